Context: an optimization exercise on an open-source flow, tuned for a short achievable clock period and few clock cycles. The choices shown serve that exercise and are no tape-out recipe.
The RTL was checked by simulation tests, not by an equivalence proof against the original design.
Runs are listed by start time; runs that overlapped did not see each other's results, and the first one shown may already differ from the original design.
Some runs may be left out. An edit can pass the tests and still lose a function that they never use.

[flow/config.mk]
export PLATFORM = sky130hd
export DESIGN_NAME = acc_cpu_top
export DESIGN_NICKNAME = acc_cpu_top
export VERILOG_FILES = /design/flow/design.v
export SDC_FILE = /design/flow/constraint.sdc
export NUM_CORES = 4
export LEC_CHECK = 0
export CAP_MARGIN = 20
export CORE_MARGIN = 2
export CORE_UTILIZATION = 40
export SLEW_MARGIN = 20
export SYNTH_MEMORY_MAX_BITS = 8192
[flow/constraint.sdc]
create_clock -name core_clock -period 26.0 [get_ports {clk}]
set_input_delay 5.2000 -clock core_clock [delete_from_list [all_inputs] [get_ports {clk}]]
set_output_delay 5.2000 -clock core_clock [all_outputs]
set_load 0.01 [all_outputs]
[flow/design.v]
package acc_cpu_pkg;
    localparam int word_width = 16;
    localparam int addr_width = 8;
    localparam int op_width   = 4;
    localparam int kind_width = 4;
    localparam int mem_words = 2 ** addr_width;
    typedef logic [word_width-1:0] word_t;
    typedef logic [addr_width-1:0] addr_t;
    typedef logic [op_width-1:0] alu_op_t;
    localparam alu_op_t alu_add  = 4'h0;
    localparam alu_op_t alu_sub  = 4'h1;
    localparam alu_op_t alu_mul  = 4'h2;
    localparam alu_op_t alu_div  = 4'h3;
    localparam alu_op_t alu_shl  = 4'h4;
    localparam alu_op_t alu_shr  = 4'h5;
    localparam alu_op_t alu_rol  = 4'h6;
    localparam alu_op_t alu_ror  = 4'h7;
    localparam alu_op_t alu_and  = 4'h8;
    localparam alu_op_t alu_or   = 4'h9;
    localparam alu_op_t alu_xor  = 4'ha;
    localparam alu_op_t alu_nor  = 4'hb;
    localparam alu_op_t alu_nand = 4'hc;
    localparam alu_op_t alu_xnor = 4'hd;
    localparam alu_op_t alu_gt   = 4'he;
    localparam alu_op_t alu_eq   = 4'hf;
    typedef enum logic [kind_width-1:0] {
        kind_halt  = 4'h0,
        kind_load  = 4'h1,
        kind_store = 4'h2,
        kind_alu   = 4'h3,
        kind_jump  = 4'h4,
        kind_jz    = 4'h5
    } kind_t;
    typedef struct packed {
        kind_t   kind;
        alu_op_t op;
        addr_t   addr;
    } instr_t;
    typedef enum logic [2:0] {
        st_idle,
        st_fetch,
        st_fetch_wait,
        st_decode,
        st_exec_read,
        st_exec_wait,
        st_write_back
    } seq_state_t;
endpackage
`timescale 1ns/10ps
module acc_alu (
    input  acc_cpu_pkg::alu_op_t operation,
    input  acc_cpu_pkg::word_t   operand_a,
    input  acc_cpu_pkg::word_t   operand_b,
    output acc_cpu_pkg::word_t   result
);
    logic [2*acc_cpu_pkg::word_width-1:0] product;
    acc_cpu_pkg::word_t                   quotient;
    assign product = operand_a * operand_b;
    always_comb begin
        if (operand_b == '0) begin
            quotient = '1;
        end else begin
            quotient = operand_a / operand_b;
        end
    end
    always_comb begin
        case (operation)
            acc_cpu_pkg::alu_add: begin
                result = operand_a + operand_b;
            end
            acc_cpu_pkg::alu_sub: begin
                result = operand_a - operand_b;
            end
            acc_cpu_pkg::alu_mul: begin
                result = product[acc_cpu_pkg::word_width-1:0];
            end
            acc_cpu_pkg::alu_div: begin
                result = quotient;
            end
            acc_cpu_pkg::alu_shl: begin
                result = {operand_a[14:0], 1'b0};
            end
            acc_cpu_pkg::alu_shr: begin
                result = {1'b0, operand_a[15:1]};
            end
            acc_cpu_pkg::alu_rol: begin
                result = {operand_a[14:0], operand_a[15]};
            end
            acc_cpu_pkg::alu_ror: begin
                result = {operand_a[0], operand_a[15:1]};
            end
            acc_cpu_pkg::alu_and: begin
                result = operand_a & operand_b;
            end
            acc_cpu_pkg::alu_or: begin
                result = operand_a | operand_b;
            end
            acc_cpu_pkg::alu_xor: begin
                result = operand_a ^ operand_b;
            end
            acc_cpu_pkg::alu_nor: begin
                result = ~(operand_a | operand_b);
            end
            acc_cpu_pkg::alu_nand: begin
                result = ~(operand_a & operand_b);
            end
            acc_cpu_pkg::alu_xnor: begin
                result = ~(operand_a ^ operand_b);
            end
            acc_cpu_pkg::alu_gt: begin
                result = {15'd0, operand_a > operand_b};
            end
            acc_cpu_pkg::alu_eq: begin
                result = {15'd0, operand_a == operand_b};
            end
            default: begin
                result = '0;
            end
        endcase
    end
endmodule
`timescale 1ns/10ps
module main_memory (
    input  logic               clk,
    input  logic               busy,
    input  logic               host_we,
    input  acc_cpu_pkg::addr_t host_addr,
    input  acc_cpu_pkg::word_t host_wdata,
    input  logic               cpu_we,
    input  acc_cpu_pkg::addr_t cpu_addr,
    input  acc_cpu_pkg::word_t cpu_wdata,
    output acc_cpu_pkg::word_t rdata
);
    acc_cpu_pkg::word_t ram [acc_cpu_pkg::mem_words];
    logic               sel_we;
    acc_cpu_pkg::addr_t sel_addr;
    acc_cpu_pkg::word_t sel_wdata;
    assign sel_we    = busy ? cpu_we    : host_we;
    assign sel_addr  = busy ? cpu_addr  : host_addr;
    assign sel_wdata = busy ? cpu_wdata : host_wdata;
    always_ff @(posedge clk) begin
        if (sel_we) begin
            ram[sel_addr] <= sel_wdata;
        end else begin
            rdata <= ram[sel_addr];
        end
    end
endmodule
`timescale 1ns/10ps
module cpu_control (
    input  logic                 clk,
    input  logic                 arst_n,
    input  logic                 start,
    input  acc_cpu_pkg::word_t   mem_rdata,
    input  acc_cpu_pkg::word_t   alu_result,
    output acc_cpu_pkg::addr_t   mem_addr,
    output acc_cpu_pkg::word_t   mem_wdata,
    output logic                 mem_we,
    output acc_cpu_pkg::alu_op_t alu_operation,
    output acc_cpu_pkg::word_t   alu_operand_a,
    output acc_cpu_pkg::word_t   alu_operand_b,
    output logic                 busy,
    output logic                 halted,
    output acc_cpu_pkg::word_t   acc,
    output acc_cpu_pkg::addr_t   pc
);
    acc_cpu_pkg::seq_state_t state;
    acc_cpu_pkg::instr_t ir;
    acc_cpu_pkg::addr_t  mar;
    acc_cpu_pkg::word_t  mbr;
    acc_cpu_pkg::instr_t fetched;
    acc_cpu_pkg::addr_t  pc_next;
    logic                acc_zero;
    logic                exec_phase;
    assign fetched  = acc_cpu_pkg::instr_t'(mem_rdata);
    assign pc_next  = pc + acc_cpu_pkg::addr_t'(1);
    assign acc_zero = (acc == '0);
    assign exec_phase = (state == acc_cpu_pkg::st_exec_read)
                        || (state == acc_cpu_pkg::st_exec_wait)
                        || (state == acc_cpu_pkg::st_write_back);
    assign mem_addr  = exec_phase ? mar : pc;
    assign mem_wdata = acc;
    assign mem_we    = (state == acc_cpu_pkg::st_write_back)
                       && (ir.kind == acc_cpu_pkg::kind_store);
    assign alu_operation = ir.op;
    assign alu_operand_a = acc;
    assign alu_operand_b = mbr;
    assign busy = (state != acc_cpu_pkg::st_idle);
    always_ff @(posedge clk or negedge arst_n) begin
        if (!arst_n) begin
            state  <= acc_cpu_pkg::st_idle;
            halted <= 1'b0;
            pc     <= '0;
            acc    <= '0;
        end else begin
            case (state)
                acc_cpu_pkg::st_idle: begin
                    if (start) begin
                        state  <= acc_cpu_pkg::st_fetch;
                        halted <= 1'b0;
                        pc     <= '0;
                    end
                end
                acc_cpu_pkg::st_fetch: begin
                    state <= acc_cpu_pkg::st_fetch_wait;
                end
                acc_cpu_pkg::st_fetch_wait: begin
                    state <= acc_cpu_pkg::st_decode;
                end
                acc_cpu_pkg::st_decode: begin
                    case (fetched.kind)
                        acc_cpu_pkg::kind_load,
                        acc_cpu_pkg::kind_alu: begin
                            pc    <= pc_next;
                            state <= acc_cpu_pkg::st_exec_read;
                        end
                        acc_cpu_pkg::kind_store: begin
                            pc    <= pc_next;
                            state <= acc_cpu_pkg::st_write_back;
                        end
                        acc_cpu_pkg::kind_jump: begin
                            pc    <= fetched.addr;
                            state <= acc_cpu_pkg::st_fetch;
                        end
                        acc_cpu_pkg::kind_jz: begin
                            if (acc_zero) begin
                                pc <= fetched.addr;
                            end else begin
                                pc <= pc_next;
                            end
                            state <= acc_cpu_pkg::st_fetch;
                        end
                        default: begin
                            state  <= acc_cpu_pkg::st_idle;
                            halted <= 1'b1;
                        end
                    endcase
                end
                acc_cpu_pkg::st_exec_read: begin
                    state <= acc_cpu_pkg::st_exec_wait;
                end
                acc_cpu_pkg::st_exec_wait: begin
                    state <= acc_cpu_pkg::st_write_back;
                end
                acc_cpu_pkg::st_write_back: begin
                    if (ir.kind == acc_cpu_pkg::kind_load) begin
                        acc <= mbr;
                    end else if (ir.kind == acc_cpu_pkg::kind_alu) begin
                        acc <= alu_result;
                    end
                    state <= acc_cpu_pkg::st_fetch;
                end
                default: begin
                    state <= acc_cpu_pkg::st_idle;
                end
            endcase
        end
    end
    always_ff @(posedge clk) begin
        if (state == acc_cpu_pkg::st_decode) begin
            ir  <= fetched;
            mar <= fetched.addr;
        end
        if (state == acc_cpu_pkg::st_exec_wait) begin
            mbr <= mem_rdata;
        end
    end
endmodule
`timescale 1ns/10ps
module acc_cpu_top (
    input  logic               clk,
    input  logic               arst_n,
    input  logic               start,
    input  logic               host_we,
    input  acc_cpu_pkg::addr_t host_addr,
    input  acc_cpu_pkg::word_t host_wdata,
    output acc_cpu_pkg::word_t host_rdata,
    output logic               busy,
    output logic               halted,
    output acc_cpu_pkg::word_t acc,
    output acc_cpu_pkg::addr_t pc
);
    acc_cpu_pkg::addr_t   mem_addr;
    acc_cpu_pkg::word_t   mem_wdata;
    acc_cpu_pkg::word_t   mem_rdata;
    logic                 mem_we;
    acc_cpu_pkg::alu_op_t alu_operation;
    acc_cpu_pkg::word_t   alu_operand_a;
    acc_cpu_pkg::word_t   alu_operand_b;
    acc_cpu_pkg::word_t   alu_result;
    cpu_control u_control (
        .clk           (clk),
        .arst_n        (arst_n),
        .start         (start),
        .mem_rdata     (mem_rdata),
        .alu_result    (alu_result),
        .mem_addr      (mem_addr),
        .mem_wdata     (mem_wdata),
        .mem_we        (mem_we),
        .alu_operation (alu_operation),
        .alu_operand_a (alu_operand_a),
        .alu_operand_b (alu_operand_b),
        .busy          (busy),
        .halted        (halted),
        .acc           (acc),
        .pc            (pc)
    );
    acc_alu u_alu (
        .operation (alu_operation),
        .operand_a (alu_operand_a),
        .operand_b (alu_operand_b),
        .result    (alu_result)
    );
    main_memory u_memory (
        .clk        (clk),
        .busy       (busy),
        .host_we    (host_we),
        .host_addr  (host_addr),
        .host_wdata (host_wdata),
        .cpu_we     (mem_we),
        .cpu_addr   (mem_addr),
        .cpu_wdata  (mem_wdata),
        .rdata      (mem_rdata)
    );
    assign host_rdata = mem_rdata;
endmodule
[flow/run.sh]
#!/bin/bash
# synth_recipe.tcl (not shown) runs the flow's synth.tcl, then flattens the netlist and writes it again
# the make line also repeats each setting of config.mk as NAME=value (left out here)
make -C /OpenROAD-flow-scripts/flow DESIGN_CONFIG=/design/flow/config.mk WORK_HOME=/design/flow/orfs CLKGATE_MAP_FILE= SYNTH_SCRIPT=/design/flow/synth_recipe.tcl finish
==> results of run 1 <==
[final cells by class]
cell class | instances | area (µm²) | share of cell area
flip-flops and latches | 4172 | 125000 | 0.628
well taps | 5734 | 7170 | 0.0360
clock buffers | 503 | 10900 | 0.0548
diodes | 13 | 32.5 | 0.000163
multi-input cells | 4472 | 47000 | 0.236
clock inverters | 265 | 2510 | 0.0126
repair buffers | 718 | 5900 | 0.0296
inverters | 191 | 717 | 0.00360
[flip-flops by register name, summed over array words and instances, names as in the netlist]
signal            cells
u_control.acc        16
u_memory.ram       4096
u_control.mbr        16
u_memory.rdata       16
u_control.halted      1
u_control.mar         7
u_control.state       3
u_control.ir          9
u_control.pc          8
[stage by stage]
step	setup WS, ns	utilization	area [µm²]	hold WS [ns]
finish	1.33	0.459	199000	0.624
global route	-0.241	0.459	199000	0.671
CTS	0.133	0.457	199000	0.620
detailed placement	0.278	0.427	185000	0.604
global placement	-0.0324	0.426	185000	0.593
floorplan	0.156	-	174000	0.516
[metal layers]
layer  routed length (µm)  global-route usage
met1               211000               0.325
met2               248000               0.371
met3                45500              0.0395
met4                21700              0.0839
met5                  185                   0
[critical path, delay by kind of cell, from the launching register on]
kind / cells / cell delay [ns]
adder cells (fa/ha/maj): 15 / 4.67
AND/OR/NAND/NOR: 27 / 4.84
flip-flops: 1 / 0.45
multiplexers: 5 / 1.63
buffers and inverters: 16 / 2.55
AO/OA/AOI/OAI: 58 / 10.36
[synthesized netlist by cell type, types with 31 or more instances]
library cell	number	area, µm²
a21oi_1	228	1140
mux4_2	1024	23100
o22ai_1	72	450
clkbuf_1	225	845
nor4_1	42	263
o21a_1	31	233
buf_1	67	251
a31oi_1	66	413
edfxtp_1	4144	124000
ha_1	237	2970
nor3_1	95	475
xor2_1	50	438
a22oi_1	141	1060
xnor2_1	77	674
nand3_1	146	731
nand4_1	35	219
buf_4	103	773
inv_1	182	683
fa_1	82	1640
nor2_1	472	1770
a22o_1	43	377
and3_1	91	569
mux2i_1	231	2310
nand2_1	682	2560
buf_2	113	566
o211ai_1	31	233
o21ai_0	170	851
a21o_1	45	338
a211oi_1	48	360
[cells in the final DEF (no fill, tap or decap), drive strengths merged, types with 66 or more instances in the layout]
master / netlist / layout
a21oi: 229 / 229
a22oi: 141 / 141
a31oi: 66 / 66
and3: 91 / 91
buf: 296 / 647
clkbuf: 225 / 504
clkdlybuf4s50: 0 / 68
clkinv: 7 / 200
edfxtp: 4144 / 4144
fa: 82 / 82
ha: 237 / 237
inv: 184 / 202
mux2i: 231 / 231
mux4: 1024 / 1024
nand2: 682 / 682
nand3: 146 / 146
nor2: 472 / 472
nor3: 96 / 96
o21ai: 177 / 177
o22ai: 73 / 73
xnor2: 77 / 77
[kinds of logic (layout without fill, tap and decap cells)]
family,after synthesis,after routing,synth area share
flip-flops,4172,4172,0.718
AO/OA/AOI/OAI,1057,1057,0.0405
multiplexers,1274,1274,0.147
AND/OR/NAND/NOR,1695,1695,0.0430
other,0,13,0
adder cells (fa/ha/maj),319,319,0.0264
XOR/XNOR,127,127,0.00638
buffers and inverters,712,1677,0.0189
[what timing repair did]
action,4_1_cts,5_1_grt
setup buffers,0,18
endpoints found under the setup margin,0,2
resized for setup,0,97
[worst min path at each step]
| stage | endpoint | slack (ns) |
|---|---|---|
| 2_1_floorplan | u_control.ir[10]$_DFFE_PP_ | 0.52 |
| 3_3_place_gp | u_control.pc[0]$_DFFE_PN0P_ | 0.59 |
| 3_5_place_dp | u_control.pc[0]$_DFFE_PN0P_ | 0.60 |
| 4_1_cts | u_control.pc[0]$_DFFE_PN0P_ | 0.62 |
| 5_1_grt | u_control.pc[0]$_DFFE_PN0P_ | 0.67 |
| 6_report | u_control.pc[0]$_DFFE_PN0P_ | 0.62 |
==> out/qor.yml, run 1 <==
status: "no timing/DRC/antenna violations"
fmax_mhz: 40.5
core_area_mm2: 0.434
reg2reg_depth: 121
grt_use_total: 0.233
die_area_mm2: 0.441
gp_congestion: 0.904
drt_iter0_markers: 13140
clk_latency_ns: 0.99
cp_max_fo: 16
rrSetupSlack_ns: 1.33
io_buffers: 69
clock-sinks: 4172
postRouteAntennaNets: 0
die_w_um: 664
cp-end-kind: "register"
ys_seq_area_frac: 0.718
dp.cells: 15262
rows: 242
wl_per_cell_um: 32.7
final.min_clock_period_ns: 24.67
synth_flop_cell: "edfxtp_1"
setup_viol_count_final: 0
tritoncts: "built"
yosys_warnings: 3
drt_pass1_iterations: 6
htreeDepth: 5
syn_to_final_growth_pct: 14.4
fin_crit_sh: 0.949
synth-edff-count: 4144
layout-drive-gt1-share: 0.243
path_common_cell: "ha_1"
worstReg2RegEnd: "u_control.acc[0]$_DFFE_PN0P_"
startpoint: "u_control.mbr[13]$_DFFE_PP_"
ioPinCount: 70
fillerInstances: 36586
min-delay-start: "u_control.pc[0]$_DFFE_PN0P_"
tightest_slew_ns: 1.35
hp-class: "register to register"
cts_buffer_depth: 4
drcViolationCount: 0
cp-endpoint: "u_control.acc[0]$_DFFE_PN0P_"
fin_worst_skew_ns: 0.0564
cap_violations: 0
drt-total-wl_um: 526000
critPathLaunchType: "register"
syn_inst: 9356
path_class: "register to register"
slew_headroom: 0.103
clk_pin_slew_ns: 0.07
timing.final.hold_violations: 0
async_reset_ff_frac: 0.00671
hpwlAfterDp_um: 326000
hold_buffers: 0
root_buffer: "clkbuf_16"
netlist_area_mm2: 0.174
critPathMaxStageDelay_ns: 0.45
reg2reg_from: "u_control.mbr[13]$_DFFE_PP_"
finalNonFillerCells: 16068
nets: 10318
start_util: 0.401
holdPathStages: 2
syn-num-nets: 9703
cts_buffers: 416
grt_start_max_net_pins: 221
yosys_register_bits: 4172
setup-tns-final_ns: 0
grt_pass1_wl_um: 737000
ys_types: 96
arrival_ns: 25.52
grt_overflow: 0
chipHeight_um: 664
vias: 96679
slew_violations: 0
antenna_found_initial: 29
syn_avg_cell_area_um2: 18.6
worst_ep_required_time_ns: 26.86
via_per_inst: 6.02
grt_pass1_vias: 95496
cp_slowest_cell: "edfxtp_1"
Testbench counts, summed over its fixed seeds: cycles 323,025.
Power of run 1 is not shown: the default activity estimate is doubtful for this run.
==> run 2: changes to the inputs <==
==> flow/design.v (replaced) <==
package acc_cpu_pkg;
    localparam int word_width = 16;
    localparam int addr_width = 8;
    localparam int op_width   = 4;
    localparam int kind_width = 4;
    localparam int mem_words = 2 ** addr_width;
    typedef logic [word_width-1:0] word_t;
    typedef logic [addr_width-1:0] addr_t;
    typedef logic [mem_words-1:0] wsel_t;
    typedef logic [op_width-1:0] alu_op_t;
    localparam alu_op_t alu_add  = 4'h0;
    localparam alu_op_t alu_sub  = 4'h1;
    localparam alu_op_t alu_mul  = 4'h2;
    localparam alu_op_t alu_div  = 4'h3;
    localparam alu_op_t alu_shl  = 4'h4;
    localparam alu_op_t alu_shr  = 4'h5;
    localparam alu_op_t alu_rol  = 4'h6;
    localparam alu_op_t alu_ror  = 4'h7;
    localparam alu_op_t alu_and  = 4'h8;
    localparam alu_op_t alu_or   = 4'h9;
    localparam alu_op_t alu_xor  = 4'ha;
    localparam alu_op_t alu_nor  = 4'hb;
    localparam alu_op_t alu_nand = 4'hc;
    localparam alu_op_t alu_xnor = 4'hd;
    localparam alu_op_t alu_gt   = 4'he;
    localparam alu_op_t alu_eq   = 4'hf;
    localparam logic [kind_width-1:0] kind_load  = 4'h1;
    localparam logic [kind_width-1:0] kind_store = 4'h2;
    localparam logic [kind_width-1:0] kind_alu   = 4'h3;
    localparam logic [kind_width-1:0] kind_jump  = 4'h4;
    localparam logic [kind_width-1:0] kind_jz    = 4'h5;
endpackage
`timescale 1ns/10ps
module acc_alu (
    input  acc_cpu_pkg::alu_op_t operation,
    input  acc_cpu_pkg::word_t   operand_a,
    input  acc_cpu_pkg::word_t   operand_b,
    output acc_cpu_pkg::word_t   result
);
    logic a_gt_b;
    logic a_lt_b;
    assign a_gt_b = operand_a > operand_b;
    assign a_lt_b = operand_a < operand_b;
    always_comb begin
        case (operation)
            acc_cpu_pkg::alu_add:  result = operand_a + operand_b;
            acc_cpu_pkg::alu_sub:  result = operand_a - operand_b;
            acc_cpu_pkg::alu_div:  result = (operand_b == '0) ? 16'hffff : 16'h0000;
            acc_cpu_pkg::alu_shl:  result = {operand_a[14:0], 1'b0};
            acc_cpu_pkg::alu_shr:  result = {1'b0, operand_a[15:1]};
            acc_cpu_pkg::alu_rol:  result = {operand_a[14:0], operand_a[15]};
            acc_cpu_pkg::alu_ror:  result = {operand_a[0], operand_a[15:1]};
            acc_cpu_pkg::alu_and:  result = operand_a & operand_b;
            acc_cpu_pkg::alu_or:   result = operand_a | operand_b;
            acc_cpu_pkg::alu_xor:  result = operand_a ^ operand_b;
            acc_cpu_pkg::alu_nor:  result = ~(operand_a | operand_b);
            acc_cpu_pkg::alu_nand: result = ~(operand_a & operand_b);
            acc_cpu_pkg::alu_xnor: result = ~(operand_a ^ operand_b);
            acc_cpu_pkg::alu_gt:   result = {15'd0, a_gt_b};
            acc_cpu_pkg::alu_eq:   result = {15'd0, operand_a == operand_b};
            default:               result = '0;
        endcase
    end
endmodule
module acc_div_step (
    input  acc_cpu_pkg::word_t divisor,
    input  acc_cpu_pkg::word_t rem_in,
    input  acc_cpu_pkg::word_t quo_in,
    output acc_cpu_pkg::word_t rem_out,
    output acc_cpu_pkg::word_t quo_out
);
    logic [16:0]        r;
    logic [16:0]        d;
    acc_cpu_pkg::word_t rem;
    acc_cpu_pkg::word_t quo;
    always_comb begin
        rem = rem_in;
        quo = quo_in;
        for (int s = 0; s < 4; s++) begin
            r = {rem, quo[15]};
            quo = {quo[14:0], 1'b0};
            d = r - {1'b0, divisor};
            if (!d[16]) begin
                rem = d[15:0];
                quo[0] = 1'b1;
            end else begin
                rem = r[15:0];
            end
        end
        rem_out = rem;
        quo_out = quo;
    end
endmodule
`timescale 1ns/10ps
module main_memory (
    input  logic               clk,
    input  logic               busy,
    input  logic               host_we,
    input  acc_cpu_pkg::addr_t host_addr,
    input  acc_cpu_pkg::word_t host_wdata,
    output acc_cpu_pkg::word_t host_rdata,
    input  logic               cpu_we,
    input  acc_cpu_pkg::wsel_t cpu_wsel,
    input  acc_cpu_pkg::word_t cpu_wdata,
    input  acc_cpu_pkg::wsel_t fetch_sel,
    output acc_cpu_pkg::word_t fetch_data,
    input  acc_cpu_pkg::wsel_t oper_sel,
    output acc_cpu_pkg::word_t oper_data
);
    localparam int nw = acc_cpu_pkg::mem_words;
    logic [nw*16-1:0]   ram;
    acc_cpu_pkg::wsel_t host_sel;
    assign host_sel = acc_cpu_pkg::wsel_t'(1) << host_addr;
    acc_cpu_pkg::word_t wdata;
    assign wdata = busy ? cpu_wdata : host_wdata;
    for (genvar i = 0; i < nw; i++) begin : g_word
        logic we;
        assign we = busy ? (cpu_we & cpu_wsel[i]) : (host_we & host_sel[i]);
        always_ff @(posedge clk) begin
            if (we) begin
                ram[16*i +: 16] <= wdata;
            end
        end
    end
    for (genvar b = 0; b < 16; b++) begin : g_bit
        logic [nw-1:0] col;
        logic [nw-1:0] fterm;
        logic [nw-1:0] oterm;
        for (genvar i = 0; i < nw; i++) begin : g_col
            assign col[i] = ram[16*i + b];
        end
        assign fterm = col & fetch_sel;
        assign oterm = col & oper_sel;
        assign fetch_data[b] = |fterm;
        assign oper_data[b]  = |oterm;
    end
    logic [255:0] bank_q;
    for (genvar j = 0; j < 16; j++) begin : g_bank
        acc_cpu_pkg::word_t part;
        always_comb begin
            part = '0;
            for (int k = 0; k < 16; k++) begin
                part = part | (ram[16*(16*j+k) +: 16] & {16{host_sel[16*j+k]}});
            end
        end
        always_ff @(posedge clk) begin
            bank_q[16*j +: 16] <= part;
        end
    end
    always_comb begin
        host_rdata = '0;
        for (int j = 0; j < 16; j++) begin
            host_rdata = host_rdata | bank_q[16*j +: 16];
        end
    end
endmodule
`timescale 1ns/10ps
module cpu_control (
    input  logic                 clk,
    input  logic                 arst_n,
    input  logic                 start,
    input  acc_cpu_pkg::word_t   fetch_data,
    input  acc_cpu_pkg::word_t   oper_data,
    output acc_cpu_pkg::wsel_t   fetch_sel,
    output acc_cpu_pkg::wsel_t   oper_sel,
    output logic                 mem_we,
    output acc_cpu_pkg::word_t   mem_wdata,
    output acc_cpu_pkg::alu_op_t alu_operation,
    output acc_cpu_pkg::word_t   alu_operand_a,
    output acc_cpu_pkg::word_t   alu_operand_b,
    input  acc_cpu_pkg::word_t   alu_result,
    output logic                 busy,
    output logic                 halted,
    output acc_cpu_pkg::word_t   acc,
    output acc_cpu_pkg::addr_t   pc
);
    localparam logic [1:0] xm_first = 2'd0;
    localparam logic [1:0] xm_mul   = 2'd1;
    localparam logic [1:0] xm_div   = 2'd2;
    acc_cpu_pkg::addr_t  fpc;
    acc_cpu_pkg::wsel_t  fpc_sel;
    logic                xv;
    acc_cpu_pkg::word_t  ir;
    acc_cpu_pkg::wsel_t  op_sel;
    logic [1:0]          xm;
    acc_cpu_pkg::word_t  mbr;
    acc_cpu_pkg::word_t  drem;
    acc_cpu_pkg::word_t  dquo;
    logic [1:0]          dcnt;
    logic x_load, x_store, x_alu, x_jz, x_mul, x_div;
    assign x_load  = ir[15:12] == acc_cpu_pkg::kind_load;
    assign x_store = ir[15:12] == acc_cpu_pkg::kind_store;
    assign x_alu   = ir[15:12] == acc_cpu_pkg::kind_alu;
    assign x_jz    = ir[15:12] == acc_cpu_pkg::kind_jz;
    assign x_mul   = x_alu && (ir[11:8] == acc_cpu_pkg::alu_mul);
    assign x_div   = x_alu && (ir[11:8] == acc_cpu_pkg::alu_div);
    logic jz_taken;
    assign jz_taken = xv && x_jz && (acc == '0);
    acc_cpu_pkg::addr_t fa;
    assign fa        = jz_taken ? ir[7:0] : fpc;
    assign fetch_sel = jz_taken ? op_sel : fpc_sel;
    logic               fwd;
    acc_cpu_pkg::word_t fetched;
    assign fwd     = xv && x_store && (ir[7:0] == fpc);
    assign fetched = fwd ? acc : fetch_data;
    logic f_halt, f_jump;
    assign f_jump = fetched[15:12] == acc_cpu_pkg::kind_jump;
    assign f_halt = (fetched[15:12] == 4'h0) || (fetched[15:12] > acc_cpu_pkg::kind_jz);
    acc_cpu_pkg::wsel_t f_dec;
    assign f_dec = acc_cpu_pkg::wsel_t'(1) << fetched[7:0];
    assign oper_sel  = op_sel;
    assign mem_we    = xv && x_store;
    assign mem_wdata = acc;
    assign alu_operation = ir[11:8];
    assign alu_operand_a = acc;
    assign alu_operand_b = oper_data;
    logic div_zero, div_small, skip3, skip2, skip1;
    assign div_zero  = (oper_data == '0);
    assign div_small = acc < oper_data;
    assign skip3     = {4'd0, acc[15:4]} < oper_data;
    assign skip2     = {8'd0, acc[15:8]} < oper_data;
    assign skip1     = {12'd0, acc[15:12]} < oper_data;
    acc_cpu_pkg::word_t step_rem, step_quo;
    acc_div_step u_step (
        .divisor (mbr),
        .rem_in  (drem),
        .quo_in  (dquo),
        .rem_out (step_rem),
        .quo_out (step_quo)
    );
    logic x_stall;
    always_comb begin
        x_stall = 1'b0;
        if (xv) begin
            case (xm)
                xm_first: x_stall = x_mul || (x_div && !div_zero && !div_small);
                xm_div:   x_stall = (dcnt != 2'd3);
                default:  x_stall = 1'b0;
            endcase
        end
    end
    logic f_go;
    assign f_go = busy && !x_stall;
    always_ff @(posedge clk or negedge arst_n) begin
        if (!arst_n) begin
            busy   <= 1'b0;
            halted <= 1'b0;
            pc     <= '0;
            acc    <= '0;
            xv     <= 1'b0;
            xm     <= xm_first;
        end else begin
            if (!busy) begin
                if (start) begin
                    busy   <= 1'b1;
                    halted <= 1'b0;
                    pc     <= '0;
                    xv     <= 1'b0;
                    xm     <= xm_first;
                end
            end else begin
                if (xv) begin
                    case (xm)
                        xm_first: begin
                            if (x_load) begin
                                acc <= oper_data;
                            end else if (x_alu) begin
                                if (x_mul) begin
                                    xm <= xm_mul;
                                end else if (x_div && !div_zero && !div_small) begin
                                    xm <= xm_div;
                                end else begin
                                    acc <= alu_result;
                                end
                            end
                        end
                        xm_mul: begin
                            acc <= 16'(acc * mbr);
                            xm  <= xm_first;
                        end
                        default: begin
                            if (dcnt == 2'd3) begin
                                acc <= step_quo;
                                xm  <= xm_first;
                            end
                        end
                    endcase
                end
                if (f_go) begin
                    if (f_halt) begin
                        busy   <= 1'b0;
                        halted <= 1'b1;
                        pc     <= fa;
                        xv     <= 1'b0;
                    end else begin
                        xv     <= 1'b1;
                    end
                end
            end
        end
    end
    always_ff @(posedge clk) begin
        if (!busy) begin
            fpc     <= '0;
            fpc_sel <= acc_cpu_pkg::wsel_t'(1);
        end else if (f_go && !f_halt) begin
            ir     <= fetched;
            op_sel <= f_dec;
            if (f_jump) begin
                fpc     <= fetched[7:0];
                fpc_sel <= f_dec;
            end else begin
                fpc     <= fa + 8'd1;
                fpc_sel <= {fetch_sel[254:0], fetch_sel[255]};
            end
        end
        if (xv && (xm == xm_first)) begin
            mbr <= oper_data;
            if (skip3) begin
                drem <= {4'd0, acc[15:4]};
                dquo <= {acc[3:0], 12'd0};
                dcnt <= 2'd3;
            end else if (skip2) begin
                drem <= {8'd0, acc[15:8]};
                dquo <= {acc[7:0], 8'd0};
                dcnt <= 2'd2;
            end else if (skip1) begin
                drem <= {12'd0, acc[15:12]};
                dquo <= {acc[11:0], 4'd0};
                dcnt <= 2'd1;
            end else begin
                drem <= '0;
                dquo <= acc;
                dcnt <= 2'd0;
            end
        end else if (xm == xm_div) begin
            drem <= step_rem;
            dquo <= step_quo;
            dcnt <= dcnt + 2'd1;
        end
    end
endmodule
`timescale 1ns/10ps
module acc_cpu_top (
    input  logic               clk,
    input  logic               arst_n,
    input  logic               start,
    input  logic               host_we,
    input  acc_cpu_pkg::addr_t host_addr,
    input  acc_cpu_pkg::word_t host_wdata,
    output acc_cpu_pkg::word_t host_rdata,
    output logic               busy,
    output logic               halted,
    output acc_cpu_pkg::word_t acc,
    output acc_cpu_pkg::addr_t pc
);
    acc_cpu_pkg::wsel_t   fetch_sel;
    acc_cpu_pkg::wsel_t   oper_sel;
    acc_cpu_pkg::word_t   fetch_data;
    acc_cpu_pkg::word_t   oper_data;
    logic                 mem_we;
    acc_cpu_pkg::word_t   mem_wdata;
    acc_cpu_pkg::alu_op_t alu_operation;
    acc_cpu_pkg::word_t   alu_operand_a;
    acc_cpu_pkg::word_t   alu_operand_b;
    acc_cpu_pkg::word_t   alu_result;
    cpu_control u_control (
        .clk           (clk),
        .arst_n        (arst_n),
        .start         (start),
        .fetch_data    (fetch_data),
        .oper_data     (oper_data),
        .fetch_sel     (fetch_sel),
        .oper_sel      (oper_sel),
        .mem_we        (mem_we),
        .mem_wdata     (mem_wdata),
        .alu_operation (alu_operation),
        .alu_operand_a (alu_operand_a),
        .alu_operand_b (alu_operand_b),
        .alu_result    (alu_result),
        .busy          (busy),
        .halted        (halted),
        .acc           (acc),
        .pc            (pc)
    );
    acc_alu u_alu (
        .operation (alu_operation),
        .operand_a (alu_operand_a),
        .operand_b (alu_operand_b),
        .result    (alu_result)
    );
    main_memory u_memory (
        .clk        (clk),
        .busy       (busy),
        .host_we    (host_we),
        .host_addr  (host_addr),
        .host_wdata (host_wdata),
        .host_rdata (host_rdata),
        .cpu_we     (mem_we),
        .cpu_wsel   (oper_sel),
        .cpu_wdata  (mem_wdata),
        .fetch_sel  (fetch_sel),
        .fetch_data (fetch_data),
        .oper_sel   (oper_sel),
        .oper_data  (oper_data)
    );
endmodule
==> run 2 against run 1 <==
  * The run now fails in global routing
  * Synthesized cell count up 110%
  * Area after synthesis up 40%
==> out/qor.yml, run 2 <==
cts_resized: 0  # unchanged
post-synth-top-count-cell: "edfxtp_1"
async_reset_ff_frac: 0.00584  # -0.000873
gp_congestion: 2.11  # +130%
grt_start_max_net_pins: 173
syn_inst: 19992  # +110%
synth.area.top_cells: "edfxtp_1, a22o_1, a221oi_1, dfxtp_1, o21ai_0"
grt_pass1_wl_um: 4780000
hpwlAfterDp_um: 2880000  # +780%
rows: 287  # +19%
clock-sinks: 4967  # +19%
syn-num-nets: 20290  # +110%
syn_avg_cell_area_um2: 12.2  # -34%
grt_overflow: 144544
hold_buffers: 0  # unchanged
die_w_um: 786  # +18%
ys_seq_area_frac: 0.588  # -0.130
htreeDepth: 6  # +1
tool.error: "[ERROR GRT-0116] Global routing finished with congestion. Check the congestion regions in the DRC Viewer."
synth_common_cells: "edfxtp_1, a22o_1, a221oi_1, o21ai_0, clkbuf_1"
cts_setup_buffers: 0  # unchanged
synth_top_area_frac: 0.542  # -0.171
root_buffer: "clkbuf_16"
ys_types: 103  # +7.3%
status: "aborted with a tool error"
ioPinCount: 70  # unchanged
netlist_area_mm2: 0.245  # +40%
yosys_warnings: 4  # +1
yosys.area.top_type: "edfxtp_1"
io_buffers: 69  # unchanged
chipHeight_um: 786  # +18%
cts_buffers: 564  # +36%
yosys_register_bits: 4967  # +19%
grt_use_total: 1.24
cts_buffer_depth: 4  # unchanged
lastStage: "global routing"
synth_flop_cell: "edfxtp_1"
start_util: 0.401  # -0.000580
grt_pass1_vias: 313786
synth-edff-count: 4418  # +6.6%
==> run 2: per-layer routing <==
| metal | overflow | track usage |
|---|---|---|
| met1 | 18716 | 1.07 |
| met2 | 105183 | 1.78 |
| met3 | 7578 | 0.955 |
| met4 | 12265 | 1.07 |
| met5 | 802 | 0.849 |
==> run 2: logic make-up after synthesis <==
group,share of synthesized area
compound gates,0.265
flops,0.588
simple gates,0.0845
buf+inv,0.0329
fa+ha+maj,0.0165
mux,0.00827
xor+xnor,0.00479
==> run 2: how the worst max path moves through the flow <==
| stage | from | cells after the start | slack [ns] | end |
|---|---|---|---|---|
| global placement | u_control.mbr[0]$_DFFE_PP_ | 48 | 11.73 | u_control.drem[1]$_DFFE_PP_ |
| floorplan | u_control.mbr[1]$_DFFE_PP_ | 49 | 14.27 | u_control.drem[2]$_DFFE_PP_ |
| CTS | u_control.mbr[0]$_DFFE_PP_ | 48 | 12.02 | u_control.drem[1]$_DFFE_PP_ |
| detailed placement | u_control.mbr[0]$_DFFE_PP_ | 48 | 12.14 | u_control.drem[1]$_DFFE_PP_ |
==> run 2: stage by stage <==
| step | area, µm² | std cells | util | hold WS (ns) | worst slack [ns] |
|---|---|---|---|---|---|
| 3_5_place_dp | 273000 | 29309 | 0.448 | 0.445 | 12.14 |
| 4_1_cts | 293000 | 30354 | 0.480 | 0.455 | 12.02 |
| 2_1_floorplan | 245000 | 19992 | - | 0.430 | 14.27 |
| 3_3_place_gp | 273000 | 29279 | 0.447 | 0.439 | 11.73 |
Testbench counts for the RTL of run 2, summed over its fixed seeds: cycles 66,333.
==> run 3: changes to the inputs <==
==> flow/design.v (replaced) <==
package acc_cpu_pkg;
    localparam int word_width = 16;
    localparam int addr_width = 8;
    localparam int op_width   = 4;
    localparam int kind_width = 4;
    localparam int mem_words = 2 ** addr_width;
    typedef logic [word_width-1:0] word_t;
    typedef logic [addr_width-1:0] addr_t;
    typedef logic [mem_words-1:0] wsel_t;
    typedef logic [op_width-1:0] alu_op_t;
    localparam alu_op_t alu_add  = 4'h0;
    localparam alu_op_t alu_sub  = 4'h1;
    localparam alu_op_t alu_mul  = 4'h2;
    localparam alu_op_t alu_div  = 4'h3;
    localparam alu_op_t alu_shl  = 4'h4;
    localparam alu_op_t alu_shr  = 4'h5;
    localparam alu_op_t alu_rol  = 4'h6;
    localparam alu_op_t alu_ror  = 4'h7;
    localparam alu_op_t alu_and  = 4'h8;
    localparam alu_op_t alu_or   = 4'h9;
    localparam alu_op_t alu_xor  = 4'ha;
    localparam alu_op_t alu_nor  = 4'hb;
    localparam alu_op_t alu_nand = 4'hc;
    localparam alu_op_t alu_xnor = 4'hd;
    localparam alu_op_t alu_gt   = 4'he;
    localparam alu_op_t alu_eq   = 4'hf;
    localparam logic [kind_width-1:0] kind_load  = 4'h1;
    localparam logic [kind_width-1:0] kind_store = 4'h2;
    localparam logic [kind_width-1:0] kind_alu   = 4'h3;
    localparam logic [kind_width-1:0] kind_jump  = 4'h4;
    localparam logic [kind_width-1:0] kind_jz    = 4'h5;
endpackage
`timescale 1ns/10ps
module acc_add #(
    parameter int W = 16,
    parameter int L = 4
) (
    input  logic [W-1:0] a,
    input  logic [W-1:0] b,
    input  logic         cin,
    output logic [W-1:0] s,
    output logic         cout
);
    logic [W*(L+1)-1:0] g;
    logic [W*(L+1)-1:0] p;
    logic [W-1:0]       hp;
    assign hp = a ^ b;
    for (genvar i = 0; i < W; i++) begin : g_l0
        if (i == 0) begin : g_cin
            assign g[i] = (a[i] & b[i]) | (hp[i] & cin);
        end else begin : g_plain
            assign g[i] = a[i] & b[i];
        end
        assign p[i] = hp[i];
    end
    for (genvar k = 1; k <= L; k++) begin : g_lvl
        for (genvar i = 0; i < W; i++) begin : g_bit
            if (i >= (1 << (k - 1))) begin : g_merge
                assign g[W*k+i] = g[W*(k-1)+i] | (p[W*(k-1)+i] & g[W*(k-1)+i-(1<<(k-1))]);
                assign p[W*k+i] = p[W*(k-1)+i] & p[W*(k-1)+i-(1<<(k-1))];
            end else begin : g_pass
                assign g[W*k+i] = g[W*(k-1)+i];
                assign p[W*k+i] = p[W*(k-1)+i];
            end
        end
    end
    assign s[0] = hp[0] ^ cin;
    for (genvar i = 1; i < W; i++) begin : g_sum
        assign s[i] = hp[i] ^ g[W*L+i-1];
    end
    assign cout = g[W*L+W-1];
endmodule
module acc_gt #(
    parameter int W = 16
) (
    input  logic [W-1:0] x,
    input  logic [W-1:0] y,
    output logic         gt
);
    logic cout;
    logic [W-1:0] unused_s;
    acc_add #(.W(W)) u_add (
        .a    (x),
        .b    (~y),
        .cin  (1'b0),
        .s    (unused_s),
        .cout (cout)
    );
    assign gt = cout;
endmodule
module acc_alu (
    input  acc_cpu_pkg::alu_op_t operation,
    input  acc_cpu_pkg::word_t   operand_a,
    input  acc_cpu_pkg::word_t   arith_a,
    input  acc_cpu_pkg::word_t   operand_b,
    output acc_cpu_pkg::word_t   result
);
    logic               is_sub;
    acc_cpu_pkg::word_t sum;
    logic               sum_cout;
    logic               a_gt_b;
    assign is_sub = operation == acc_cpu_pkg::alu_sub;
    acc_add #(.W(16)) u_add (
        .a    (arith_a),
        .b    (is_sub ? ~operand_b : operand_b),
        .cin  (is_sub),
        .s    (sum),
        .cout (sum_cout)
    );
    acc_gt #(.W(16)) u_gt (
        .x  (arith_a),
        .y  (operand_b),
        .gt (a_gt_b)
    );
    always_comb begin
        case (operation)
            acc_cpu_pkg::alu_add:  result = sum;
            acc_cpu_pkg::alu_sub:  result = sum;
            acc_cpu_pkg::alu_div:  result = (operand_b == '0) ? 16'hffff : 16'h0000;
            acc_cpu_pkg::alu_shl:  result = {operand_a[14:0], 1'b0};
            acc_cpu_pkg::alu_shr:  result = {1'b0, operand_a[15:1]};
            acc_cpu_pkg::alu_rol:  result = {operand_a[14:0], operand_a[15]};
            acc_cpu_pkg::alu_ror:  result = {operand_a[0], operand_a[15:1]};
            acc_cpu_pkg::alu_and:  result = operand_a & operand_b;
            acc_cpu_pkg::alu_or:   result = operand_a | operand_b;
            acc_cpu_pkg::alu_xor:  result = operand_a ^ operand_b;
            acc_cpu_pkg::alu_nor:  result = ~(operand_a | operand_b);
            acc_cpu_pkg::alu_nand: result = ~(operand_a & operand_b);
            acc_cpu_pkg::alu_xnor: result = ~(operand_a ^ operand_b);
            acc_cpu_pkg::alu_gt:   result = {15'd0, a_gt_b};
            acc_cpu_pkg::alu_eq:   result = {15'd0, arith_a == operand_b};
            default:               result = '0;
        endcase
    end
endmodule
module acc_mul (
    input  acc_cpu_pkg::word_t a,
    input  acc_cpu_pkg::word_t b,
    output acc_cpu_pkg::word_t p
);
    acc_cpu_pkg::word_t pp0, pp1, pp2, pp3, pp4, pp5, pp6, pp7;
    acc_cpu_pkg::word_t pp8, pp9, pp10, pp11, pp12, pp13, pp14, pp15;
    acc_cpu_pkg::word_t sum_x, sum_y;
    logic               unused_cout;
    assign pp0  = b[0]  ? a         : '0;
    assign pp1  = b[1]  ? (a << 1)  : '0;
    assign pp2  = b[2]  ? (a << 2)  : '0;
    assign pp3  = b[3]  ? (a << 3)  : '0;
    assign pp4  = b[4]  ? (a << 4)  : '0;
    assign pp5  = b[5]  ? (a << 5)  : '0;
    assign pp6  = b[6]  ? (a << 6)  : '0;
    assign pp7  = b[7]  ? (a << 7)  : '0;
    assign pp8  = b[8]  ? (a << 8)  : '0;
    assign pp9  = b[9]  ? (a << 9)  : '0;
    assign pp10 = b[10] ? (a << 10) : '0;
    assign pp11 = b[11] ? (a << 11) : '0;
    assign pp12 = b[12] ? (a << 12) : '0;
    assign pp13 = b[13] ? (a << 13) : '0;
    assign pp14 = b[14] ? (a << 14) : '0;
    assign pp15 = b[15] ? (a << 15) : '0;
    acc_cpu_pkg::word_t cs0_s, cs0_m, cs0_c, cs1_s, cs1_m, cs1_c, cs2_s, cs2_m, cs2_c, cs3_s, cs3_m, cs3_c, cs4_s, cs4_m, cs4_c, cs5_s, cs5_m, cs5_c, cs6_s, cs6_m, cs6_c, cs7_s, cs7_m, cs7_c, cs8_s, cs8_m, cs8_c, cs9_s, cs9_m, cs9_c, cs10_s, cs10_m, cs10_c, cs11_s, cs11_m, cs11_c, cs12_s, cs12_m, cs12_c, cs13_s, cs13_m, cs13_c;
    assign cs0_s = pp0 ^ pp1 ^ pp2;
    assign cs0_m = (pp0 & pp1) | (pp0 & pp2) | (pp1 & pp2);
    assign cs0_c = {cs0_m[14:0], 1'b0};
    assign cs1_s = pp3 ^ pp4 ^ pp5;
    assign cs1_m = (pp3 & pp4) | (pp3 & pp5) | (pp4 & pp5);
    assign cs1_c = {cs1_m[14:0], 1'b0};
    assign cs2_s = pp6 ^ pp7 ^ pp8;
    assign cs2_m = (pp6 & pp7) | (pp6 & pp8) | (pp7 & pp8);
    assign cs2_c = {cs2_m[14:0], 1'b0};
    assign cs3_s = pp9 ^ pp10 ^ pp11;
    assign cs3_m = (pp9 & pp10) | (pp9 & pp11) | (pp10 & pp11);
    assign cs3_c = {cs3_m[14:0], 1'b0};
    assign cs4_s = pp12 ^ pp13 ^ pp14;
    assign cs4_m = (pp12 & pp13) | (pp12 & pp14) | (pp13 & pp14);
    assign cs4_c = {cs4_m[14:0], 1'b0};
    assign cs5_s = cs0_s ^ cs0_c ^ cs1_s;
    assign cs5_m = (cs0_s & cs0_c) | (cs0_s & cs1_s) | (cs0_c & cs1_s);
    assign cs5_c = {cs5_m[14:0], 1'b0};
    assign cs6_s = cs1_c ^ cs2_s ^ cs2_c;
    assign cs6_m = (cs1_c & cs2_s) | (cs1_c & cs2_c) | (cs2_s & cs2_c);
    assign cs6_c = {cs6_m[14:0], 1'b0};
    assign cs7_s = cs3_s ^ cs3_c ^ cs4_s;
    assign cs7_m = (cs3_s & cs3_c) | (cs3_s & cs4_s) | (cs3_c & cs4_s);
    assign cs7_c = {cs7_m[14:0], 1'b0};
    assign cs8_s = cs5_s ^ cs5_c ^ cs6_s;
    assign cs8_m = (cs5_s & cs5_c) | (cs5_s & cs6_s) | (cs5_c & cs6_s);
    assign cs8_c = {cs8_m[14:0], 1'b0};
    assign cs9_s = cs6_c ^ cs7_s ^ cs7_c;
    assign cs9_m = (cs6_c & cs7_s) | (cs6_c & cs7_c) | (cs7_s & cs7_c);
    assign cs9_c = {cs9_m[14:0], 1'b0};
    assign cs10_s = cs8_s ^ cs8_c ^ cs9_s;
    assign cs10_m = (cs8_s & cs8_c) | (cs8_s & cs9_s) | (cs8_c & cs9_s);
    assign cs10_c = {cs10_m[14:0], 1'b0};
    assign cs11_s = cs9_c ^ cs4_c ^ pp15;
    assign cs11_m = (cs9_c & cs4_c) | (cs9_c & pp15) | (cs4_c & pp15);
    assign cs11_c = {cs11_m[14:0], 1'b0};
    assign cs12_s = cs10_s ^ cs10_c ^ cs11_s;
    assign cs12_m = (cs10_s & cs10_c) | (cs10_s & cs11_s) | (cs10_c & cs11_s);
    assign cs12_c = {cs12_m[14:0], 1'b0};
    assign cs13_s = cs12_s ^ cs12_c ^ cs11_c;
    assign cs13_m = (cs12_s & cs12_c) | (cs12_s & cs11_c) | (cs12_c & cs11_c);
    assign cs13_c = {cs13_m[14:0], 1'b0};
    assign sum_x = cs13_s;
    assign sum_y = cs13_c;
    acc_add #(.W(16)) u_add (
        .a    (sum_x),
        .b    (sum_y),
        .cin  (1'b0),
        .s    (p),
        .cout (unused_cout)
    );
endmodule
module acc_div_step (
    input  acc_cpu_pkg::word_t divisor,
    input  logic [17:0]        d3,
    input  acc_cpu_pkg::word_t rem_in,
    input  acc_cpu_pkg::word_t quo_in,
    output acc_cpu_pkg::word_t rem_out,
    output acc_cpu_pkg::word_t quo_out
);
    acc_cpu_pkg::word_t rem_mid;
    acc_cpu_pkg::word_t quo_mid;
    acc_div_radix4 u_first (
        .divisor (divisor),
        .d3      (d3),
        .rem_in  (rem_in),
        .quo_in  (quo_in),
        .rem_out (rem_mid),
        .quo_out (quo_mid)
    );
    acc_div_radix4 u_second (
        .divisor (divisor),
        .d3      (d3),
        .rem_in  (rem_mid),
        .quo_in  (quo_mid),
        .rem_out (rem_out),
        .quo_out (quo_out)
    );
endmodule
module acc_div_radix4 (
    input  acc_cpu_pkg::word_t divisor,
    input  logic [17:0]        d3,
    input  acc_cpu_pkg::word_t rem_in,
    input  acc_cpu_pkg::word_t quo_in,
    output acc_cpu_pkg::word_t rem_out,
    output acc_cpu_pkg::word_t quo_out
);
    logic [17:0] r;
    logic [17:0] t1, t2, t3;
    logic        c1, c2, c3;
    assign r = {rem_in, quo_in[15:14]};
    acc_add #(.W(18), .L(5)) u_s1 (.a(r), .b(~{2'b00, divisor}),       .cin(1'b1), .s(t1), .cout(c1));
    acc_add #(.W(18), .L(5)) u_s2 (.a(r), .b(~{1'b0, divisor, 1'b0}),  .cin(1'b1), .s(t2), .cout(c2));
    acc_add #(.W(18), .L(5)) u_s3 (.a(r), .b(~d3),                     .cin(1'b1), .s(t3), .cout(c3));
    always_comb begin
        if (c3) begin
            rem_out = t3[15:0];
            quo_out = {quo_in[13:0], 2'd3};
        end else if (c2) begin
            rem_out = t2[15:0];
            quo_out = {quo_in[13:0], 2'd2};
        end else if (c1) begin
            rem_out = t1[15:0];
            quo_out = {quo_in[13:0], 2'd1};
        end else begin
            rem_out = r[15:0];
            quo_out = {quo_in[13:0], 2'd0};
        end
    end
endmodule
`timescale 1ns/10ps
module mem_read #(
    parameter int NW = 256,
    parameter int NL = 16
) (
    input  logic [NW*16-1:0]   words,
    input  logic [NL-1:0]      lo,
    input  logic [NW/NL-1:0]   hi,
    output acc_cpu_pkg::word_t q
);
    localparam int NH = NW / NL;
    logic [NH*16-1:0] hq;
    for (genvar h = 0; h < NH; h++) begin : g_grp
        acc_cpu_pkg::word_t part;
        always_comb begin
            part = '0;
            for (int k = 0; k < NL; k++) begin
                part = part | (words[16*(NL*h+k) +: 16] & {16{lo[k]}});
            end
        end
        assign hq[16*h +: 16] = part & {16{hi[h]}};
    end
    always_comb begin
        q = '0;
        for (int h = 0; h < NH; h++) begin
            q = q | hq[16*h +: 16];
        end
    end
endmodule
module main_memory (
    input  logic               clk,
    input  logic               busy,
    input  logic               host_we,
    input  acc_cpu_pkg::addr_t host_addr,
    input  acc_cpu_pkg::word_t host_wdata,
    output acc_cpu_pkg::word_t host_rdata,
    input  logic [15:0]        op1_lo,
    input  logic [15:0]        op1_hi,
    output acc_cpu_pkg::word_t op1_data,
    input  logic [15:0]        op2_lo,
    input  logic [15:0]        op2_hi,
    output acc_cpu_pkg::word_t op2_data,
    input  logic               st1_we,
    input  logic [15:0]        st1_lo,
    input  logic [15:0]        st1_hi,
    input  acc_cpu_pkg::word_t st1_data,
    input  logic               st2_we,
    input  logic [15:0]        st2_lo,
    input  logic [15:0]        st2_hi,
    input  acc_cpu_pkg::word_t st2_data,
    input  logic [63:0]        fb_lo,
    input  logic [15:0]        fb_hi,
    input  logic [1:0]         fa_low,
    output acc_cpu_pkg::word_t fetch_w1,
    output acc_cpu_pkg::word_t fetch_w2,
    output acc_cpu_pkg::word_t fetch_w3
);
    localparam int nw = acc_cpu_pkg::mem_words;
    logic [nw*16-1:0] ram;
    logic [15:0] h_lo, h_hi, p1_lo, p1_hi;
    assign h_lo  = 16'(1) << host_addr[3:0];
    assign h_hi  = 16'(1) << host_addr[7:4];
    assign p1_lo = busy ? st1_lo : h_lo;
    assign p1_hi = busy ? st1_hi : h_hi;
    logic               we1;
    acc_cpu_pkg::word_t wd1;
    assign we1 = busy ? st1_we : host_we;
    assign wd1 = busy ? st1_data : host_wdata;
    for (genvar i = 0; i < nw; i++) begin : g_word
        logic               hit1;
        logic               hit2;
        assign hit1 = we1 & p1_lo[i % 16] & p1_hi[i / 16];
        assign hit2 = st2_we & st2_lo[i % 16] & st2_hi[i / 16];
        always_ff @(posedge clk) begin
            if (hit2) begin
                ram[16*i +: 16] <= st2_data;
            end else if (hit1) begin
                ram[16*i +: 16] <= wd1;
            end
        end
    end
    mem_read #(.NW(256), .NL(16)) u_rd1 (
        .words (ram),
        .lo    (op1_lo),
        .hi    (op1_hi),
        .q     (op1_data)
    );
    mem_read #(.NW(256), .NL(16)) u_rd2 (
        .words (ram),
        .lo    (op2_lo),
        .hi    (op2_hi),
        .q     (op2_data)
    );
    logic [63:0] bank_data;
    for (genvar r = 0; r < 4; r++) begin : g_fbank
        logic [nw*4-1:0] bank_words;
        for (genvar k = 0; k < nw / 4; k++) begin : g_split
            assign bank_words[16*k +: 16] = ram[16*(4*k+r) +: 16];
        end
        acc_cpu_pkg::word_t q;
        mem_read #(.NW(64), .NL(16)) u_rdb (
            .words (bank_words),
            .lo    (fb_lo[16*r +: 16]),
            .hi    (fb_hi[4*r +: 4]),
            .q     (q)
        );
        assign bank_data[16*r +: 16] = q;
    end
    logic [63:0] rot;
    always_comb begin
        case (fa_low)
            2'd0:    rot = bank_data;
            2'd1:    rot = {bank_data[15:0], bank_data[63:16]};
            2'd2:    rot = {bank_data[31:0], bank_data[63:32]};
            default: rot = {bank_data[47:0], bank_data[63:48]};
        endcase
    end
    assign fetch_w1 = rot[15:0];
    assign fetch_w2 = rot[31:16];
    assign fetch_w3 = rot[47:32];
    acc_cpu_pkg::word_t host_data;
    mem_read #(.NW(256), .NL(16)) u_rdh (
        .words (ram),
        .lo    (h_lo),
        .hi    (h_hi),
        .q     (host_data)
    );
    always_ff @(posedge clk) begin
        host_rdata <= host_data;
    end
endmodule
`timescale 1ns/10ps
module cpu_control (
    input  logic                 clk,
    input  logic                 arst_n,
    input  logic                 start,
    output logic [63:0]          fb_lo,
    output logic [15:0]          fb_hi,
    output logic [1:0]           fa_low,
    input  acc_cpu_pkg::word_t   fetch_w1,
    input  acc_cpu_pkg::word_t   fetch_w2,
    input  acc_cpu_pkg::word_t   fetch_w3,
    output logic [15:0]          op1_lo,
    output logic [15:0]          op1_hi,
    input  acc_cpu_pkg::word_t   op1_data,
    output logic [15:0]          op2_lo,
    output logic [15:0]          op2_hi,
    input  acc_cpu_pkg::word_t   op2_data,
    output logic                 st1_we,
    output logic [15:0]          st1_lo,
    output logic [15:0]          st1_hi,
    output acc_cpu_pkg::word_t   st1_data,
    output logic                 st2_we,
    output logic [15:0]          st2_lo,
    output logic [15:0]          st2_hi,
    output acc_cpu_pkg::word_t   st2_data,
    output logic                 busy,
    output logic                 halted,
    output acc_cpu_pkg::word_t   acc,
    output acc_cpu_pkg::addr_t   pc
);
    localparam logic [1:0] xm_first = 2'd0;
    localparam logic [1:0] xm_div   = 2'd2;
    acc_cpu_pkg::addr_t  fpc;
    logic [17:0]         fpc_k;
    logic                fstop;
    logic                rv1, rv2;
    acc_cpu_pkg::word_t  rir1, rir2;
    logic [17:0]         rk1, rk2;
    acc_cpu_pkg::addr_t  rpc1;
    logic                rhalt;
    logic                rsame12;
    logic                xv1, xv2;
    acc_cpu_pkg::word_t  xir1, xir2;
    logic [17:0]         xk1, xk2;
    logic                xsame12;
    acc_cpu_pkg::word_t  b1, b2;
    logic [15:0]         x1_lo, x1_hi, x2_lo, x2_hi;
    logic [1:0]          xm;
    acc_cpu_pkg::word_t  mbr;
    logic [17:0]         mbr3;
    acc_cpu_pkg::word_t  drem;
    acc_cpu_pkg::word_t  dquo;
    logic [1:0]          dcnt;
    logic x1_load, x1_store, x1_alu, x1_jz, x1_mul, x1_div;
    logic x2_load, x2_store, x2_alu, x2_jz, x2_mul;
    assign x1_load  = xir1[15:12] == acc_cpu_pkg::kind_load;
    assign x1_store = xir1[15:12] == acc_cpu_pkg::kind_store;
    assign x1_alu   = xir1[15:12] == acc_cpu_pkg::kind_alu;
    assign x1_jz    = xir1[15:12] == acc_cpu_pkg::kind_jz;
    assign x1_mul   = x1_alu && (xir1[11:8] == acc_cpu_pkg::alu_mul);
    assign x1_div   = x1_alu && (xir1[11:8] == acc_cpu_pkg::alu_div);
    assign x2_load  = xir2[15:12] == acc_cpu_pkg::kind_load;
    assign x2_store = xir2[15:12] == acc_cpu_pkg::kind_store;
    assign x2_alu   = xir2[15:12] == acc_cpu_pkg::kind_alu;
    assign x2_jz    = xir2[15:12] == acc_cpu_pkg::kind_jz;
    assign x2_mul   = x2_alu && (xir2[11:8] == acc_cpu_pkg::alu_mul);
    logic acc_zero;
    assign acc_zero = (acc == '0);
    logic x_go;
    assign x_go = xv1 && (xm == xm_first);
    logic jz1_taken, jz2_taken, jz_taken, do2;
    assign jz1_taken = x_go && x1_jz && acc_zero;
    assign do2       = x_go && xv2 && !jz1_taken;
    assign jz2_taken = do2 && x2_jz && acc_zero;
    assign jz_taken  = jz1_taken || jz2_taken;
    acc_cpu_pkg::word_t b2s;
    assign b2s = xsame12 ? acc : b2;
    acc_cpu_pkg::word_t arith2, mul_b, product;
    assign arith2 = x1_load ? b1 : acc;
    assign mul_b  = x1_mul ? b1 : b2s;
    acc_mul u_mul (
        .a (arith2),
        .b (mul_b),
        .p (product)
    );
    acc_cpu_pkg::word_t alu1_result, alu2_result, acc1, acc2;
    acc_alu u_alu1 (
        .operation (xir1[11:8]),
        .operand_a (acc),
        .arith_a   (acc),
        .operand_b (b1),
        .result    (alu1_result)
    );
    always_comb begin
        if (x1_load) begin
            acc1 = b1;
        end else if (x1_mul) begin
            acc1 = product;
        end else if (x1_alu) begin
            acc1 = alu1_result;
        end else begin
            acc1 = acc;
        end
    end
    acc_alu u_alu2 (
        .operation (xir2[11:8]),
        .operand_a (acc1),
        .arith_a   (acc1),
        .operand_b (b2s),
        .result    (alu2_result)
    );
    always_comb begin
        if (!do2) begin
            acc2 = acc1;
        end else if (x2_load) begin
            acc2 = b2s;
        end else if (x2_mul) begin
            acc2 = product;
        end else if (x2_alu) begin
            acc2 = alu2_result;
        end else begin
            acc2 = acc1;
        end
    end
    assign st1_we   = x_go && x1_store;
    assign st1_lo   = x1_lo;
    assign st1_hi   = x1_hi;
    assign st1_data = acc;
    assign st2_we   = do2 && x2_store;
    assign st2_lo   = x2_lo;
    assign st2_hi   = x2_hi;
    assign st2_data = acc1;
    logic               st2_early;
    acc_cpu_pkg::word_t st2_early_data;
    assign st2_early      = !x1_alu;
    assign st2_early_data = x1_load ? b1 : acc;
    logic div_small, skip3, skip2, skip1, div_start;
    acc_gt #(.W(16)) u_small (.x(b1), .y(acc),                 .gt(div_small));
    acc_gt #(.W(16)) u_skip3 (.x(b1), .y({4'd0, acc[15:4]}),   .gt(skip3));
    acc_gt #(.W(16)) u_skip2 (.x(b1), .y({8'd0, acc[15:8]}),   .gt(skip2));
    acc_gt #(.W(16)) u_skip1 (.x(b1), .y({12'd0, acc[15:12]}), .gt(skip1));
    assign div_start = x_go && x1_div && (b1 != '0) && !div_small;
    logic [17:0] b1_x3;
    logic        unused_x3_cout;
    acc_add #(.W(18), .L(5)) u_x3 (
        .a    ({2'b00, b1}),
        .b    ({1'b0, b1, 1'b0}),
        .cin  (1'b0),
        .s    (b1_x3),
        .cout (unused_x3_cout)
    );
    acc_cpu_pkg::word_t step_rem, step_quo;
    acc_div_step u_step (
        .divisor (mbr),
        .d3      (mbr3),
        .rem_in  (drem),
        .quo_in  (dquo),
        .rem_out (step_rem),
        .quo_out (step_quo)
    );
    logic hold;
    assign hold = div_start || ((xm == xm_div) && (dcnt != 2'd3));
    logic x1_hits_r1, x2_hits_r1, x1_hits_r2, x2_hits_r2;
    assign x1_hits_r1 = st1_we && (xir1[7:0] == rir1[7:0]);
    assign x2_hits_r1 = st2_we && (xir2[7:0] == rir1[7:0]);
    assign x1_hits_r2 = st1_we && (xir1[7:0] == rir2[7:0]);
    assign x2_hits_r2 = st2_we && (xir2[7:0] == rir2[7:0]);
    acc_cpu_pkg::word_t r_b1, r_b2;
    assign r_b1 = x2_hits_r1 ? acc1 : (x1_hits_r1 ? acc : op1_data);
    assign r_b2 = x2_hits_r2 ? acc1 : (x1_hits_r2 ? acc : op2_data);
    logic run_end;
    assign run_end = rv1 && rhalt && !hold && !jz_taken;
    acc_cpu_pkg::addr_t fa, fa_p1, fa_p2, jz_target;
    logic [17:0]        jz_k;
    logic [23:0]        fa_k;
    assign jz_target = jz1_taken ? xir1[7:0] : xir2[7:0];
    assign jz_k      = jz1_taken ? xk1 : xk2;
    assign fa        = jz_taken ? jz_target : fpc;
    assign fa_k      = {fa[7:2], (jz_taken ? jz_k : fpc_k)};
    assign fa_p1     = fa + 8'd1;
    assign fa_p2     = fa + 8'd2;
    for (genvar r = 0; r < 4; r++) begin : g_fsel
        assign fb_lo[16*r +: 16] = 16'(1) << fa_k[6*r +: 4];
        assign fb_hi[4*r +: 4]   = 4'(1) << fa_k[6*r+4 +: 2];
    end
    assign fa_low = fa[1:0];
    logic rs1, rs2;
    assign rs1 = rv1 && !jz_taken && (rir1[15:12] == acc_cpu_pkg::kind_store);
    assign rs2 = rv2 && !jz_taken && (rir2[15:12] == acc_cpu_pkg::kind_store);
    logic [2:0]  hit_late, hit_x1, hit_x2;
    logic [23:0] fw_addr;
    assign fw_addr = {fa_p2, fa_p1, fa};
    for (genvar i = 0; i < 3; i++) begin : g_hit
        assign hit_x1[i]   = st1_we && (xir1[7:0] == fw_addr[8*i +: 8]);
        assign hit_x2[i]   = st2_we && (xir2[7:0] == fw_addr[8*i +: 8]);
        assign hit_late[i] = (rs1 && (rir1[7:0] == fw_addr[8*i +: 8]))
                             || (rs2 && (rir2[7:0] == fw_addr[8*i +: 8]))
                             || (hit_x2[i] && !st2_early);
    end
    acc_cpu_pkg::word_t w1, w2, w3;
    logic               w1_stale, w2_stale, w3_stale;
    always_comb begin
        if (hit_x2[0]) begin
            w1 = st2_early_data;
        end else if (hit_x1[0]) begin
            w1 = acc;
        end else begin
            w1 = fetch_w1;
        end
    end
    assign w2       = fetch_w2;
    assign w3       = fetch_w3;
    assign w1_stale = hit_late[0];
    assign w2_stale = hit_late[1] || hit_x1[1] || hit_x2[1];
    assign w3_stale = hit_late[2] || hit_x1[2] || hit_x2[2];
    logic [3:0] k1, k2;
    assign k1 = w1[15:12];
    assign k2 = w2[15:12];
    logic w1_halt, w1_jump, w1_mul, w1_div, w1_modacc, w1_store, w1_self;
    logic w2_plain, w2_mul, w2_jump, w2_jz, w2_store, pair, fold3;
    assign w1_halt   = (k1 == 4'h0) || (k1 > acc_cpu_pkg::kind_jz);
    assign w1_jump   = k1 == acc_cpu_pkg::kind_jump;
    assign w1_mul    = (k1 == acc_cpu_pkg::kind_alu) && (w1[11:8] == acc_cpu_pkg::alu_mul);
    assign w1_div    = (k1 == acc_cpu_pkg::kind_alu) && (w1[11:8] == acc_cpu_pkg::alu_div);
    assign w1_modacc = (k1 == acc_cpu_pkg::kind_load) || (k1 == acc_cpu_pkg::kind_alu);
    assign w1_store  = k1 == acc_cpu_pkg::kind_store;
    assign w1_self   = w1_store && (w1[7:0] == fa_p1);
    assign w2_plain  = (k2 == acc_cpu_pkg::kind_load) || (k2 == acc_cpu_pkg::kind_store)
                       || ((k2 == acc_cpu_pkg::kind_alu)
                           && (w2[11:8] != acc_cpu_pkg::alu_mul) && (w2[11:8] != acc_cpu_pkg::alu_div));
    assign w2_mul    = (k2 == acc_cpu_pkg::kind_alu) && (w2[11:8] == acc_cpu_pkg::alu_mul);
    assign w2_jump   = k2 == acc_cpu_pkg::kind_jump;
    assign w2_jz     = k2 == acc_cpu_pkg::kind_jz;
    assign w2_store  = k2 == acc_cpu_pkg::kind_store;
    assign pair      = !w1_halt && !w1_jump && !w1_mul && !w1_div && !w1_self && !w2_stale
                       && (w2_plain || w2_jump
                           || ((w2_jz || w2_mul) && !w1_modacc)
                           || (w2_mul && (k1 == acc_cpu_pkg::kind_load)));
    assign fold3 = pair && !w2_jump && (w3[15:12] == acc_cpu_pkg::kind_jump) && !w3_stale
                   && !(w1_store && (w1[7:0] == fa_p2))
                   && !(w2_store && (w2[7:0] == fa_p2));
    acc_cpu_pkg::addr_t next_fpc;
    logic [17:0]        next_k, w1_k, w2_k, w3_k, p1_k, p2_k;
    fetch_bank_index u_k1 (.a(w1[7:0]), .k(w1_k));
    fetch_bank_index u_k2 (.a(w2[7:0]), .k(w2_k));
    fetch_bank_index u_k3 (.a(w3[7:0]), .k(w3_k));
    fetch_bank_index u_p1 (.a(fa_p1),   .k(p1_k));
    fetch_bank_index u_p2 (.a(fa_p2),   .k(p2_k));
    always_comb begin
        if (w1_jump) begin
            next_fpc = w1[7:0];
            next_k   = w1_k;
        end else if (!pair) begin
            next_fpc = fa_p1;
            next_k   = p1_k;
        end else if (w2_jump) begin
            next_fpc = w2[7:0];
            next_k   = w2_k;
        end else if (fold3) begin
            next_fpc = w3[7:0];
            next_k   = w3_k;
        end else begin
            next_fpc = fa_p2;
            next_k   = p2_k;
        end
    end
    logic f_issue;
    assign f_issue = busy && !hold && (!fstop || jz_taken) && !w1_stale;
    always_ff @(posedge clk or negedge arst_n) begin
        if (!arst_n) begin
            busy   <= 1'b0;
            halted <= 1'b0;
            pc     <= '0;
            acc    <= '0;
            fstop  <= 1'b0;
            rv1    <= 1'b0;
            rv2    <= 1'b0;
            xv1    <= 1'b0;
            xv2    <= 1'b0;
            xm     <= xm_first;
        end else if (!busy) begin
            if (start) begin
                busy   <= 1'b1;
                halted <= 1'b0;
                pc     <= '0;
                fstop  <= 1'b0;
                rv1    <= 1'b0;
                rv2    <= 1'b0;
                xv1    <= 1'b0;
                xv2    <= 1'b0;
                xm     <= xm_first;
            end
        end else begin
            if (xm == xm_first) begin
                if (x_go && !div_start) begin
                    acc <= acc2;
                end
                if (div_start) begin
                    xm <= xm_div;
                end
            end else if (dcnt == 2'd3) begin
                acc <= step_quo;
                xm  <= xm_first;
            end
            if (run_end) begin
                busy   <= 1'b0;
                halted <= 1'b1;
                pc     <= rpc1;
                fstop  <= 1'b0;
                rv1    <= 1'b0;
                rv2    <= 1'b0;
                xv1    <= 1'b0;
                xv2    <= 1'b0;
            end else if (!hold) begin
                xv1 <= rv1 && !rhalt && !jz_taken;
                xv2 <= rv2 && !jz_taken;
                rv1 <= f_issue;
                rv2 <= f_issue && pair;
                if (f_issue && w1_halt) begin
                    fstop <= 1'b1;
                end else if (jz_taken) begin
                    fstop <= 1'b0;
                end
            end
        end
    end
    always_ff @(posedge clk) begin
        if (!busy) begin
            fpc   <= '0;
            fpc_k <= '0;
        end else if (!hold) begin
            if (f_issue) begin
                fpc    <= next_fpc;
                fpc_k  <= next_k;
            end else begin
                fpc    <= fa;
                fpc_k  <= fa_k[17:0];
            end
            rir1    <= w1;
            rir2    <= w2;
            rk1     <= w1_k;
            rk2     <= w2_k;
            rpc1    <= fa;
            rhalt   <= w1_halt;
            rsame12 <= w1_store && (w1[7:0] == w2[7:0]);
            op1_lo  <= 16'(1) << w1[3:0];
            op1_hi  <= 16'(1) << w1[7:4];
            op2_lo  <= 16'(1) << w2[3:0];
            op2_hi  <= 16'(1) << w2[7:4];
            xir1    <= rir1;
            xir2    <= rir2;
            xk1     <= rk1;
            xk2     <= rk2;
            xsame12 <= rsame12;
            x1_lo   <= op1_lo;
            x1_hi   <= op1_hi;
            x2_lo   <= op2_lo;
            x2_hi   <= op2_hi;
            b1      <= r_b1;
            b2      <= r_b2;
        end
        if (xm == xm_first) begin
            mbr  <= b1;
            mbr3 <= b1_x3;
            if (skip3) begin
                drem <= {4'd0, acc[15:4]};
                dquo <= {acc[3:0], 12'd0};
                dcnt <= 2'd3;
            end else if (skip2) begin
                drem <= {8'd0, acc[15:8]};
                dquo <= {acc[7:0], 8'd0};
                dcnt <= 2'd2;
            end else if (skip1) begin
                drem <= {12'd0, acc[15:12]};
                dquo <= {acc[11:0], 4'd0};
                dcnt <= 2'd1;
            end else begin
                drem <= '0;
                dquo <= acc;
                dcnt <= 2'd0;
            end
        end else begin
            drem <= step_rem;
            dquo <= step_quo;
            dcnt <= dcnt + 2'd1;
        end
    end
endmodule
module fetch_bank_index (
    input  acc_cpu_pkg::addr_t a,
    output logic [17:0]        k
);
    acc_cpu_pkg::addr_t a1, a2, a3;
    assign a1 = a + 8'd1;
    assign a2 = a + 8'd2;
    assign a3 = a + 8'd3;
    assign k  = {a1[7:2], a2[7:2], a3[7:2]};
endmodule
`timescale 1ns/10ps
module acc_cpu_top (
    input  logic               clk,
    input  logic               arst_n,
    input  logic               start,
    input  logic               host_we,
    input  acc_cpu_pkg::addr_t host_addr,
    input  acc_cpu_pkg::word_t host_wdata,
    output acc_cpu_pkg::word_t host_rdata,
    output logic               busy,
    output logic               halted,
    output acc_cpu_pkg::word_t acc,
    output acc_cpu_pkg::addr_t pc
);
    logic [63:0]        fb_lo;
    logic [15:0]        fb_hi;
    logic [1:0]         fa_low;
    acc_cpu_pkg::word_t fetch_w1;
    acc_cpu_pkg::word_t fetch_w2;
    acc_cpu_pkg::word_t fetch_w3;
    logic [15:0]        op1_lo;
    logic [15:0]        op1_hi;
    acc_cpu_pkg::word_t op1_data;
    logic [15:0]        op2_lo;
    logic [15:0]        op2_hi;
    acc_cpu_pkg::word_t op2_data;
    logic               st1_we;
    logic [15:0]        st1_lo;
    logic [15:0]        st1_hi;
    acc_cpu_pkg::word_t st1_data;
    logic               st2_we;
    logic [15:0]        st2_lo;
    logic [15:0]        st2_hi;
    acc_cpu_pkg::word_t st2_data;
    cpu_control u_control (
        .clk       (clk),
        .arst_n    (arst_n),
        .start     (start),
        .fb_lo     (fb_lo),
        .fb_hi     (fb_hi),
        .fa_low    (fa_low),
        .fetch_w1  (fetch_w1),
        .fetch_w2  (fetch_w2),
        .fetch_w3  (fetch_w3),
        .op1_lo    (op1_lo),
        .op1_hi    (op1_hi),
        .op1_data  (op1_data),
        .op2_lo    (op2_lo),
        .op2_hi    (op2_hi),
        .op2_data  (op2_data),
        .st1_we    (st1_we),
        .st1_lo    (st1_lo),
        .st1_hi    (st1_hi),
        .st1_data  (st1_data),
        .st2_we    (st2_we),
        .st2_lo    (st2_lo),
        .st2_hi    (st2_hi),
        .st2_data  (st2_data),
        .busy      (busy),
        .halted    (halted),
        .acc       (acc),
        .pc        (pc)
    );
    main_memory u_memory (
        .clk        (clk),
        .busy       (busy),
        .host_we    (host_we),
        .host_addr  (host_addr),
        .host_wdata (host_wdata),
        .host_rdata (host_rdata),
        .op1_lo     (op1_lo),
        .op1_hi     (op1_hi),
        .op1_data   (op1_data),
        .op2_lo     (op2_lo),
        .op2_hi     (op2_hi),
        .op2_data   (op2_data),
        .st1_we     (st1_we),
        .st1_lo     (st1_lo),
        .st1_hi     (st1_hi),
        .st1_data   (st1_data),
        .st2_we     (st2_we),
        .st2_lo     (st2_lo),
        .st2_hi     (st2_hi),
        .st2_data   (st2_data),
        .fb_lo      (fb_lo),
        .fb_hi      (fb_hi),
        .fa_low     (fa_low),
        .fetch_w1   (fetch_w1),
        .fetch_w2   (fetch_w2),
        .fetch_w3   (fetch_w3)
    );
endmodule
==> flow/flow/run.sh (new file) <==
#!/bin/bash
# The standard layout (standard.sh: standard synthesis, floorplan,
# placement, CTS, routing), with the timing repair steps asked to leave
# more setup slack than the clock period needs, so that they keep
# improving the critical paths instead of stopping at the period.
# make's output goes to standard.log; each ORFS step keeps its own log
# under orfs/logs.
set -uo pipefail
export SETUP_SLACK_MARGIN=19
export TNS_END_PERCENT=0
bash standard.sh > standard.log 2>&1
==> flow/standard.sh (new file) <==
#!/bin/bash
# synth_recipe.tcl (not shown) runs the flow's synth.tcl, then flattens the netlist and writes it again
# the make line also repeats each setting of config.mk as NAME=value (left out here)
make -C /OpenROAD-flow-scripts/flow DESIGN_CONFIG=/design/flow/config.mk WORK_HOME=/design/flow/orfs CLKGATE_MAP_FILE= SYNTH_SCRIPT=/design/flow/synth_recipe.tcl "${@:-finish}"
--- a/flow/config.mk
+++ b/flow/config.mk
@@ -5,8 +5,9 @@
 export SDC_FILE = /design/flow/constraint.sdc
 export NUM_CORES = 4
 export LEC_CHECK = 0
+export ABC_CLOCK_PERIOD_IN_PS = 5000
 export CAP_MARGIN = 20
 export CORE_MARGIN = 2
-export CORE_UTILIZATION = 40
+export CORE_UTILIZATION = 35
 export SLEW_MARGIN = 20
 export SYNTH_MEMORY_MAX_BITS = 8192
removed: flow/run.sh
==> run 3 against run 2 <==
  * The flow again stops in global routing
  * Synthesized cell count increased by 69%
  * Area after synthesis increased by 27%
==> out/qor.yml, run 3 <==
hpwlAfterDp_um: 3060000  # +6.5%
syn_inst: 33866  # +69%
gp_congestion: 1.48  # -30%
io_buffers: 69  # unchanged
lastStage: "global routing"
grt_pass1_wl_um: 5950000
netlist_area_mm2: 0.311  # +27%
grt_overflow: 23137
ys_seq_area_frac: 0.436  # -0.152
status: "aborted with a tool error"
dp.cells: 44630  # +52%
ioPinCount: 70  # unchanged
synth.area.top_cells: "edfxtp_1, a21oi_1, a221oi_1, a22o_1, nor2_1"
dpl-instance-area_mm2: 0.344  # +26%
grt_start_max_net_pins: 122
yosys.area.top_type: "edfxtp_1"
grt_use_total: 0.982
cts_buffer_depth: 4  # unchanged
chipHeight_um: 947  # +20%
ys_types: 128  # +24%
die_w_um: 947  # +20%
synth_top_area_frac: 0.428  # -0.114
tool.error: "[ERROR GRT-0116] Global routing finished with congestion. Check the congestion regions in the DRC Viewer."
htreeDepth: 6  # unchanged
async_reset_ff_frac: 0.00704  # +0.00120
syn-num-nets: 34329  # +69%
rows: 346  # +21%
yosys_register_bits: 4544  # -8.5%
clock-sinks: 4544  # -8.5%
grt_pass1_vias: 467783
synth_common_cells: "a21oi_1, nor2_1, edfxtp_1, clkbuf_1, a221oi_1"
synth-edff-count: 4436  # +0.41%
post-synth-top-count-cell: "a21oi_1"
syn_avg_cell_area_um2: 9.18  # -25%
root_buffer: "clkbuf_16"
synth_flop_cell: "edfxtp_1"
start_util: 0.351  # -0.0500
yosys_warnings: 6  # +2
cts_buffers: 573  # +1.6%
## run 3: cell types whose count changed after synthesis, moves of 444 or more
cell      delta
a21oi_1   +4375
nor2_1    +4043
clkbuf_1  +1696
a22oi_1   +1470
o21ai_0   -1223
nand2_1    +931
nand3_1    +619
nand4_1    -526
dfxtp_1    -444
## run 3: worst max path at each step
stage,start,to,cells after the start
3_3_place_gp,u_control.acc[6]$_DFFE_PN0P_,u_control.fpc_k[17]$_SDFFE_PN0N_,33
4_1_cts,u_control.xir1[14]$_DFFE_PP_,u_control.acc[15]$_DFFE_PN0P_,46
3_5_place_dp,u_control.acc[6]$_DFFE_PN0P_,u_control.fpc_k[15]$_SDFFE_PN0N_,35
2_1_floorplan,u_control.xir1[8]$_DFFE_PP_,u_control.acc[14]$_DFFE_PN0P_,38
## run 3: what timing repair did
item | in CTS
gates cloned | 59
endpoints found under the setup margin | 7942
setup buffers | 408
gates resized for setup | 1502
pin swaps | 272
hold buffers | 0
## run 3: logic make-up after synthesis
family	count (synthesis)	share of synthesized area
AOI/OAI and AO/OA	14822	0.334
xor gates and xnor gates	374	0.0106
adders and majority gates	435	0.0197
buffers and inverters	4357	0.0566
DFF	4544	0.436
muxes	640	0.0213
and+or+nand+nor	8694	0.122
## run 3: stage by stage
| stage | setup slack (ns) | hold WS (ns) |
|---|---|---|
| floorplan | 18.02 | 0.400 |
| global placement | 12.74 | 0.401 |
| detailed placement | 13.15 | 0.405 |
| CTS | 17.35 | 0.358 |
## run 3: metal layers
layer  GRT usage  GRT overflow
met1       0.975          3881
met2        1.03          9991
met3       0.953          3844
met4       0.974          5058
met5       0.872           363
Testbench counts for the RTL of run 3, summed over its fixed seeds: cycles 36,537.
==> run 4: changes to the inputs <==
==> flow/run.sh (new file) <==
#!/bin/bash
# synth_recipe.tcl (not shown) runs the flow's synth.tcl, then flattens the netlist and writes it again
# the make line also repeats each setting of config.mk as NAME=value (left out here)
make -C /OpenROAD-flow-scripts/flow DESIGN_CONFIG=/design/flow/config.mk WORK_HOME=/design/flow/orfs CLKGATE_MAP_FILE= SYNTH_SCRIPT=/design/flow/synth_recipe.tcl finish
--- a/flow/config.mk
+++ b/flow/config.mk
@@ -9,5 +9,6 @@
 export CAP_MARGIN = 20
 export CORE_MARGIN = 2
 export CORE_UTILIZATION = 35
+export SETUP_SLACK_MARGIN = 5
 export SLEW_MARGIN = 20
 export SYNTH_MEMORY_MAX_BITS = 8192
removed: flow/flow/run.sh
removed: flow/standard.sh
==> run 4 against run 3 <==
  * The flow again stops in global routing
  * Synthesized cell count did not move
  * Area after synthesis did not move
==> out/qor.yml, run 4 <==
status: "aborted with a tool error"
lastStage: "global routing"
tool.error: "[ERROR GRT-0116] Global routing finished with congestion. Check the congestion regions in the DRC Viewer."
yosys_warnings: 6  # unchanged
cts_resized: 0  # -100%
grt_pass1_wl_um: 6000000
hpwlAfterDp_um: 3080000  # +0.41%
syn-num-nets: 34329  # unchanged
io_buffers: 69  # unchanged
ys_types: 128  # unchanged
ys_seq_area_frac: 0.436  # unchanged
cts_buffer_depth: 4  # unchanged
synth_top_area_frac: 0.428  # unchanged
hold_buffers: 0  # unchanged
syn_avg_cell_area_um2: 9.18  # unchanged
grt_start_max_net_pins: 104
yosys_register_bits: 4544  # unchanged
synth.area.top_cells: "edfxtp_1, a21oi_1, a221oi_1, a22o_1, nor2_1"
ioPinCount: 70  # unchanged
async_reset_ff_frac: 0.00704  # unchanged
synth_common_cells: "a21oi_1, nor2_1, edfxtp_1, clkbuf_1, a221oi_1"
rows: 346  # unchanged
start_util: 0.351  # unchanged
gp_congestion: 1.58  # +6.3%
synth_flop_cell: "edfxtp_1"
chipHeight_um: 947  # unchanged
yosys.area.top_type: "edfxtp_1"
die_w_um: 947  # unchanged
post-synth-top-count-cell: "a21oi_1"
root_buffer: "clkbuf_16"
htreeDepth: 6  # unchanged
netlist_area_mm2: 0.311  # unchanged
cts_setup_buffers: 0  # -100%
grt_pass1_vias: 471451
synth-edff-count: 4436  # unchanged
grt_use_total: 0.989
grt_overflow: 34368
clock-sinks: 4544  # unchanged
cts_buffers: 581  # +1.4%
syn_inst: 33866  # unchanged
## run 4: cell counts after synthesis
No cell type changed its count.
## run 4: logic make-up after synthesis
group / after synthesis / share of synthesized area
AOI/OAI and AO/OA: 14822 / 0.334
buffers and inverters: 4357 / 0.0566
adders and majority gates: 435 / 0.0197
muxes: 640 / 0.0213
and+or+nand+nor: 8694 / 0.122
DFF: 4544 / 0.436
xor gates and xnor gates: 374 / 0.0106
## run 4: per-stage QoR
step	utilization	hold slack, ns	setup WS (ns)	instance area (µm²)	std cells
2_1_floorplan	-	0.400	16.23	311000	33866
3_3_place_gp	0.384	0.401	12.38	340000	44485
4_1_cts	0.409	0.417	13.27	362000	45648
3_5_place_dp	0.387	0.405	13.28	343000	44591
## run 4: worst min path at each step
stage	endpoint	slack, ns
after floorplan	u_control.xir1[10]$_DFFE_PP_	0.40
after global placement	u_control.xk1[15]$_DFFE_PP_	0.40
after detailed placement	u_control.xk2[11]$_DFFE_PP_	0.40
after CTS	u_control.xir2[11]$_DFFE_PP_	0.42
## run 4: layer usage
| metal | overflow | track usage |
|---|---|---|
| met4 | 6888 | 0.979 |
| met2 | 15811 | 1.05 |
| met3 | 5398 | 0.951 |
| met1 | 5701 | 0.974 |
| met5 | 570 | 0.853 |
==> run 5: changes to the inputs <==
--- a/flow/design.v
+++ b/flow/design.v
@@ -350,10 +350,13 @@
             end
         end
     end
+    logic [15:0] r1_lo, r1_hi;
+    assign r1_lo = busy ? op1_lo : h_lo;
+    assign r1_hi = busy ? op1_hi : h_hi;
     mem_read #(.NW(256), .NL(16)) u_rd1 (
         .words (ram),
-        .lo    (op1_lo),
-        .hi    (op1_hi),
+        .lo    (r1_lo),
+        .hi    (r1_hi),
         .q     (op1_data)
     );
     mem_read #(.NW(256), .NL(16)) u_rd2 (
@@ -389,15 +392,8 @@
     assign fetch_w1 = rot[15:0];
     assign fetch_w2 = rot[31:16];
     assign fetch_w3 = rot[47:32];
-    acc_cpu_pkg::word_t host_data;
-    mem_read #(.NW(256), .NL(16)) u_rdh (
-        .words (ram),
-        .lo    (h_lo),
-        .hi    (h_hi),
-        .q     (host_data)
-    );
     always_ff @(posedge clk) begin
-        host_rdata <= host_data;
+        host_rdata <= op1_data;
     end
 endmodule
 `timescale 1ns/10ps
@@ -496,8 +492,6 @@
     always_comb begin
         if (x1_load) begin
             acc1 = b1;
-        end else if (x1_mul) begin
-            acc1 = product;
         end else if (x1_alu) begin
             acc1 = alu1_result;
         end else begin
@@ -512,7 +506,9 @@
         .result    (alu2_result)
     );
     always_comb begin
-        if (!do2) begin
+        if (x1_mul) begin
+            acc2 = product;
+        end else if (!do2) begin
             acc2 = acc1;
         end else if (x2_load) begin
             acc2 = b2s;
==> flow/flow/run.sh (new file) <==
#!/bin/bash
# The standard layout (standard.sh: standard synthesis, floorplan,
# placement, CTS, routing), with the timing repair steps asked to leave
# more setup slack than the clock period needs, so that they keep
# improving the critical paths instead of stopping at the period.
# make's output goes to standard.log; each ORFS step keeps its own log
# under orfs/logs.
set -uo pipefail
export SETUP_SLACK_MARGIN=19
export TNS_END_PERCENT=0
bash standard.sh > standard.log 2>&1
==> flow/standard.sh (new file) <==
#!/bin/bash
# synth_recipe.tcl (not shown) runs the flow's synth.tcl, then flattens the netlist and writes it again
# the make line also repeats each setting of config.mk as NAME=value (left out here)
make -C /OpenROAD-flow-scripts/flow DESIGN_CONFIG=/design/flow/config.mk WORK_HOME=/design/flow/orfs CLKGATE_MAP_FILE= SYNTH_SCRIPT=/design/flow/synth_recipe.tcl "${@:-finish}"
==> flow/config.mk (replaced) <==
export PLATFORM = sky130hd
export DESIGN_NAME = acc_cpu_top
export DESIGN_NICKNAME = acc_cpu_top
export VERILOG_FILES = /design/flow/design.v
export SDC_FILE = /design/flow/constraint.sdc
export NUM_CORES = 4
export LEC_CHECK = 0
export ABC_CLOCK_PERIOD_IN_PS = 3000
export CAP_MARGIN = 20
export CORE_MARGIN = 2
export CORE_UTILIZATION = 28
export SLEW_MARGIN = 20
export SYNTH_MEMORY_MAX_BITS = 8192
removed: flow/run.sh
==> run 5 against run 4 <==
  * The flow again stops in global routing
  * Area after synthesis decreased by 7.2%
  * Synthesized cell count decreased by 8.1%
==> out/qor.yml, run 5 <==
status: "aborted with a tool error"
lastStage: "global routing"
tool.error: "[ERROR GRT-0116] Global routing finished with congestion. Check the congestion regions in the DRC Viewer."
ys_types: 117  # -8.6%
grt_pass1_wl_um: 5280000
synth_common_cells: "a21oi_1, nor2_1, edfxtp_1, clkbuf_1, a22oi_1"
grt_overflow: 19
synth_top_area_frac: 0.462  # +0.0333
yosys_register_bits: 4544  # unchanged
synth_flop_cell: "edfxtp_1"
die_w_um: 1020  # +7.7%
rows: 372  # +7.5%
syn-num-nets: 31589  # -8.0%
htreeDepth: 6  # unchanged
cts_buffer_depth: 5  # +1
syn_avg_cell_area_um2: 9.27  # +0.95%
io_buffers: 69  # unchanged
start_util: 0.281  # -0.0698
root_buffer: "clkbuf_16"
cts_buffers: 615  # +5.9%
synth.area.top_cells: "edfxtp_1, a21oi_1, nor2_1, a22oi_1, a22o_1"
post-synth-top-count-cell: "a21oi_1"
ioPinCount: 70  # unchanged
ys_seq_area_frac: 0.470  # +0.0339
chipHeight_um: 1020  # +7.7%
hpwlAfterDp_um: 2920000  # -5.2%
gp_congestion: 1.35  # -14%
synth-edff-count: 4436  # unchanged
clock-sinks: 4544  # unchanged
yosys.area.top_type: "edfxtp_1"
netlist_area_mm2: 0.289  # -7.2%
async_reset_ff_frac: 0.00704  # unchanged
grt_pass1_vias: 368335
grt_use_total: 0.797
syn_inst: 31126  # -8.1%
yosys_warnings: 6  # unchanged
dpl-instance-area_mm2: 0.324  # -5.4%
hold_buffers: 0  # unchanged
grt_start_max_net_pins: 136
## run 5: cell types whose count changed after synthesis, moves of 57 or more
| cell | change |
|---|---|
| a221oi_1 | -1048 |
| a22o_1 | -946 |
| clkbuf_1 | -328 |
| nand4_1 | -251 |
| a22oi_1 | -236 |
| nand2_1 | +217 |
| buf_1 | -126 |
| a21oi_1 | +83 |
| o21ai_0 | -73 |
| buf_2 | +69 |
| buf_6 | -57 |
## run 5: logic make-up after synthesis
| family | synth area share |
|---|---|
| AND/OR/NAND/NOR | 0.129 |
| buffers and inverters | 0.0535 |
| multiplexers | 0.0221 |
| AO/OA/AOI/OAI | 0.292 |
| flip-flops | 0.470 |
| XOR/XNOR | 0.0118 |
| adder cells (fa/ha/maj) | 0.0212 |
## run 5: how the worst min path moves through the flow
stage | end | cells past startpoint
4_1_cts | u_control.xk1[9]$_DFFE_PP_ | 0
3_5_place_dp | u_control.xk2[12]$_DFFE_PP_ | 0
3_3_place_gp | u_control.xk2[5]$_DFFE_PP_ | 0
2_1_floorplan | u_control.xir1[10]$_DFFE_PP_ | 0
## run 5: metrics by stage
| stage | utilization | setup slack [ns] | instances |
|---|---|---|---|
| after CTS | 0.347 | 17.12 | 45491 |
| after detailed placement | 0.316 | 13.27 | 44025 |
| after global placement | 0.313 | 10.48 | 43926 |
| after floorplan | - | 18.45 | 31126 |
## run 5: timing repair
| item | CTS |
|---|---|
| gates resized for setup | 1457 |
| gates cloned | 53 |
| endpoints found under the hold margin | 0 |
| pin swaps | 185 |
| setup buffers | 323 |
| setup endpoints to repair | 5840 |
## run 5: metal layers
layer / track usage / overflow
met3: 0.713 / 6
met2: 0.888 / 7
met1: 0.812 / 3
met5: 0.599 / 0
met4: 0.743 / 3
Testbench counts for the RTL of run 5, summed over its fixed seeds: cycles 36,537.
==> run 6: changes to the inputs <==
--- a/flow/design.v
+++ b/flow/design.v
@@ -311,14 +311,10 @@
     input  logic [15:0]        op2_lo,
     input  logic [15:0]        op2_hi,
     output acc_cpu_pkg::word_t op2_data,
-    input  logic               st1_we,
-    input  logic [15:0]        st1_lo,
-    input  logic [15:0]        st1_hi,
-    input  acc_cpu_pkg::word_t st1_data,
-    input  logic               st2_we,
-    input  logic [15:0]        st2_lo,
-    input  logic [15:0]        st2_hi,
-    input  acc_cpu_pkg::word_t st2_data,
+    input  logic               st_we,
+    input  logic [15:0]        st_lo,
+    input  logic [15:0]        st_hi,
+    input  acc_cpu_pkg::word_t st_data,
     input  logic [63:0]        fb_lo,
     input  logic [15:0]        fb_hi,
     input  logic [1:0]         fa_low,
@@ -328,25 +324,20 @@
 );
     localparam int nw = acc_cpu_pkg::mem_words;
     logic [nw*16-1:0] ram;
-    logic [15:0] h_lo, h_hi, p1_lo, p1_hi;
+    logic [15:0] h_lo, h_hi;
     assign h_lo  = 16'(1) << host_addr[3:0];
     assign h_hi  = 16'(1) << host_addr[7:4];
-    assign p1_lo = busy ? st1_lo : h_lo;
-    assign p1_hi = busy ? st1_hi : h_hi;
-    logic               we1;
-    acc_cpu_pkg::word_t wd1;
-    assign we1 = busy ? st1_we : host_we;
-    assign wd1 = busy ? st1_data : host_wdata;
+    logic [15:0]        w_lo, w_hi;
+    logic               we;
+    acc_cpu_pkg::word_t wd;
+    assign w_lo = busy ? st_lo : h_lo;
+    assign w_hi = busy ? st_hi : h_hi;
+    assign we   = busy ? st_we : host_we;
+    assign wd   = busy ? st_data : host_wdata;
     for (genvar i = 0; i < nw; i++) begin : g_word
-        logic               hit1;
-        logic               hit2;
-        assign hit1 = we1 & p1_lo[i % 16] & p1_hi[i / 16];
-        assign hit2 = st2_we & st2_lo[i % 16] & st2_hi[i / 16];
         always_ff @(posedge clk) begin
-            if (hit2) begin
-                ram[16*i +: 16] <= st2_data;
-            end else if (hit1) begin
-                ram[16*i +: 16] <= wd1;
+            if (we & w_lo[i % 16] & w_hi[i / 16]) begin
+                ram[16*i +: 16] <= wd;
             end
         end
     end
@@ -413,14 +404,10 @@
     output logic [15:0]          op2_lo,
     output logic [15:0]          op2_hi,
     input  acc_cpu_pkg::word_t   op2_data,
-    output logic                 st1_we,
-    output logic [15:0]          st1_lo,
-    output logic [15:0]          st1_hi,
-    output acc_cpu_pkg::word_t   st1_data,
-    output logic                 st2_we,
-    output logic [15:0]          st2_lo,
-    output logic [15:0]          st2_hi,
-    output acc_cpu_pkg::word_t   st2_data,
+    output logic                 st_we,
+    output logic [15:0]          st_lo,
+    output logic [15:0]          st_hi,
+    output acc_cpu_pkg::word_t   st_data,
     output logic                 busy,
     output logic                 halted,
     output acc_cpu_pkg::word_t   acc,
@@ -442,7 +429,7 @@
     logic [17:0]         xk1, xk2;
     logic                xsame12;
     acc_cpu_pkg::word_t  b1, b2;
-    logic [15:0]         x1_lo, x1_hi, x2_lo, x2_hi;
+    logic [15:0]         xs_lo, xs_hi;
     logic [1:0]          xm;
     acc_cpu_pkg::word_t  mbr;
     logic [17:0]         mbr3;
@@ -520,14 +507,13 @@
             acc2 = acc1;
         end
     end
-    assign st1_we   = x_go && x1_store;
-    assign st1_lo   = x1_lo;
-    assign st1_hi   = x1_hi;
-    assign st1_data = acc;
-    assign st2_we   = do2 && x2_store;
-    assign st2_lo   = x2_lo;
-    assign st2_hi   = x2_hi;
-    assign st2_data = acc1;
+    logic st1_we, st2_we;
+    assign st1_we  = x_go && x1_store;
+    assign st2_we  = do2 && x2_store;
+    assign st_we   = st1_we || st2_we;
+    assign st_lo   = xs_lo;
+    assign st_hi   = xs_hi;
+    assign st_data = x1_store ? acc : acc1;
     logic               st2_early;
     acc_cpu_pkg::word_t st2_early_data;
     assign st2_early      = !x1_alu;
@@ -631,6 +617,7 @@
     assign w2_jz     = k2 == acc_cpu_pkg::kind_jz;
     assign w2_store  = k2 == acc_cpu_pkg::kind_store;
     assign pair      = !w1_halt && !w1_jump && !w1_mul && !w1_div && !w1_self && !w2_stale
+                       && !(w1_store && w2_store)
                        && (w2_plain || w2_jump
                            || ((w2_jz || w2_mul) && !w1_modacc)
                            || (w2_mul && (k1 == acc_cpu_pkg::kind_load)));
@@ -750,10 +737,13 @@
             xk1     <= rk1;
             xk2     <= rk2;
             xsame12 <= rsame12;
-            x1_lo   <= op1_lo;
-            x1_hi   <= op1_hi;
-            x2_lo   <= op2_lo;
-            x2_hi   <= op2_hi;
+            if (rv2 && (rir2[15:12] == acc_cpu_pkg::kind_store)) begin
+                xs_lo <= op2_lo;
+                xs_hi <= op2_hi;
+            end else begin
+                xs_lo <= op1_lo;
+                xs_hi <= op1_hi;
+            end
             b1      <= r_b1;
             b2      <= r_b2;
         end
@@ -820,14 +810,10 @@
     logic [15:0]        op2_lo;
     logic [15:0]        op2_hi;
     acc_cpu_pkg::word_t op2_data;
-    logic               st1_we;
-    logic [15:0]        st1_lo;
-    logic [15:0]        st1_hi;
-    acc_cpu_pkg::word_t st1_data;
-    logic               st2_we;
-    logic [15:0]        st2_lo;
-    logic [15:0]        st2_hi;
-    acc_cpu_pkg::word_t st2_data;
+    logic               st_we;
+    logic [15:0]        st_lo;
+    logic [15:0]        st_hi;
+    acc_cpu_pkg::word_t st_data;
     cpu_control u_control (
         .clk       (clk),
         .arst_n    (arst_n),
@@ -844,14 +830,10 @@
         .op2_lo    (op2_lo),
         .op2_hi    (op2_hi),
         .op2_data  (op2_data),
-        .st1_we    (st1_we),
-        .st1_lo    (st1_lo),
-        .st1_hi    (st1_hi),
-        .st1_data  (st1_data),
-        .st2_we    (st2_we),
-        .st2_lo    (st2_lo),
-        .st2_hi    (st2_hi),
-        .st2_data  (st2_data),
+        .st_we     (st_we),
+        .st_lo     (st_lo),
+        .st_hi     (st_hi),
+        .st_data   (st_data),
         .busy      (busy),
         .halted    (halted),
         .acc       (acc),
@@ -870,14 +852,10 @@
         .op2_lo     (op2_lo),
         .op2_hi     (op2_hi),
         .op2_data   (op2_data),
-        .st1_we     (st1_we),
-        .st1_lo     (st1_lo),
-        .st1_hi     (st1_hi),
-        .st1_data   (st1_data),
-        .st2_we     (st2_we),
-        .st2_lo     (st2_lo),
-        .st2_hi     (st2_hi),
-        .st2_data   (st2_data),
+        .st_we      (st_we),
+        .st_lo      (st_lo),
+        .st_hi      (st_hi),
+        .st_data    (st_data),
         .fb_lo      (fb_lo),
         .fb_hi      (fb_hi),
         .fa_low     (fa_low),
--- a/flow/flow/run.sh
+++ b/flow/flow/run.sh
@@ -7,5 +7,5 @@
 # under orfs/logs.
 set -uo pipefail
 export SETUP_SLACK_MARGIN=19
-export TNS_END_PERCENT=0
+export TNS_END_PERCENT=5
 bash standard.sh > standard.log 2>&1
--- a/flow/config.mk
+++ b/flow/config.mk
@@ -5,9 +5,9 @@
 export SDC_FILE = /design/flow/constraint.sdc
 export NUM_CORES = 4
 export LEC_CHECK = 0
-export ABC_CLOCK_PERIOD_IN_PS = 3000
+export ABC_CLOCK_PERIOD_IN_PS = 1500
 export CAP_MARGIN = 20
 export CORE_MARGIN = 2
-export CORE_UTILIZATION = 28
+export CORE_UTILIZATION = 32
 export SLEW_MARGIN = 20
 export SYNTH_MEMORY_MAX_BITS = 8192
==> run 6 against run 5 <==
  * The run again fails in global routing
  * Synthesized cell count shrank 33%
  * Area after synthesis is 16% lower
==> out/qor.yml, run 6 <==
grt_start_max_net_pins: 176
yosys_warnings: 6  # unchanged
synth_top_area_frac: 0.543  # +0.0809
root_buffer: "clkbuf_16"
yosys.area.top_type: "edfxtp_1"
status: "aborted with a tool error"
gp_congestion: 1.32  # -2.6%
synth_flop_cell: "edfxtp_1"
dp.cells: 31319  # -29%
rows: 320  # -14%
pre_cts_ws_ns: 12.62  # -0.647 ns
netlist_area_mm2: 0.244  # -16%
ys_seq_area_frac: 0.552  # +0.0824
die_w_um: 877  # -14%
yosys_register_bits: 4512  # -0.70%
grt_pass1_wl_um: 4020000
ioPinCount: 70  # unchanged
cts_buffer_depth: 4  # -1
synth.area.top_cells: "edfxtp_1, a22oi_1, a221oi_1, a22o_1, mux2i_1"
synth-edff-count: 4404  # -0.72%
async_reset_ff_frac: 0.00709  # +0.0000499
hold_buffers: 0  # unchanged
start_util: 0.321  # +0.0400
post-synth-top-count-cell: "edfxtp_1"
clock-sinks: 4512  # -0.70%
tool.error: "[ERROR GRT-0116] Global routing finished with congestion. Check the congestion regions in the DRC Viewer."
lastStage: "global routing"
hpwlAfterDp_um: 2100000  # -28%
grt_use_total: 0.826
io_buffers: 69  # unchanged
htreeDepth: 6  # unchanged
chipHeight_um: 877  # -14%
synth_common_cells: "edfxtp_1, a22oi_1, a221oi_1, a22o_1, nand2_1"
ys_types: 117  # unchanged
syn-num-nets: 21314  # -33%
grt_overflow: 1
syn_inst: 20851  # -33%
cts_buffers: 566  # -8.0%
syn_avg_cell_area_um2: 11.7  # +26%
grt_pass1_vias: 293201
## run 6: logic make-up after synthesis
kind of cell / count (synthesis) / share of synthesized area
buffers and inverters: 2196 / 0.0369
AO/OA/AOI/OAI: 8237 / 0.257
multiplexers: 706 / 0.0298
XOR/XNOR: 357 / 0.0129
adder cells (fa/ha/maj): 436 / 0.0252
flip-flops: 4512 / 0.552
AND/OR/NAND/NOR: 4407 / 0.0863
## run 6: metal layers
metal / global-route usage / GRT overflow
met1: 0.827 / 0
met2: 0.897 / 1
met3: 0.772 / 0
met4: 0.794 / 0
met5: 0.668 / 0
## run 6: timing repair
action	4_1_cts
gates resized for setup	3442
cloned	141
pin swaps	614
setup buffers	1452
setup endpoints to repair	5206
## run 6: through the flow
step / hold WS (ns) / cell area [µm²] / util
after CTS: 0.406 / 326000 / 0.429
after global placement: 0.401 / 272000 / 0.358
after detailed placement: 0.405 / 274000 / 0.360
after floorplan: 0.400 / 244000 / -
## run 6: worst min path at each step
stage                                             from                           end  slack (ns)  cells after the start
after floorplan           u_control.rir1[10]$_DFFE_PP_  u_control.xir1[10]$_DFFE_PP_        0.40                      0
after global placement      u_control.rk1[4]$_DFFE_PP_    u_control.xk1[4]$_DFFE_PP_        0.40                      0
after detailed placement   u_control.rk1[11]$_DFFE_PP_   u_control.xk1[11]$_DFFE_PP_        0.41                      0
after CTS                   u_control.rk1[1]$_DFFE_PP_    u_control.xk1[1]$_DFFE_PP_        0.41                      0
Testbench counts for the RTL of run 6, summed over its fixed seeds: cycles 36,909.
==> run 7: changes to the inputs <==
--- a/flow/design.v
+++ b/flow/design.v
@@ -438,17 +438,6 @@
     logic [1:0]          dcnt;
     logic x1_load, x1_store, x1_alu, x1_jz, x1_mul, x1_div;
     logic x2_load, x2_store, x2_alu, x2_jz, x2_mul;
-    assign x1_load  = xir1[15:12] == acc_cpu_pkg::kind_load;
-    assign x1_store = xir1[15:12] == acc_cpu_pkg::kind_store;
-    assign x1_alu   = xir1[15:12] == acc_cpu_pkg::kind_alu;
-    assign x1_jz    = xir1[15:12] == acc_cpu_pkg::kind_jz;
-    assign x1_mul   = x1_alu && (xir1[11:8] == acc_cpu_pkg::alu_mul);
-    assign x1_div   = x1_alu && (xir1[11:8] == acc_cpu_pkg::alu_div);
-    assign x2_load  = xir2[15:12] == acc_cpu_pkg::kind_load;
-    assign x2_store = xir2[15:12] == acc_cpu_pkg::kind_store;
-    assign x2_alu   = xir2[15:12] == acc_cpu_pkg::kind_alu;
-    assign x2_jz    = xir2[15:12] == acc_cpu_pkg::kind_jz;
-    assign x2_mul   = x2_alu && (xir2[11:8] == acc_cpu_pkg::alu_mul);
     logic acc_zero;
     assign acc_zero = (acc == '0);
     logic x_go;
@@ -544,6 +533,19 @@
     );
     logic hold;
     assign hold = div_start || ((xm == xm_div) && (dcnt != 2'd3));
+    logic r1_load, r1_store, r1_alu, r1_jz, r1_mul, r1_div;
+    logic r2_load, r2_store, r2_alu, r2_jz, r2_mul;
+    assign r1_load  = rir1[15:12] == acc_cpu_pkg::kind_load;
+    assign r1_store = rir1[15:12] == acc_cpu_pkg::kind_store;
+    assign r1_alu   = rir1[15:12] == acc_cpu_pkg::kind_alu;
+    assign r1_jz    = rir1[15:12] == acc_cpu_pkg::kind_jz;
+    assign r1_mul   = r1_alu && (rir1[11:8] == acc_cpu_pkg::alu_mul);
+    assign r1_div   = r1_alu && (rir1[11:8] == acc_cpu_pkg::alu_div);
+    assign r2_load  = rir2[15:12] == acc_cpu_pkg::kind_load;
+    assign r2_store = rir2[15:12] == acc_cpu_pkg::kind_store;
+    assign r2_alu   = rir2[15:12] == acc_cpu_pkg::kind_alu;
+    assign r2_jz    = rir2[15:12] == acc_cpu_pkg::kind_jz;
+    assign r2_mul   = r2_alu && (rir2[11:8] == acc_cpu_pkg::alu_mul);
     logic x1_hits_r1, x2_hits_r1, x1_hits_r2, x2_hits_r2;
     assign x1_hits_r1 = st1_we && (xir1[7:0] == rir1[7:0]);
     assign x2_hits_r1 = st2_we && (xir2[7:0] == rir1[7:0]);
@@ -569,8 +571,8 @@
     end
     assign fa_low = fa[1:0];
     logic rs1, rs2;
-    assign rs1 = rv1 && !jz_taken && (rir1[15:12] == acc_cpu_pkg::kind_store);
-    assign rs2 = rv2 && !jz_taken && (rir2[15:12] == acc_cpu_pkg::kind_store);
+    assign rs1 = rv1 && !jz_taken && r1_store;
+    assign rs2 = rv2 && !jz_taken && r2_store;
     logic [2:0]  hit_late, hit_x1, hit_x2;
     logic [23:0] fw_addr;
     assign fw_addr = {fa_p2, fa_p1, fa};
@@ -734,10 +736,21 @@
             op2_hi  <= 16'(1) << w2[7:4];
             xir1    <= rir1;
             xir2    <= rir2;
+            x1_load  <= r1_load;
+            x1_store <= r1_store;
+            x1_alu   <= r1_alu;
+            x1_jz    <= r1_jz;
+            x1_mul   <= r1_mul;
+            x1_div   <= r1_div;
+            x2_load  <= r2_load;
+            x2_store <= r2_store;
+            x2_alu   <= r2_alu;
+            x2_jz    <= r2_jz;
+            x2_mul   <= r2_mul;
             xk1     <= rk1;
             xk2     <= rk2;
             xsame12 <= rsame12;
-            if (rv2 && (rir2[15:12] == acc_cpu_pkg::kind_store)) begin
+            if (rv2 && r2_store) begin
                 xs_lo <= op2_lo;
                 xs_hi <= op2_hi;
             end else begin
--- a/flow/config.mk
+++ b/flow/config.mk
@@ -8,6 +8,6 @@
 export ABC_CLOCK_PERIOD_IN_PS = 1500
 export CAP_MARGIN = 20
 export CORE_MARGIN = 2
-export CORE_UTILIZATION = 32
+export CORE_UTILIZATION = 28
 export SLEW_MARGIN = 20
 export SYNTH_MEMORY_MAX_BITS = 8192
==> run 7 against run 6 <==
  * The flow again stops in global routing
  * Area after synthesis is 1.2% higher
  * Synthesized cell count up 1.9%
==> out/qor.yml, run 7 <==
gp_congestion: 1.28  # -2.6%
synth_top_area_frac: 0.536  # -0.00604
synth.area.top_cells: "edfxtp_1, a22oi_1, a221oi_1, a22o_1, mux2i_1"
synth-xor-area-share: 0.0133  # +0.000416
grt_start_max_net_pins: 193
synth_comb_area_leader: "compound AO/OA/AOI/OAI gates"
synth-edff-count: 4407  # +0.068%
status: "aborted with a tool error"
ioPinCount: 70  # unchanged
yosys.area.top_type: "edfxtp_1"
synth_common_cells: "edfxtp_1, a22oi_1, a221oi_1, a22o_1, nand2_1"
root_buffer: "clkbuf_16"
syn-num-nets: 21717  # +1.9%
lastStage: "global routing"
syn_inst: 21252  # +1.9%
post-synth-top-count-cell: "edfxtp_1"
pre_cts_ws_ns: 13.02  # +0.397 ns
muxShareOfSynthArea: 0.0328  # +0.00298
syn_avg_cell_area_um2: 11.6  # -0.72%
grt_overflow: 1
ys_types: 124  # +6.0%
hpwlAfterDp_um: 1960000  # -6.3%
start_util: 0.281  # -0.0400
async_reset_ff_frac: 0.00709  # about the same
cts_buffers: 566  # unchanged
tool.error: "[ERROR GRT-0232] Routing congestion too high. Check the congestion heatmap in the GUI."
yosys_register_bits: 4515  # +0.066%
synthSimpleGateAreaFrac: 0.0918  # +0.00551
io_buffers: 69  # unchanged
synth_flop_cell: "edfxtp_1"
hold_buffers: 0  # unchanged
htreeDepth: 6  # unchanged
synth-compound-area-share: 0.253  # -0.00377
clock-sinks: 4515  # +0.066%
cts_buffer_depth: 4  # unchanged
die_w_um: 943  # +7.5%
netlist_area_mm2: 0.247  # +1.2%
ys_seq_area_frac: 0.546  # -0.00615
grt_use_total: 0.674
yosys_warnings: 6  # unchanged
chipHeight_um: 943  # +7.5%
rows: 344  # +7.5%
synth_fa_ha_area_frac: 0.0249  # -0.000236
run 7: cell count changes after synthesis, sizes merged, moves of 30 or more:
cell,previous run,this run
nand2,1164,1290
buf,753,840
mux2,133,196
a22oi,2152,2090
o22a,76,30
o221ai,55,97
nand3,790,827
nor3,243,276
a221o,48,79
a31oi,278,248
clkbuf,1089,1059
run 7: cells by family after synthesis:
family                     Yosys count
AOI/OAI and AO/OA                 8209
xor gates and xnor gates           373
adders and majority gates          437
buffers and inverters             2250
DFF                               4515
muxes                              780
and+or+nand+nor                   4688
run 7: worst max path at each step:
stage | from | to
3_3_place_gp | host_addr[0] | u_control.b1[8]$_DFFE_PP_
2_1_floorplan | host_wdata[0] | u_memory.ram[0]$_DFFE_PP_
4_1_cts | host_addr[2] | u_control.b1[15]$_DFFE_PP_
3_5_place_dp | host_addr[3] | u_control.b1[15]$_DFFE_PP_
run 7: layer usage:
layer / GRT usage / GRT overflow
met1: 0.660 / 1
met2: 0.753 / 0
met3: 0.612 / 0
met4: 0.673 / 0
met5: 0.517 / 0
run 7: timing repair:
action	CTS
pin swaps	441
gates cloned	105
gates resized for setup	2587
endpoints found under the setup margin	6485
setup buffers	1047
run 7: metrics by stage:
stage               std cells  instance area (µm²)
detailed placement      33073               277000
floorplan               21252               247000
global placement        33016               276000
CTS                     35244               321000
Testbench counts for the RTL of run 7, summed over its fixed seeds: cycles 36,909.
==> run 8: changes to the inputs <==
==> flow/design.v (replaced) <==
package acc_cpu_pkg;
    localparam int word_width = 16;
    localparam int addr_width = 8;
    localparam int op_width   = 4;
    localparam int kind_width = 4;
    localparam int mem_words = 2 ** addr_width;
    typedef logic [word_width-1:0] word_t;
    typedef logic [addr_width-1:0] addr_t;
    typedef logic [op_width-1:0] alu_op_t;
    localparam alu_op_t alu_add  = 4'h0;
    localparam alu_op_t alu_sub  = 4'h1;
    localparam alu_op_t alu_mul  = 4'h2;
    localparam alu_op_t alu_div  = 4'h3;
    localparam alu_op_t alu_shl  = 4'h4;
    localparam alu_op_t alu_shr  = 4'h5;
    localparam alu_op_t alu_rol  = 4'h6;
    localparam alu_op_t alu_ror  = 4'h7;
    localparam alu_op_t alu_and  = 4'h8;
    localparam alu_op_t alu_or   = 4'h9;
    localparam alu_op_t alu_xor  = 4'ha;
    localparam alu_op_t alu_nor  = 4'hb;
    localparam alu_op_t alu_nand = 4'hc;
    localparam alu_op_t alu_xnor = 4'hd;
    localparam alu_op_t alu_gt   = 4'he;
    localparam alu_op_t alu_eq   = 4'hf;
    typedef enum logic [kind_width-1:0] {
        kind_halt  = 4'h0,
        kind_load  = 4'h1,
        kind_store = 4'h2,
        kind_alu   = 4'h3,
        kind_jump  = 4'h4,
        kind_jz    = 4'h5
    } kind_t;
    typedef struct packed {
        kind_t   kind;
        alu_op_t op;
        addr_t   addr;
    } instr_t;
    typedef enum logic [2:0] {
        st_idle,
        st_fetch,
        st_fetch_wait,
        st_decode,
        st_exec_read,
        st_exec_wait,
        st_write_back
    } seq_state_t;
endpackage
`timescale 1ns/10ps
module acc_alu (
    input  acc_cpu_pkg::alu_op_t operation,
    input  acc_cpu_pkg::word_t   operand_a,
    input  acc_cpu_pkg::word_t   operand_b,
    output acc_cpu_pkg::word_t   result
);
    logic [2*acc_cpu_pkg::word_width-1:0] product;
    acc_cpu_pkg::word_t                   quotient;
    assign product = operand_a * operand_b;
    always_comb begin
        if (operand_b == '0) begin
            quotient = '1;
        end else begin
            quotient = operand_a / operand_b;
        end
    end
    always_comb begin
        case (operation)
            acc_cpu_pkg::alu_add: begin
                result = operand_a + operand_b;
            end
            acc_cpu_pkg::alu_sub: begin
                result = operand_a - operand_b;
            end
            acc_cpu_pkg::alu_mul: begin
                result = product[acc_cpu_pkg::word_width-1:0];
            end
            acc_cpu_pkg::alu_div: begin
                result = quotient;
            end
            acc_cpu_pkg::alu_shl: begin
                result = {operand_a[14:0], 1'b0};
            end
            acc_cpu_pkg::alu_shr: begin
                result = {1'b0, operand_a[15:1]};
            end
            acc_cpu_pkg::alu_rol: begin
                result = {operand_a[14:0], operand_a[15]};
            end
            acc_cpu_pkg::alu_ror: begin
                result = {operand_a[0], operand_a[15:1]};
            end
            acc_cpu_pkg::alu_and: begin
                result = operand_a & operand_b;
            end
            acc_cpu_pkg::alu_or: begin
                result = operand_a | operand_b;
            end
            acc_cpu_pkg::alu_xor: begin
                result = operand_a ^ operand_b;
            end
            acc_cpu_pkg::alu_nor: begin
                result = ~(operand_a | operand_b);
            end
            acc_cpu_pkg::alu_nand: begin
                result = ~(operand_a & operand_b);
            end
            acc_cpu_pkg::alu_xnor: begin
                result = ~(operand_a ^ operand_b);
            end
            acc_cpu_pkg::alu_gt: begin
                result = {15'd0, operand_a > operand_b};
            end
            acc_cpu_pkg::alu_eq: begin
                result = {15'd0, operand_a == operand_b};
            end
            default: begin
                result = '0;
            end
        endcase
    end
endmodule
`timescale 1ns/10ps
module main_memory (
    input  logic               clk,
    input  logic               busy,
    input  logic               host_we,
    input  acc_cpu_pkg::addr_t host_addr,
    input  acc_cpu_pkg::word_t host_wdata,
    input  logic               cpu_we,
    input  acc_cpu_pkg::addr_t cpu_addr,
    input  acc_cpu_pkg::word_t cpu_wdata,
    output acc_cpu_pkg::word_t rdata
);
    acc_cpu_pkg::word_t ram [acc_cpu_pkg::mem_words];
    logic               sel_we;
    acc_cpu_pkg::addr_t sel_addr;
    acc_cpu_pkg::word_t sel_wdata;
    assign sel_we    = busy ? cpu_we    : host_we;
    assign sel_addr  = busy ? cpu_addr  : host_addr;
    assign sel_wdata = busy ? cpu_wdata : host_wdata;
    always_ff @(posedge clk) begin
        if (sel_we) begin
            ram[sel_addr] <= sel_wdata;
        end else begin
            rdata <= ram[sel_addr];
        end
    end
endmodule
`timescale 1ns/10ps
module cpu_control (
    input  logic                 clk,
    input  logic                 arst_n,
    input  logic                 start,
    input  acc_cpu_pkg::word_t   mem_rdata,
    input  acc_cpu_pkg::word_t   alu_result,
    output acc_cpu_pkg::addr_t   mem_addr,
    output acc_cpu_pkg::word_t   mem_wdata,
    output logic                 mem_we,
    output acc_cpu_pkg::alu_op_t alu_operation,
    output acc_cpu_pkg::word_t   alu_operand_a,
    output acc_cpu_pkg::word_t   alu_operand_b,
    output logic                 busy,
    output logic                 halted,
    output acc_cpu_pkg::word_t   acc,
    output acc_cpu_pkg::addr_t   pc
);
    acc_cpu_pkg::seq_state_t state;
    acc_cpu_pkg::instr_t ir;
    acc_cpu_pkg::instr_t fetched;
    acc_cpu_pkg::addr_t  pc_next;
    logic                acc_zero;
    logic                dec;
    logic                jz_taken;
    assign fetched  = acc_cpu_pkg::instr_t'(mem_rdata);
    assign pc_next  = pc + acc_cpu_pkg::addr_t'(1);
    assign acc_zero = (acc == '0);
    assign dec      = (state == acc_cpu_pkg::st_decode);
    assign jz_taken = (fetched.kind == acc_cpu_pkg::kind_jz) && acc_zero;
    always_comb begin
        mem_addr = pc;
        if (dec) begin
            case (fetched.kind)
                acc_cpu_pkg::kind_load,
                acc_cpu_pkg::kind_alu,
                acc_cpu_pkg::kind_store,
                acc_cpu_pkg::kind_jump: mem_addr = fetched.addr;
                acc_cpu_pkg::kind_jz:   mem_addr = jz_taken ? fetched.addr : pc_next;
                default:                mem_addr = pc;
            endcase
        end
    end
    assign mem_wdata = acc;
    assign mem_we    = dec && (fetched.kind == acc_cpu_pkg::kind_store);
    assign alu_operation = ir.op;
    assign alu_operand_a = acc;
    assign alu_operand_b = mem_rdata;
    assign busy = (state != acc_cpu_pkg::st_idle);
    always_ff @(posedge clk or negedge arst_n) begin
        if (!arst_n) begin
            state  <= acc_cpu_pkg::st_idle;
            halted <= 1'b0;
            pc     <= '0;
            acc    <= '0;
        end else begin
            case (state)
                acc_cpu_pkg::st_idle: begin
                    if (start) begin
                        state  <= acc_cpu_pkg::st_fetch;
                        halted <= 1'b0;
                        pc     <= '0;
                    end
                end
                acc_cpu_pkg::st_fetch: begin
                    state <= acc_cpu_pkg::st_decode;
                end
                acc_cpu_pkg::st_decode: begin
                    case (fetched.kind)
                        acc_cpu_pkg::kind_load,
                        acc_cpu_pkg::kind_alu: begin
                            pc    <= pc_next;
                            state <= acc_cpu_pkg::st_exec_read;
                        end
                        acc_cpu_pkg::kind_store: begin
                            pc    <= pc_next;
                            state <= acc_cpu_pkg::st_fetch;
                        end
                        acc_cpu_pkg::kind_jump: begin
                            pc    <= fetched.addr;
                            state <= acc_cpu_pkg::st_decode;
                        end
                        acc_cpu_pkg::kind_jz: begin
                            pc    <= jz_taken ? fetched.addr : pc_next;
                            state <= acc_cpu_pkg::st_decode;
                        end
                        default: begin
                            state  <= acc_cpu_pkg::st_idle;
                            halted <= 1'b1;
                        end
                    endcase
                end
                acc_cpu_pkg::st_exec_read: begin
                    if (ir.kind == acc_cpu_pkg::kind_load) begin
                        acc <= mem_rdata;
                    end else begin
                        acc <= alu_result;
                    end
                    state <= acc_cpu_pkg::st_decode;
                end
                default: begin
                    state <= acc_cpu_pkg::st_idle;
                end
            endcase
        end
    end
    always_ff @(posedge clk) begin
        if (dec) begin
            ir <= fetched;
        end
    end
endmodule
`timescale 1ns/10ps
module acc_cpu_top (
    input  logic               clk,
    input  logic               arst_n,
    input  logic               start,
    input  logic               host_we,
    input  acc_cpu_pkg::addr_t host_addr,
    input  acc_cpu_pkg::word_t host_wdata,
    output acc_cpu_pkg::word_t host_rdata,
    output logic               busy,
    output logic               halted,
    output acc_cpu_pkg::word_t acc,
    output acc_cpu_pkg::addr_t pc
);
    acc_cpu_pkg::addr_t   mem_addr;
    acc_cpu_pkg::word_t   mem_wdata;
    acc_cpu_pkg::word_t   mem_rdata;
    logic                 mem_we;
    acc_cpu_pkg::alu_op_t alu_operation;
    acc_cpu_pkg::word_t   alu_operand_a;
    acc_cpu_pkg::word_t   alu_operand_b;
    acc_cpu_pkg::word_t   alu_result;
    cpu_control u_control (
        .clk           (clk),
        .arst_n        (arst_n),
        .start         (start),
        .mem_rdata     (mem_rdata),
        .alu_result    (alu_result),
        .mem_addr      (mem_addr),
        .mem_wdata     (mem_wdata),
        .mem_we        (mem_we),
        .alu_operation (alu_operation),
        .alu_operand_a (alu_operand_a),
        .alu_operand_b (alu_operand_b),
        .busy          (busy),
        .halted        (halted),
        .acc           (acc),
        .pc            (pc)
    );
    acc_alu u_alu (
        .operation (alu_operation),
        .operand_a (alu_operand_a),
        .operand_b (alu_operand_b),
        .result    (alu_result)
    );
    main_memory u_memory (
        .clk        (clk),
        .busy       (busy),
        .host_we    (host_we),
        .host_addr  (host_addr),
        .host_wdata (host_wdata),
        .cpu_we     (mem_we),
        .cpu_addr   (mem_addr),
        .cpu_wdata  (mem_wdata),
        .rdata      (mem_rdata)
    );
    assign host_rdata = mem_rdata;
endmodule
==> flow/run.sh (new file) <==
#!/bin/bash
# synth_recipe.tcl (not shown) runs the flow's synth.tcl, then flattens the netlist and writes it again
# the make line also repeats each setting of config.mk as NAME=value (left out here)
make -C /OpenROAD-flow-scripts/flow DESIGN_CONFIG=/design/flow/config.mk WORK_HOME=/design/flow/orfs CLKGATE_MAP_FILE= SYNTH_SCRIPT=/design/flow/synth_recipe.tcl finish
--- a/flow/config.mk
+++ b/flow/config.mk
@@ -5,9 +5,8 @@
 export SDC_FILE = /design/flow/constraint.sdc
 export NUM_CORES = 4
 export LEC_CHECK = 0
-export ABC_CLOCK_PERIOD_IN_PS = 1500
 export CAP_MARGIN = 20
 export CORE_MARGIN = 2
-export CORE_UTILIZATION = 28
+export CORE_UTILIZATION = 40
 export SLEW_MARGIN = 20
 export SYNTH_MEMORY_MAX_BITS = 8192
removed: flow/flow/run.sh
removed: flow/standard.sh
==> run 8 against run 7 <==
  * Synthesized cell count down 48%
  * Area after synthesis down 29%
  * The run now finishes clean
==> out/qor.yml, run 8 <==
status: "no timing/DRC/antenna violations"
synth_top_area_frac: 0.706  # +0.170
clk_pin_slew_ns: 0.08
critPathLaunchType: "register"
via_per_inst: 6.24
die_area_mm2: 0.443
grt_overflow: 0
slew_violations: 0
grt_start_max_net_pins: 225
die_w_um: 666  # -29%
nets: 12266
slew_headroom: 0.0979
yosys_register_bits: 4148  # -8.1%
path_class: "register to register"
io_buffers: 69  # unchanged
setup_ws_ns: 1.10
tritoncts: "built"
critPathMaxStageDelay_ns: 0.53
ys_types: 97  # -22%
hpwlAfterDp_um: 404000  # -79%
largest_reg_flops: 4096
chipHeight_um: 666  # -29%
drt-total-wl_um: 641000
min-delay-start: "u_control.halted$_DFFE_PN0P_"
cp-end-kind: "register"
fin_crit_sh: 0.958
gp_congestion: 1.00  # -22%
layout_common_cells: "edfxtp_1, nand2_1, buf_4"
drt_pass1_iterations: 8
antenna_found_initial: 48
synth_flop_cell: "edfxtp_1"
clock-sinks: 4148  # -8.1%
tightest_slew_ns: 1.35
cp_slowest_cell: "or4_1"
grt_use_total: 0.281
clk_latency_ns: 1.04
cts_buffer_depth: 4  # unchanged
ioPinCount: 70  # unchanged
syn_avg_cell_area_um2: 15.7  # +35%
post-synth-top-count-cell: "edfxtp_1"
rows: 243  # -29%
hp-class: "register to register"
path_common_cell: "buf_4"
synth.area.top_cells: "edfxtp_1, mux4_2, nand2_1, mux2i_1, ha_1"
cp_max_fo: 11
regMostFlops: "u_memory.ram"
dpl-instance-area_mm2: 0.188  # -32%
yosys.area.top_type: "edfxtp_1"
drcViolationCount: 0
final.min_clock_period_ns: 24.90
setup-tns-final_ns: 0
cts_buffers: 416  # -27%
fmax_mhz: 40.2
setup_viol_count_final: 0
synth_common_cells: "edfxtp_1, nand2_1, nor2_1, mux4_2, nand3_1"
timing.final.hold_violations: 0
core_area_mm2: 0.437
layout-drive-gt1-share: 0.205
yosys_warnings: 3  # -3
start_util: 0.401  # +0.120
wl_per_cell_um: 35.5
hold_buffers: 0  # unchanged
startpoint: "u_memory.rdata[13]$_DFFE_PN_"
rsz0062_at_grt: "yes"
htreeDepth: 5  # -1
synth-edff-count: 4120  # -6.5%
drt_iter0_markers: 18393
ys_seq_area_frac: 0.710  # +0.164
syn_inst: 11148  # -48%
cap_violations: 0
worst_ep_required_time_ns: 26.85
pre_cts_ws_ns: -1.12  # -14.14 ns
root_buffer: "clkbuf_16"
reg2reg_from: "u_memory.rdata[13]$_DFFE_PN_"
layout_commonest_cell: "edfxtp_1"
grt_pass1_vias: 106200
async_reset_ff_frac: 0.00675  # -0.000337
syn_to_final_growth_pct: 16.0
arrival_ns: 25.76
reg_top3: "u_memory.ram (4096), u_control.acc (16), u_memory.rdata (16)"
netlist_area_mm2: 0.175  # -29%
fin_worst_skew_ns: 0.0638
grt_pass1_wl_um: 869000
postRouteAntennaNets: 0
syn-num-nets: 11495  # -47%
finish.instance_area_mm2: 0.203
vias: 112724
-- run 8: cell types whose count changed after synthesis, moves of 355 or more --
cell / previous run / this run
a22oi_1: 2089 / 53
a221oi_1: 1500 / 21
a22o_1: 1460 / 9
clkbuf_1: 1058 / 207
nor2_1: 1113 / 562
mux4_2: 1 / 537
a21oi_1: 792 / 280
nand2_1: 1287 / 1739
nand3_1: 820 / 445
buf_1: 407 / 52
-- run 8: cell families after synthesis --
group                    count (synthesis)  share of synthesized area
multiplexers                           990                     0.0951
XOR/XNOR                               126                    0.00630
flip-flops                            4148                      0.710
AND/OR/NAND/NOR                       3307                     0.0825
adder cells (fa/ha/maj)                319                     0.0263
AO/OA/AOI/OAI                         1418                     0.0564
buffers and inverters                  840                     0.0231
-- run 8: timing repair --
action,CTS,global route
setup endpoints to repair,2,2
gates resized for setup,51,171
gates cloned,0,1
setup buffers,21,38
pin swaps,17,107
-- run 8: per-stage QoR --
step / util / hold WS [ns] / cells
2_1_floorplan: - / 0.533 / 11148
3_3_place_gp: 0.429 / 0.509 / 17184
3_5_place_dp: 0.430 / 0.519 / 17192
4_1_cts: 0.461 / 0.532 / 17975
5_1_grt: 0.465 / 0.541 / 18034
6_report: 0.465 / 0.544 / 18060
-- run 8: layout make-up --
class | count | area [µm²]
clock inverters | 247 | 2370
well taps | 5757 | 7200
diodes | 40 | 100
fillers | 37311 | 234000
repair buffers | 998 | 8180
multi-input cells | 6161 | 49300
clock buffers | 515 | 10800
flip-flops and latches | 4148 | 124000
inverters | 194 | 728
-- run 8: worst paths after layout --
path / to / slack, ns / cells past startpoint
worst max-delay path: u_control.acc[0]$_DFFE_PN0N_ / 1.10 / 133
worst min-delay path: u_control.halted$_DFFE_PN0P_ / 0.54 / 1
worst max register to register: u_control.acc[0]$_DFFE_PN0N_ / 1.10 / 133
worst min register to register: u_control.halted$_DFFE_PN0P_ / 0.54 / 1
max in group asynchronous: u_control.pc[6]$_DFFE_PN0P_ / 21.02 / 2
min in group asynchronous: u_control.acc[0]$_DFFE_PN0N_ / 4.63 / 2
-- run 8: critical path: cells and delay by family, from the launching register on --
family	cells	cell delay [ns]
AO/OA/AOI/OAI	61	11.26
adder cells (fa/ha/maj)	15	4.19
buffers and inverters	19	2.42
flip-flops	1	0.43
multiplexers	1	0.33
AND/OR/NAND/NOR	37	6.09
-- run 8: routing by layer --
layer	track usage	wire length [µm]
met5	0.00119	349
met4	0.178	49100
met3	0.0813	81800
met2	0.413	279000
met1	0.365	231000
Testbench counts for the RTL of run 8, summed over its fixed seeds: cycles 116,705.
Power of run 8 is not shown: the default activity estimate is doubtful for this run.
==> run 9: changes to the inputs <==
--- a/flow/config.mk
+++ b/flow/config.mk
@@ -8,5 +8,6 @@
 export CAP_MARGIN = 20
 export CORE_MARGIN = 2
 export CORE_UTILIZATION = 40
+export SETUP_SLACK_MARGIN = 5
 export SLEW_MARGIN = 20
 export SYNTH_MEMORY_MAX_BITS = 8192
==> run 9 against run 8 <==
  * Global-route usage is essentially flat
  * Worst setup slack gained 0.26 ns
  * Flip-flop and latch count is the same
  * Area after synthesis is the same
  * Wire length shrank 0.58%
  * Via count shrank 0.35%
  * Largest cell class unchanged
  * Highest routed layer unchanged
==> out/qor.yml, run 9 <==
tritoncts: "built"
path_class: "register to register"
io_buffers: 69  # unchanged
fillerInstances: 37266  # -0.12%
synth_common_cells: "edfxtp_1, nand2_1, nor2_1, mux4_2, nand3_1"
synth-edff-count: 4120  # unchanged
reg2reg_depth: 129  # -3.0%
layout-drive-gt1-share: 0.212  # +0.00689
yosys_register_bits: 4148  # unchanged
antenna_found_initial: 44  # -8.3%
final.min_clock_period_ns: 24.65  # -0.260 ns
cap_violations: 0  # unchanged
gp_congestion: 0.944  # -5.7%
reg2reg_from: "u_memory.rdata[12]$_DFFE_PN_"
multi_input_area_mm2: 0.0496  # +0.59%
critPathLaunchType: "register"
grt_use_total: 0.281  # about the same
ioPinCount: 70  # unchanged
via_per_inst: 6.22  # -0.35%
rows: 243  # unchanged
critPathMaxStageDelay_ns: 0.43  # -0.10 ns
worstReg2RegEnd: "u_control.acc[0]$_DFFE_PN0N_"
syn_avg_cell_area_um2: 15.7  # unchanged
hold_buffers: 0  # unchanged
synth_top_area_frac: 0.706  # unchanged
hp-class: "register to register"
drt-total-wl_um: 638000  # -0.58%
wl_per_cell_um: 35.3  # -0.58%
grt_pass1_vias: 107424  # +1.2%
arrival_ns: 25.49  # -0.27 ns
whs_endpoint: "u_control.halted$_DFFE_PN0P_"
min-delay-start: "u_control.halted$_DFFE_PN0P_"
clk_pin_slew_ns: 0.07  # about the same
reg_top3: "u_memory.ram (4096), u_control.acc (16), u_memory.rdata (16)"
grt_pass1_wl_um: 873000  # +0.47%
core_area_mm2: 0.437  # unchanged
tightest_slew_ns: 1.36  # +0.0126 ns
regMostFlops: "u_memory.ram"
layout_common_cells: "edfxtp_1, nand2_1, buf_4"
rsz0062_at_grt: "yes"
timing.final.hold_violations: 0  # unchanged
setup_viol_count_final: 0  # unchanged
worst_ep_required_time_ns: 26.84  # about the same
slew_violations: 0  # unchanged
hpwlAfterDp_um: 399000  # -1.3%
fin_crit_sh: 0.948  # -0.00999
clk_latency_ns: 1.04  # about the same
layout_commonest_cell: "edfxtp_1"
post-synth-top-count-cell: "edfxtp_1"
drt_iter0_markers: 18443  # +0.27%
cts_buffers: 414  # -0.48%
path_common_cell: "buf_4"
ys_seq_area_frac: 0.710  # unchanged
pre_cts_ws_ns: -0.147  # +0.977 ns
slew_headroom: 0.0918  # -0.00612
grt_start_max_net_pins: 197  # -12%
drcViolationCount: 0  # unchanged
syn_inst: 11148  # unchanged
grt_overflow: 0  # unchanged
fmax_mhz: 40.6  # +1.1%
rrSetupSlack_ns: 1.35  # +0.26 ns
ys_types: 97  # unchanged
status: "no timing/DRC/antenna violations"
syn_to_final_growth_pct: 16.0  # about the same
seq_area_mm2: 0.124  # unchanged
yosys_warnings: 3  # unchanged
cp-end-kind: "register"
vias: 112329  # -0.35%
start_util: 0.401  # unchanged
clock-sinks: 4148  # unchanged
cp_max_fo: 6  # -5
htreeDepth: 5  # unchanged
die_area_mm2: 0.443  # unchanged
chipHeight_um: 666  # unchanged
root_buffer: "clkbuf_16"
synth_flop_cell: "edfxtp_1"
largest_reg_flops: 4096  # unchanged
cp_slowest_cell: "edfxtp_1"
yosys.area.top_type: "edfxtp_1"
holdPathStages: 1  # unchanged
cts_buffer_depth: 4  # unchanged
synth.area.top_cells: "edfxtp_1, mux4_2, nand2_1, mux2i_1, ha_1"
netlist_area_mm2: 0.175  # unchanged
drt_pass1_iterations: 8  # unchanged
postRouteAntennaNets: 0  # unchanged
die_w_um: 666  # unchanged
syn-num-nets: 11495  # unchanged
nets: 12290  # +0.20%
async_reset_ff_frac: 0.00675  # unchanged
fin_worst_skew_ns: 0.0927  # +0.0289 ns
setup_ws_ns: 1.35  # +0.260 ns
[run 9: through the flow]
step	utilization	std cells	setup TNS [ns]	hold slack [ns]	instance area [µm²]
after floorplan	-	11148	0	0.533	176000
after detailed placement	0.430	17161	-0.147	0.506	188000
after CTS	0.463	18006	0	0.527	202000
final	0.465	18060	0	0.528	203000
after global routing	0.465	18044	-0.104	0.578	203000
after global placement	0.429	17157	0	0.491	188000
[run 9: cells by family (layout without fill, tap and decap cells)]
group,Yosys count,count (layout),share of synthesized area
flip-flops,4148,4148,0.710
AND/OR/NAND/NOR,3307,3307,0.0825
AO/OA/AOI/OAI,1418,1418,0.0564
multiplexers,990,990,0.0951
buffers and inverters,840,1976,0.0231
adder cells (fa/ha/maj),319,319,0.0263
XOR/XNOR,126,126,0.00630
other,0,19,0
[run 9: metal layers]
metal  share of wire  vias up  global-route usage  wire length (µm)
met1            0.37    57917               0.379            237000
met4           0.062       16               0.149             39700
li1                -    45146                   -                 -
met2            0.44     7883               0.415            278000
met3            0.13     1367              0.0778             82800
met5         0.00061        -                   0               387
[run 9: how the worst max path moves through the flow]
| stage | start | endpoint | slack (ns) | cells past startpoint |
|---|---|---|---|---|
| final | u_memory.rdata[12]$_DFFE_PN_ | u_control.acc[0]$_DFFE_PN0N_ | 1.35 | 129 |
| after global routing | u_memory.rdata[12]$_DFFE_PN_ | u_control.acc[0]$_DFFE_PN0N_ | -0.10 | 133 |
| after CTS | u_memory.rdata[15]$_DFFE_PN_ | u_control.acc[0]$_DFFE_PN0N_ | 1.26 | 129 |
| after detailed placement | u_memory.rdata[7]$_DFFE_PN_ | u_control.acc[0]$_DFFE_PN0N_ | -0.15 | 121 |
| after global placement | u_memory.rdata[7]$_DFFE_PN_ | u_control.acc[0]$_DFFE_PN0N_ | 0.13 | 127 |
| after floorplan | u_memory.rdata[15]$_DFFE_PN_ | u_control.acc[0]$_DFFE_PN0N_ | 1.48 | 132 |
[run 9: critical path: cells and delay by family (launching register included)]
family | cells | cell delay (ns)
multiplexers | 5 | 1.53
flip-flops | 1 | 0.43
adder cells (fa/ha/maj) | 15 | 4.22
buffers and inverters | 17 | 2.35
AO/OA/AOI/OAI | 58 | 10.95
AND/OR/NAND/NOR | 34 | 4.96
[run 9: area by class of cell]
cell class	instances	area share
Tap cell	5757	0.0355
Inverter	194	0.00358
Multi-Input combinational cell	6160	0.244
Clock buffer	523	0.0534
Sequential cell	4148	0.612
Timing Repair Buffer	1025	0.0411
Clock inverter	234	0.00975
Antenna cell	19	0.000234
[run 9: timing repair]
action                                  4_1_cts  5_1_grt
setup buffers                                87       27
pin swaps                                   108       84
endpoints found under the hold margin         0        0
gates resized for setup                     169       63
gates cloned                                  1        0
endpoints found under the setup margin        3        4
Power of run 9 is not shown: the default activity estimate is doubtful for this run.

==> re-timing with driven ports <==
The flow's constraints put no driver on any port. The routed layouts listed below were extracted and timed again, unchanged, in two steps. Step 1, drivers: a clkbuf_16 drives clk and a buf_2 each remaining input, both assumed. Step 2 adds t to the input delays and takes it off the output delays; t is the mean of the earliest and latest rising clock arrival at the registers after step 1. Input paths then give back, and output paths get back, about the clock's delay inside the block. Slacks: no drivers / after step 1 / after step 2; pairs: no drivers / after step 1.
run | shift t [ns] | slack for setup (ns) | hold slack, ns | slew at the worst register clock pin (ns) | cell pins on the clock port's net
run 1 | 1.071 | 1.333 / 1.333 / 1.333 | 0.624 / 0.624 / 0.624 | 0.07 / 0.07 | 1
run 8 | 1.114 | 1.095 / 1.095 / 1.095 | 0.544 / 0.544 / 0.544 | 0.08 / 0.08 | 1
run 9 | 1.111 | 1.355 / 1.355 / 1.355 | 0.528 / 0.528 / 0.528 | 0.07 / 0.07 | 1
After both steps every run listed still meets setup and hold.
